This is an optimization exercise on Yosys and OpenROAD, whose aim is a short achievable clock period and few clock cycles per item, not a production implementation.
Function was checked by simulation only, so behaviour that the tests miss may differ from the original.
Runs are listed by start time; runs that overlapped did not see each other's results, and the first one shown may already differ from the original design.
Not every run is shown, and edits may drop behaviour that the tests do not exercise.
Power figures rest on the tool's default switching activity, not on a simulated workload.

**flow/design.v**
```verilog
package taie_pkg;
    localparam int unsigned DATA_W = 32;
    localparam int unsigned IDX_W  = 8;
    localparam int unsigned CMD_W  = 5;
    localparam logic [CMD_W-1:0] OP_ADD    = 5'd0;
    localparam logic [CMD_W-1:0] OP_SUB    = 5'd1;
    localparam logic [CMD_W-1:0] OP_MUL    = 5'd2;
    localparam logic [CMD_W-1:0] OP_DIV    = 5'd3;
    localparam logic [CMD_W-1:0] OP_MOD    = 5'd4;
    localparam logic [CMD_W-1:0] OP_SHL    = 5'd5;
    localparam logic [CMD_W-1:0] OP_SHR    = 5'd6;
    localparam logic [CMD_W-1:0] OP_EQ     = 5'd7;
    localparam logic [CMD_W-1:0] OP_NE     = 5'd8;
    localparam logic [CMD_W-1:0] OP_LT     = 5'd9;
    localparam logic [CMD_W-1:0] OP_LE     = 5'd10;
    localparam logic [CMD_W-1:0] OP_GT     = 5'd11;
    localparam logic [CMD_W-1:0] OP_GE     = 5'd12;
    localparam logic [CMD_W-1:0] OP_AND    = 5'd13;
    localparam logic [CMD_W-1:0] OP_OR     = 5'd14;
    localparam logic [CMD_W-1:0] OP_XOR    = 5'd15;
    localparam logic [CMD_W-1:0] OP_LAND   = 5'd16;
    localparam logic [CMD_W-1:0] OP_LOR    = 5'd17;
    localparam logic [CMD_W-1:0] OP_LNOT   = 5'd18;
    localparam logic [CMD_W-1:0] OP_BNOT   = 5'd19;
    localparam logic [CMD_W-1:0] OP_LBL    = 5'd20;
    localparam logic [CMD_W-1:0] OP_JMP    = 5'd21;
    localparam logic [CMD_W-1:0] OP_JTRUE  = 5'd22;
    localparam logic [CMD_W-1:0] OP_JFALSE = 5'd23;
    localparam logic [CMD_W-1:0] OP_COPY   = 5'd24;
    localparam logic [CMD_W-1:0] OP_PRN    = 5'd25;
    localparam logic [CMD_W-1:0] OP_END    = 5'd26;
    localparam logic [CMD_W-1:0] OP_SETVAR = 5'd27;
    typedef struct packed {
        logic [DATA_W-1:0] immediate;
        logic [IDX_W-1:0]  dest;
        logic [IDX_W-1:0]  src_b;
        logic [IDX_W-1:0]  src_a;
        logic [CMD_W-1:0]  cmd;
    } instr_t;
    typedef struct packed {
        logic              arith_error;
        logic              halt;
        logic [DATA_W-1:0] print_value;
        logic              print_valid;
        logic [IDX_W-1:0]  target_label;
        logic              branch_taken;
    } result_t;
    typedef struct packed {
        logic start;
        logic is_mod;
    } div_ctl_t;
    typedef struct packed {
        logic              done;
        logic              err;
        logic [DATA_W-1:0] value;
    } div_sts_t;
endpackage
module taie_ram #(
    parameter int unsigned WIDTH = 32,
    parameter int unsigned DEPTH = 256
) (
    input  logic                     clk,
    input  logic                     wr_en,
    input  logic [$clog2(DEPTH)-1:0] wr_addr,
    input  logic [WIDTH-1:0]         wr_data,
    input  logic [$clog2(DEPTH)-1:0] rd_addr,
    output logic [WIDTH-1:0]         rd_data
);
    logic [WIDTH-1:0] mem [DEPTH];
    always_ff @(posedge clk)
    begin
        if (wr_en)
        begin
            mem[wr_addr] <= wr_data;
        end
        rd_data <= mem[rd_addr];
    end
endmodule
import taie_pkg::*;
module taie_div (
    input  logic                      clk,
    input  logic                      rst_n,
    input  taie_pkg::div_ctl_t        ctl,
    input  logic [taie_pkg::DATA_W-1:0] a,
    input  logic [taie_pkg::DATA_W-1:0] b,
    output taie_pkg::div_sts_t        sts
);
    logic              busy_reg, busy_next;
    logic [5:0]        cnt_reg, cnt_next;
    logic [DATA_W-1:0] q_reg, q_next;
    logic [DATA_W-1:0] r_reg, r_next;
    logic [DATA_W-1:0] d_reg, d_next;
    logic              qneg_reg, qneg_next;
    logic              rneg_reg, rneg_next;
    logic              mod_reg, mod_next;
    logic              done_reg, done_next;
    logic              err_reg, err_next;
    logic [DATA_W-1:0] val_reg, val_next;
    logic [DATA_W:0]   trial;
    logic [DATA_W:0]   diff;
    logic [DATA_W-1:0] qres, rres;
    always_comb
    begin
        trial = {r_reg, q_reg[DATA_W-1]};
        diff  = trial - {1'b0, d_reg};
        qres  = qneg_reg ? (~q_reg + 1'b1) : q_reg;
        rres  = rneg_reg ? (~r_reg + 1'b1) : r_reg;
    end
    always_comb
    begin
        busy_next = busy_reg;
        cnt_next  = cnt_reg;
        q_next    = q_reg;
        r_next    = r_reg;
        d_next    = d_reg;
        qneg_next = qneg_reg;
        rneg_next = rneg_reg;
        mod_next  = mod_reg;
        done_next = 1'b0;
        err_next  = err_reg;
        val_next  = val_reg;
        if (ctl.start)
        begin
            if (b == '0 || (a == {1'b1, {(DATA_W-1){1'b0}}} && b == '1))
            begin
                done_next = 1'b1;
                err_next  = 1'b1;
            end
            else
            begin
                busy_next = 1'b1;
                cnt_next  = 6'(DATA_W);
                q_next    = a[DATA_W-1] ? (~a + 1'b1) : a;
                d_next    = b[DATA_W-1] ? (~b + 1'b1) : b;
                r_next    = '0;
                qneg_next = a[DATA_W-1] ^ b[DATA_W-1];
                rneg_next = a[DATA_W-1];
                mod_next  = ctl.is_mod;
                err_next  = 1'b0;
            end
        end
        else if (busy_reg)
        begin
            if (cnt_reg == '0)
            begin
                busy_next = 1'b0;
                done_next = 1'b1;
                val_next  = mod_reg ? rres : qres;
            end
            else
            begin
                cnt_next = cnt_reg - 1'b1;
                if (!diff[DATA_W])
                begin
                    r_next = diff[DATA_W-1:0];
                    q_next = {q_reg[DATA_W-2:0], 1'b1};
                end
                else
                begin
                    r_next = trial[DATA_W-1:0];
                    q_next = {q_reg[DATA_W-2:0], 1'b0};
                end
            end
        end
    end
    always_ff @(posedge clk or negedge rst_n)
    begin
        if (!rst_n)
        begin
            busy_reg <= 1'b0;
            done_reg <= 1'b0;
            cnt_reg  <= '0;
        end
        else
        begin
            busy_reg <= busy_next;
            done_reg <= done_next;
            cnt_reg  <= cnt_next;
        end
    end
    always_ff @(posedge clk)
    begin
        q_reg    <= q_next;
        r_reg    <= r_next;
        d_reg    <= d_next;
        qneg_reg <= qneg_next;
        rneg_reg <= rneg_next;
        mod_reg  <= mod_next;
        err_reg  <= err_next;
        val_reg  <= val_next;
    end
    assign sts.done  = done_reg;
    assign sts.err   = err_reg;
    assign sts.value = val_reg;
endmodule
import taie_pkg::*;
module three_address_ir_execute_unit #(
    parameter int unsigned NUM_VARS   = 64,
    parameter int unsigned NUM_LABELS = 256
) (
    input  logic        clk,
    input  logic        rst_n,
    input  logic        s_axis_tvalid,
    output logic        s_axis_tready,
    input  logic [63:0] s_axis_tdata,
    output logic        m_axis_tvalid,
    input  logic        m_axis_tready,
    output logic [47:0] m_axis_tdata
);
    localparam int unsigned AW = (NUM_VARS > 1) ? $clog2(NUM_VARS) : 1;
    localparam logic [2:0] ST_CLEAR = 3'd0;
    localparam logic [2:0] ST_IDLE  = 3'd1;
    localparam logic [2:0] ST_RDA   = 3'd2;
    localparam logic [2:0] ST_RDB   = 3'd3;
    localparam logic [2:0] ST_EXEC  = 3'd4;
    localparam logic [2:0] ST_DIV   = 3'd5;
    localparam logic [2:0] ST_OUT   = 3'd6;
    logic [2:0]        state_reg, state_next;
    logic [AW:0]       clr_reg, clr_next;
    taie_pkg::instr_t            ins_reg, ins_next;
    logic [DATA_W-1:0] a_reg, a_next;
    logic [DATA_W-1:0] b_reg, b_next;
    logic              ain_reg, ain_next;
    logic              bin_reg, bin_next;
    taie_pkg::result_t           res_reg, res_next;
    logic              wr_en;
    logic [AW-1:0]     wr_addr;
    logic [DATA_W-1:0] wr_data;
    logic [AW-1:0]     rd_addr;
    logic [DATA_W-1:0] rd_data;
    taie_pkg::div_ctl_t          dctl;
    taie_pkg::div_sts_t          dsts;
    logic [DATA_W-1:0] alu;
    logic [DATA_W-1:0] prod;
    logic              lt, eq;
    logic              dest_in;
    logic              jcond;
    taie_ram #(.WIDTH(DATA_W), .DEPTH(NUM_VARS)) u_ram (
        .clk     (clk),
        .wr_en   (wr_en),
        .wr_addr (wr_addr),
        .wr_data (wr_data),
        .rd_addr (rd_addr),
        .rd_data (rd_data)
    );
    taie_div u_div (
        .clk   (clk),
        .rst_n (rst_n),
        .ctl   (dctl),
        .a     (a_reg),
        .b     (b_reg),
        .sts   (dsts)
    );
    assign dest_in = {{(32-IDX_W){1'b0}}, ins_reg.dest} < NUM_VARS;
    assign eq      = a_reg == b_reg;
    assign lt      = $signed(a_reg) < $signed(b_reg);
    assign prod    = a_reg * b_reg;
    always_comb
    begin
        case (ins_reg.cmd)
            OP_ADD:    alu = a_reg + b_reg;
            OP_SUB:    alu = a_reg - b_reg;
            OP_MUL:    alu = prod;
            OP_SHL:    alu = a_reg << b_reg[4:0];
            OP_SHR:    alu = DATA_W'($signed(a_reg) >>> b_reg[4:0]);
            OP_EQ:     alu = DATA_W'(eq);
            OP_NE:     alu = DATA_W'(!eq);
            OP_LT:     alu = DATA_W'(lt);
            OP_LE:     alu = DATA_W'(lt || eq);
            OP_GT:     alu = DATA_W'(!lt && !eq);
            OP_GE:     alu = DATA_W'(!lt);
            OP_AND:    alu = a_reg & b_reg;
            OP_OR:     alu = a_reg | b_reg;
            OP_XOR:    alu = a_reg ^ b_reg;
            OP_LAND:   alu = DATA_W'(a_reg != '0 && b_reg != '0);
            OP_LOR:    alu = DATA_W'(a_reg != '0 || b_reg != '0);
            OP_LNOT:   alu = DATA_W'(a_reg == '0);
            OP_BNOT:   alu = ~a_reg;
            OP_COPY:   alu = a_reg;
            OP_SETVAR: alu = ins_reg.immediate;
            default:   alu = '0;
        endcase
    end
    always_comb
    begin
        case (ins_reg.cmd)
            OP_JMP:    jcond = 1'b1;
            OP_JTRUE:  jcond = a_reg != '0;
            OP_JFALSE: jcond = a_reg == '0;
            default:   jcond = 1'b0;
        endcase
    end
    always_comb
    begin
        state_next = state_reg;
        clr_next   = clr_reg;
        ins_next   = ins_reg;
        a_next     = a_reg;
        b_next     = b_reg;
        ain_next   = ain_reg;
        bin_next   = bin_reg;
        res_next   = res_reg;
        wr_en      = 1'b0;
        wr_addr    = AW'(ins_reg.dest);
        wr_data    = alu;
        rd_addr    = AW'(ins_reg.src_a);
        dctl       = '0;
        case (state_reg)
            ST_CLEAR:
            begin
                wr_en   = 1'b1;
                wr_addr = clr_reg[AW-1:0];
                wr_data = '0;
                clr_next = clr_reg + 1'b1;
                if (clr_reg == (AW+1)'(NUM_VARS - 1))
                begin
                    state_next = ST_IDLE;
                end
            end
            ST_IDLE:
            begin
                if (s_axis_tvalid)
                begin
                    ins_next   = s_axis_tdata[60:0];
                    state_next = ST_RDA;
                end
            end
            ST_RDA:
            begin
                rd_addr  = AW'(ins_reg.src_a);
                ain_next = {{(32-IDX_W){1'b0}}, ins_reg.src_a} < NUM_VARS;
                state_next = ST_RDB;
            end
            ST_RDB:
            begin
                a_next   = ain_reg ? rd_data : '0;
                rd_addr  = (ins_reg.cmd == OP_PRN) ? AW'(ins_reg.dest)
                                                   : AW'(ins_reg.src_b);
                bin_next = (ins_reg.cmd == OP_PRN) ? dest_in
                         : ({{(32-IDX_W){1'b0}}, ins_reg.src_b} < NUM_VARS);
                state_next = ST_EXEC;
            end
            ST_EXEC:
            begin
                b_next   = bin_reg ? rd_data : '0;
                bin_next = 1'b0;
                state_next = ST_OUT;
                res_next = '0;
                case (ins_reg.cmd)
                    OP_DIV, OP_MOD:
                    begin
                        state_next = ST_DIV;
                    end
                    OP_JMP, OP_JTRUE, OP_JFALSE:
                    begin
                        res_next.target_label = ins_reg.dest;
                        res_next.branch_taken = jcond &&
                            ({{(32-IDX_W){1'b0}}, ins_reg.dest} < NUM_LABELS);
                    end
                    OP_PRN:
                    begin
                        res_next.print_valid = 1'b1;
                        res_next.print_value = bin_reg ? rd_data : '0;
                    end
                    OP_END:
                    begin
                        res_next.halt = 1'b1;
                    end
                    OP_LBL:
                    begin
                        res_next.halt = 1'b0;
                    end
                    default:
                    begin
                        state_next = ST_DIV;
                    end
                endcase
                if (ins_reg.cmd == OP_DIV || ins_reg.cmd == OP_MOD)
                begin
                    state_next = ST_DIV;
                end
                else if (ins_reg.cmd <= OP_BNOT || ins_reg.cmd == OP_COPY ||
                         ins_reg.cmd == OP_SETVAR)
                begin
                    state_next = ST_DIV;
                end
                else
                begin
                    state_next = ST_OUT;
                end
            end
            ST_DIV:
            begin
                if (ins_reg.cmd == OP_DIV || ins_reg.cmd == OP_MOD)
                begin
                    if (!bin_reg)
                    begin
                        bin_next = 1'b1;
                        dctl.start  = 1'b1;
                        dctl.is_mod = ins_reg.cmd == OP_MOD;
                    end
                    else if (dsts.done)
                    begin
                        res_next.arith_error = dsts.err;
                        wr_en   = !dsts.err && dest_in;
                        wr_data = dsts.value;
                        state_next = ST_OUT;
                    end
                end
                else
                begin
                    wr_en      = dest_in;
                    state_next = ST_OUT;
                end
            end
            ST_OUT:
            begin
                if (m_axis_tready)
                begin
                    state_next = ST_IDLE;
                end
            end
            default:
            begin
                state_next = ST_IDLE;
            end
        endcase
    end
    always_ff @(posedge clk or negedge rst_n)
    begin
        if (!rst_n)
        begin
            state_reg <= ST_CLEAR;
            clr_reg   <= '0;
        end
        else
        begin
            state_reg <= state_next;
            clr_reg   <= clr_next;
        end
    end
    always_ff @(posedge clk)
    begin
        ins_reg <= ins_next;
        a_reg   <= a_next;
        b_reg   <= b_next;
        ain_reg <= ain_next;
        bin_reg <= bin_next;
        res_reg <= res_next;
    end
    assign s_axis_tready = state_reg == ST_IDLE;
    assign m_axis_tvalid = state_reg == ST_OUT;
    assign m_axis_tdata  = {4'b0, res_reg};
endmodule
```
**flow/run.sh**
```bash
#!/bin/bash
# synth_recipe.tcl (not shown) runs the flow's synth.tcl, then flattens the netlist and writes it again
# the make line also repeats each setting of config.mk as NAME=value (left out here)
make -C /OpenROAD-flow-scripts/flow DESIGN_CONFIG=/design/flow/config.mk WORK_HOME=/design/flow/orfs CLKGATE_MAP_FILE= SYNTH_SCRIPT=/design/flow/synth_recipe.tcl finish
```
**flow/config.mk**
```make
export PLATFORM = sky130hd
export DESIGN_NAME = three_address_ir_execute_unit
export DESIGN_NICKNAME = three_address_ir_execute_unit
export VERILOG_FILES = /design/flow/design.v
export SDC_FILE = /design/flow/constraint.sdc
export NUM_CORES = 4
export LEC_CHECK = 0
export CAP_MARGIN = 20
export CORE_MARGIN = 2
export CORE_UTILIZATION = 25
export SLEW_MARGIN = 20
```
**flow/constraint.sdc**
```tcl
create_clock -name core_clock -period 10.0 [get_ports {clk}]
set_input_delay 2.0000 -clock core_clock [delete_from_list [all_inputs] [get_ports {clk}]]
set_output_delay 2.0000 -clock core_clock [all_outputs]
set_load 0.01 [all_outputs]
```
==> impl_metrics.tcl, run 1 <==
set metrics [dict create \
    status "timing/DRC/antenna clean" \
    cts-root-buf "clkbuf_16" \
    port_buffers 110 \
    htreeDepth 4 \
    maxCapViolations 0 \
    die_x_um 698.3 \
    synth_seq_cells 2401 \
    postCtsSetupRepairBufs 0 \
    fin_area_mm2 0.1385 \
    relSlewSlack 0.2165 \
    worst_pin_slew_ns 1.168 \
    synthCells 8184 \
    drive_above_1_share 0.1610 \
    crit_fanout 33 \
    async_flop_share 0.007497 \
    setup_tns_ns 0 \
    wire_per_inst_um 25.73 \
    synth_flop_cell "edfxtp_1" \
    cp_cell_sequence "clkinv_1, nor2_1, fa_1, fa_1, fa_1, inv_1, fa_1, inv_1, fa_1, fa_1, fa_1, fa_1, ha_1, a21o_1, a31o_2, a221o_1, a21o_1, a31o_2, a21oi_1, xnor2_1, a221oi_1, o21ai_0, a22o_2, buf_12" \
    grt_pass1_vias 71810 \
    utilization 0.2889 \
    post_dp_cell_area_mm2 0.1307 \
    drv_slew 0 \
    clk_pin_slew_ns 0.07 \
    cts_resized 0 \
    cpPeakStageDelay_ns 0.62 \
    syn_avg_cell_area_um2 14.73 \
    setup_viol 0 \
    crit_top_cell "fa_1" \
    yosysSeqAreaShare 0.5949 \
    grt_overflow 0 \
    area_delta_synth_final_pct 14.90 \
    final_nets 9041 \
    clock.fmax_mhz 109.0 \
    synth.distinct_cells 90 \
    die_h_um 698.3 \
    fin_cells 14930 \
    vias 73160 \
    tritoncts "done" \
    ios 118 \
    placed_cells 14460 \
    critPathArrivalTime_ns 9.73 \
    cp-end-kind "register" \
    drt-initial-drc-count 8741 \
    rsz0062_at_grt "false" \
    first_pass_iters 6 \
    via_per_inst 4.901 \
    grt_use_total 0.1525 \
    fin_skew_ns 0.1147 \
    dieArea_mm2 0.4876 \
    drc 0 \
    crit_buf_inv 4 \
    antenna_left 0 \
    crit_family "adder cells" \
    grt_first_pass_wirelength_mm 541.8 \
    core-area_mm2 0.4793 \
    final_common_cell "edfxtp_1" \
    required_ns 10.56 \
    critPathLaunchType "register" \
    hold_buffers 0 \
    dp.final_hpwl_mm 245.8 \
    period_share 0.9176 \
    largest_reg_flops 2048 \
    grt_max_degree 158 \
    floorplan.initialDensity 0.2515 \
    cts_sinks 2401 \
    syn_area_mm2 0.1205 \
    finalWirelength_mm 384.0 \
    ys.warnings.count 3 \
    crit_type "reg2reg" \
    antenna_found_initial 28 \
    gp_congestion 1.002 \
    numCtsBuffers 238 \
    hold_viol 0 \
    hold_path_class "reg2reg" \
    critPathSlowestCell "clkinv_1" \
    rows 254 \
    synth_edf_count 2351 \
    period_needed_ns 9.176 \
    layout_common_cells "edfxtp_1 (2,351), nor2_1 (590), mux4_2 (535)" \
    clockBufferDepth 4 \
    clk_latency_ns 0.95 \
]
-- synth_stat cells, drive strengths merged (10+ instances only) --
cell	n	area, um2
nand3	58	290.3
nor2	661	2489
a22o	11	96.34
nand3b	12	90.09
nand2b	41	279.0
a21oi	348	1742
mux2i	256	2562
o31ai	47	371.6
or3	41	266.5
nor2b	147	919.6
ha	260	3253
a211oi	243	1824
inv	516	1937
o22ai	18	112.6
xor2	64	560.5
buf	199	965.9
a22oi	18	135.1
o21a	15	112.6
clkinv	10	37.54
edfxtp	2351	70600
and2	94	588.1
o221ai	18	157.7
o2111ai	16	140.1
o21bai	13	97.59
a221o	13	130.1
dfxtp	32	640.6
dfrtp	18	450.4
a221oi	38	339.1
and3	44	275.3
a21o	56	420.4
nand4	38	252.7
xnor2	188	1647
o41ai	14	130.1
or4	12	101.3
mux4	535	12050
a31oi	16	100.1
nor3	42	210.2
clkbuf	318	1194
fa	411	8228
nand2	508	1907
o211ai	25	187.7
o21ai	273	1366
mux2	17	191.4
nor4	27	168.9
-- cells by family after synthesis --
group                    synth area share
flip-flops                         0.5949
AND/OR/NAND/NOR                   0.06690
XOR/XNOR                          0.01831
other                          0.00003112
adder cells (fa/ha/maj)           0.09536
multiplexers                       0.1228
buffers and inverters             0.03430
AO/OA/AOI/OAI                     0.06737
-- through the flow --
| stage | setup WS [ns] | hold WS (ns) |
|---|---|---|
| after floorplan | 0.1651 | 0.4462 |
| after global placement | 1.007 | 0.4632 |
| after detailed placement | 0.9891 | 0.4742 |
| after CTS | 0.9131 | 0.4862 |
| after global routing | 0.6173 | 0.4999 |
| final | 0.8236 | 0.4913 |
-- per-layer routing --
metal / part of all wire / up-vias / global-route usage
li1: - / 30980 / -
met1: 0.41 / 38120 / 0.2060
met2: 0.45 / 3365 / 0.2376
met3: 0.093 / 685 / 0.03577
met4: 0.043 / 6 / 0.05827
met5: 0.00010 / - / 0
-- final cells by class --
| cell class | count | area [um2] |
|---|---|---|
| Sequential cell | 2401 | 71690 |
| Antenna cell | 22 | 55.05 |
| Clock inverter | 157 | 1405 |
| Multi-Input combinational cell | 4743 | 45660 |
| Fill cell | 48170 | 340800 |
| Timing Repair Buffer | 392 | 3451 |
| Clock buffer | 285 | 6223 |
| Inverter | 526 | 1976 |
| Tap cell | 6400 | 8008 |
-- final timing paths --
check	start	depth (start not counted)	slack, ns	endpoint
worst max-delay path	b_reg[3]	24	0.82	u_ram.mem[34][27]
worst min-delay path	clr_reg[6]	1	0.49	clr_reg[6]
worst max register to register	b_reg[3]	24	0.82	u_ram.mem[34][27]
worst min register to register	clr_reg[6]	1	0.49	clr_reg[6]
max in group asynchronous	rst_n	1	8.49	clr_reg[2]
min in group asynchronous	rst_n	1	1.10	clr_reg[1]
-- worst register-to-register path: stages, from the launching register on --
cell,delay (ns)
edfxtp_1,0.35
clkinv_1,0.62
nor2_1,0.38
fa_1,0.48
fa_1,0.47
fa_1,0.51
inv_1,0.09
fa_1,0.54
inv_1,0.05
fa_1,0.48
fa_1,0.61
fa_1,0.46
fa_1,0.44
ha_1,0.38
a21o_1,0.23
a31o_2,0.21
a221o_1,0.31
a21o_1,0.18
a31o_2,0.27
a21oi_1,0.19
xnor2_1,0.14
a221oi_1,0.31
o21ai_0,0.22
a22o_2,0.54
buf_12,0.29
Testbench counts, summed over its fixed seeds: cycles 133,006, items 19,200.
Power of run 1 is not shown: the default activity estimate is doubtful for this run.
==> run 2, diff against run 1 <==
==> flow/design.v (replaced) <==
package taie_pkg;
    localparam int unsigned DATA_W = 32;
    localparam int unsigned IDX_W  = 8;
    localparam int unsigned CMD_W  = 5;
    localparam logic [CMD_W-1:0] OP_ADD    = 5'd0;
    localparam logic [CMD_W-1:0] OP_SUB    = 5'd1;
    localparam logic [CMD_W-1:0] OP_MUL    = 5'd2;
    localparam logic [CMD_W-1:0] OP_DIV    = 5'd3;
    localparam logic [CMD_W-1:0] OP_MOD    = 5'd4;
    localparam logic [CMD_W-1:0] OP_SHL    = 5'd5;
    localparam logic [CMD_W-1:0] OP_SHR    = 5'd6;
    localparam logic [CMD_W-1:0] OP_EQ     = 5'd7;
    localparam logic [CMD_W-1:0] OP_NE     = 5'd8;
    localparam logic [CMD_W-1:0] OP_LT     = 5'd9;
    localparam logic [CMD_W-1:0] OP_LE     = 5'd10;
    localparam logic [CMD_W-1:0] OP_GT     = 5'd11;
    localparam logic [CMD_W-1:0] OP_GE     = 5'd12;
    localparam logic [CMD_W-1:0] OP_AND    = 5'd13;
    localparam logic [CMD_W-1:0] OP_OR     = 5'd14;
    localparam logic [CMD_W-1:0] OP_XOR    = 5'd15;
    localparam logic [CMD_W-1:0] OP_LAND   = 5'd16;
    localparam logic [CMD_W-1:0] OP_LOR    = 5'd17;
    localparam logic [CMD_W-1:0] OP_LNOT   = 5'd18;
    localparam logic [CMD_W-1:0] OP_BNOT   = 5'd19;
    localparam logic [CMD_W-1:0] OP_LBL    = 5'd20;
    localparam logic [CMD_W-1:0] OP_JMP    = 5'd21;
    localparam logic [CMD_W-1:0] OP_JTRUE  = 5'd22;
    localparam logic [CMD_W-1:0] OP_JFALSE = 5'd23;
    localparam logic [CMD_W-1:0] OP_COPY   = 5'd24;
    localparam logic [CMD_W-1:0] OP_PRN    = 5'd25;
    localparam logic [CMD_W-1:0] OP_END    = 5'd26;
    localparam logic [CMD_W-1:0] OP_SETVAR = 5'd27;
    typedef struct packed {
        logic [DATA_W-1:0] immediate;
        logic [IDX_W-1:0]  dest;
        logic [IDX_W-1:0]  src_b;
        logic [IDX_W-1:0]  src_a;
        logic [CMD_W-1:0]  cmd;
    } instr_t;
    typedef struct packed {
        logic              arith_error;
        logic              halt;
        logic [DATA_W-1:0] print_value;
        logic              print_valid;
        logic [IDX_W-1:0]  target_label;
        logic              branch_taken;
    } result_t;
    typedef struct packed {
        logic start;
        logic is_mod;
    } div_ctl_t;
    typedef struct packed {
        logic              done;
        logic              err;
        logic [DATA_W-1:0] value;
    } div_sts_t;
endpackage
module taie_ram #(
    parameter int unsigned WIDTH = 32,
    parameter int unsigned DEPTH = 256
) (
    input  logic                     clk,
    input  logic                     wr_en,
    input  logic [$clog2(DEPTH)-1:0] wr_addr,
    input  logic [WIDTH-1:0]         wr_data,
    input  logic [$clog2(DEPTH)-1:0] rd_addr,
    output logic [WIDTH-1:0]         rd_data
);
    logic [WIDTH-1:0] mem [DEPTH];
    always_ff @(posedge clk)
    begin
        if (wr_en)
        begin
            mem[wr_addr] <= wr_data;
        end
        rd_data <= mem[rd_addr];
    end
endmodule
import taie_pkg::*;
module taie_div (
    input  logic        clk,
    input  logic        rst_n,
    input  logic        start,
    input  logic        is_mod,
    input  logic [31:0] a,
    input  logic [31:0] b,
    output logic        busy,
    output logic        fin,
    output logic [31:0] value
);
    function automatic logic [36:0] ksadd(input logic [36:0] x, input logic [36:0] y,
                                          input logic cin);
        logic [36:0] g, p, pp0;
        g   = x & y;
        p   = x ^ y;
        pp0 = p;
        g[0] = g[0] | (p[0] & cin);
        for (int d = 1; d < 37; d = d * 2)
        begin
            g = g | (p & (g << d));
            p = p & (p << d);
        end
        ksadd = pp0 ^ {g[35:0], cin};
    endfunction
    function automatic logic [31:0] smear(input logic [31:0] x);
        logic [31:0] y;
        y = x;
        y = y | (y >> 1);
        y = y | (y >> 2);
        y = y | (y >> 4);
        y = y | (y >> 8);
        y = y | (y >> 16);
        smear = y;
    endfunction
    function automatic logic [71:0] csa36(input logic [35:0] x, input logic [35:0] y,
                                          input logic [35:0] z);
        csa36 = {((x & y) | (x & z) | (y & z)) << 1, x ^ y ^ z};
    endfunction
    logic        setup_reg, iter_reg, fin_reg;
    logic [2:0]  cnt_reg;
    logic        qneg_reg, rneg_reg, mod_reg;
    logic [31:0] rem_reg, q_reg;
    logic [35:0] dm_reg [1:15];
    logic [31:0] absa, absa_reg;
    logic [31:0] ta, tb;
    logic [8:0]  mge;
    logic [7:0]  msel, msel_reg;
    logic [35:0] bx, bxn, bx_reg;
    logic        bs, bs_reg;
    logic [71:0] cs3, cs5, cs7, cs9, cs11, cs13, cs15, cs_t;
    logic [71:0] cs3_reg, cs5_reg, cs7_reg, cs9_reg, cs11_reg, cs13_reg, cs15_reg;
    always_comb
    begin
        absa = a[31] ? 32'(ksadd({5'd0, ~a}, 37'd0, 1'b1)) : a;
        ta   = smear(a[31] ? {~a[30:0], 1'b1} : a);
        tb   = smear(b[31] ? ~b : b) | 32'd1;
        mge[0] = 1'b1;
        mge[8] = 1'b0;
        for (int j = 1; j < 8; j++)
            mge[j] = (tb & ~(ta >> (4 * j))) == 32'd0;
        for (int k = 0; k < 8; k++)
            msel[k] = mge[k] && !mge[k+1];
        bs   = b[31];
        bx   = {4'd0, b ^ {32{bs}}};
        bxn  = ~bx;
        cs3  = csa36(bx << 1, bx,  36'(bs ? 3 : 0));
        cs5  = csa36(bx << 2, bx,  36'(bs ? 5 : 0));
        cs7  = csa36(bx << 3, bxn, 36'(bs ? 8 : 1));
        cs9  = csa36(bx << 3, bx,  36'(bs ? 9 : 0));
        cs15 = csa36(bx << 4, bxn, 36'(bs ? 16 : 1));
        cs_t = csa36(bx << 3, bx << 1, bx);
        cs11 = csa36(cs_t[35:0], cs_t[71:36], 36'(bs ? 11 : 0));
        cs_t = csa36(bx << 3, bx << 2, bx);
        cs13 = csa36(cs_t[35:0], cs_t[71:36], 36'(bs ? 13 : 0));
    end
    logic [31:0] rem0, q0;
    logic [35:0] d1, d3, d5, d7, d9, d11, d13, d15;
    always_comb
    begin
        rem0 = 32'd0;
        q0   = 32'd0;
        for (int k = 0; k < 8; k++)
        begin
            rem0 = rem0 | ({32{msel_reg[k]}} & 32'({32'd0, absa_reg} >> (4 * k + 4)));
            q0   = q0   | ({32{msel_reg[k]}} & 32'({absa_reg, 32'd0} >> (4 * k + 4)));
        end
        d1  = 36'(ksadd({1'b0, bx_reg}, 37'd0, bs_reg));
        d3  = 36'(ksadd({1'b0, cs3_reg[35:0]}, {1'b0, cs3_reg[71:36]}, 1'b0));
        d5  = 36'(ksadd({1'b0, cs5_reg[35:0]}, {1'b0, cs5_reg[71:36]}, 1'b0));
        d7  = 36'(ksadd({1'b0, cs7_reg[35:0]}, {1'b0, cs7_reg[71:36]}, 1'b0));
        d9  = 36'(ksadd({1'b0, cs9_reg[35:0]}, {1'b0, cs9_reg[71:36]}, 1'b0));
        d11 = 36'(ksadd({1'b0, cs11_reg[35:0]}, {1'b0, cs11_reg[71:36]}, 1'b0));
        d13 = 36'(ksadd({1'b0, cs13_reg[35:0]}, {1'b0, cs13_reg[71:36]}, 1'b0));
        d15 = 36'(ksadd({1'b0, cs15_reg[35:0]}, {1'b0, cs15_reg[71:36]}, 1'b0));
    end
    logic [35:0] t;
    logic [36:0] r [1:15];
    logic [15:0] ge, ge_top;
    logic [31:0] rem_nx;
    logic [3:0]  dig;
    always_comb
    begin
        t = {rem_reg, q_reg[31:28]};
        ge[0] = 1'b1;
        for (int k = 1; k < 16; k++)
        begin
            r[k]  = ksadd({1'b0, t}, ~{1'b0, dm_reg[k]}, 1'b1);
            ge[k] = !r[k][36];
        end
        ge_top = {1'b0, ge[15:1]};
        rem_nx = {32{!ge[1]}} & t[31:0];
        dig    = 4'd0;
        for (int k = 1; k < 16; k++)
        begin
            rem_nx = rem_nx | ({32{ge[k] && !ge_top[k]}} & r[k][31:0]);
            dig    = dig | ({4{ge[k] && !ge_top[k]}} & 4'(k));
        end
    end
    always_ff @(posedge clk or negedge rst_n)
    begin
        if (!rst_n)
        begin
            setup_reg <= 1'b0;
            iter_reg  <= 1'b0;
            fin_reg   <= 1'b0;
        end
        else
        begin
            setup_reg <= start;
            if (setup_reg)
                iter_reg <= 1'b1;
            else if (iter_reg && cnt_reg == 3'd0)
                iter_reg <= 1'b0;
            fin_reg <= iter_reg && cnt_reg == 3'd0;
        end
    end
    always_ff @(posedge clk)
    begin
        if (start)
        begin
            absa_reg   <= absa;
            msel_reg   <= msel;
            bx_reg     <= bx;
            bs_reg     <= bs;
            cs3_reg    <= cs3;
            cs5_reg    <= cs5;
            cs7_reg    <= cs7;
            cs9_reg    <= cs9;
            cs11_reg   <= cs11;
            cs13_reg   <= cs13;
            cs15_reg   <= cs15;
            qneg_reg   <= a[31] ^ b[31];
            rneg_reg   <= a[31];
            mod_reg    <= is_mod;
        end
        if (setup_reg)
        begin
            rem_reg    <= rem0;
            q_reg      <= q0;
            cnt_reg    <= 3'(msel_reg[1] ? 1 : 0) | 3'(msel_reg[2] ? 2 : 0) |
                          3'(msel_reg[3] ? 3 : 0) | 3'(msel_reg[4] ? 4 : 0) |
                          3'(msel_reg[5] ? 5 : 0) | 3'(msel_reg[6] ? 6 : 0) |
                          3'(msel_reg[7] ? 7 : 0);
            dm_reg[1]  <= d1;
            dm_reg[2]  <= d1 << 1;
            dm_reg[3]  <= d3;
            dm_reg[4]  <= d1 << 2;
            dm_reg[5]  <= d5;
            dm_reg[6]  <= d3 << 1;
            dm_reg[7]  <= d7;
            dm_reg[8]  <= d1 << 3;
            dm_reg[9]  <= d9;
            dm_reg[10] <= d5 << 1;
            dm_reg[11] <= d11;
            dm_reg[12] <= d3 << 2;
            dm_reg[13] <= d13;
            dm_reg[14] <= d7 << 1;
            dm_reg[15] <= d15;
        end
        else if (iter_reg)
        begin
            rem_reg <= rem_nx;
            q_reg   <= {q_reg[27:0], dig};
            cnt_reg <= cnt_reg - 3'd1;
        end
    end
    assign busy  = setup_reg | iter_reg;
    assign fin   = fin_reg;
    assign value = mod_reg ? (rneg_reg ? 32'(ksadd({5'd0, ~rem_reg}, 37'd0, 1'b1)) : rem_reg)
                           : (qneg_reg ? 32'(ksadd({5'd0, ~q_reg}, 37'd0, 1'b1)) : q_reg);
endmodule
import taie_pkg::*;
module three_address_ir_execute_unit #(
    parameter int unsigned NUM_VARS   = 64,
    parameter int unsigned NUM_LABELS = 256
) (
    input  logic        clk,
    input  logic        rst_n,
    input  logic        s_axis_tvalid,
    output logic        s_axis_tready,
    input  logic [63:0] s_axis_tdata,
    output logic        m_axis_tvalid,
    input  logic        m_axis_tready,
    output logic [47:0] m_axis_tdata
);
    localparam int unsigned OQ_DEPTH = 4;
    function automatic logic [36:0] ksadd(input logic [36:0] x, input logic [36:0] y,
                                          input logic cin);
        logic [36:0] g, p, pp0;
        g   = x & y;
        p   = x ^ y;
        pp0 = p;
        g[0] = g[0] | (p[0] & cin);
        for (int d = 1; d < 37; d = d * 2)
        begin
            g = g | (p & (g << d));
            p = p & (p << d);
        end
        ksadd = pp0 ^ {g[35:0], cin};
    endfunction
    function automatic logic [63:0] csa(input logic [31:0] x, input logic [31:0] y,
                                        input logic [31:0] z);
        logic [31:0] s, c;
        s = x ^ y ^ z;
        c = (x & y) | (x & z) | (y & z);
        csa = {c[30:0], 1'b0, s};
    endfunction
    logic [31:0] vars [64];
    function automatic logic [63:0] dec64(input logic [7:0] i);
        dec64 = (i[7:6] == 2'b00) ? (64'd1 << i[5:0]) : 64'd0;
    endfunction
    logic [60:0] iq_ins [2];
    logic [63:0] iq_aoh [2];
    logic [63:0] iq_boh [2];
    logic [63:0] iq_doh [2];
    logic        iq_wp, iq_rp;
    logic [1:0]  iq_cnt;
    logic        accept;
    logic [60:0] ir_reg;
    logic        ir_v;
    logic        issue;
    logic        rdy_q;
    assign s_axis_tready = rdy_q;
    assign accept        = s_axis_tvalid && rdy_q;
    assign ir_v          = iq_cnt != 2'd0;
    assign ir_reg        = iq_ins[iq_rp];
    logic [1:0] iq_cnt_nx;
    assign iq_cnt_nx = iq_cnt + 2'(accept) - 2'(issue);
    always_ff @(posedge clk or negedge rst_n)
    begin
        if (!rst_n)
        begin
            iq_wp  <= 1'b0;
            iq_rp  <= 1'b0;
            iq_cnt <= 2'd0;
            rdy_q  <= 1'b1;
        end
        else
        begin
            if (accept)
                iq_wp <= !iq_wp;
            if (issue)
                iq_rp <= !iq_rp;
            iq_cnt <= iq_cnt_nx;
            rdy_q  <= iq_cnt_nx != 2'd2;
        end
    end
    always_ff @(posedge clk)
    begin
        for (int k = 0; k < 2; k++)
        begin
            if (accept && iq_wp == 1'(k))
            begin
                iq_ins[k] <= s_axis_tdata[60:0];
                iq_aoh[k] <= dec64(s_axis_tdata[12:5]);
                iq_boh[k] <= dec64((s_axis_tdata[4:0] == OP_PRN) ? s_axis_tdata[28:21]
                                                                 : s_axis_tdata[20:13]);
                iq_doh[k] <= dec64(s_axis_tdata[28:21]);
            end
        end
    end
    logic [4:0]  rd_cmd;
    logic [7:0]  rd_sa, rd_sb, rd_d, rd_bi;
    logic [31:0] rd_imm;
    logic        rd_use_a, rd_use_b, rd_wr, rd_d_ok;
    logic        rd_is_div, rd_is_mul;
    assign rd_cmd = ir_reg[4:0];
    assign rd_sa  = ir_reg[12:5];
    assign rd_sb  = ir_reg[20:13];
    assign rd_d   = ir_reg[28:21];
    assign rd_imm = ir_reg[60:29];
    assign rd_bi  = (rd_cmd == OP_PRN) ? rd_d : rd_sb;
    assign rd_d_ok = rd_d[7:6] == 2'b00;
    assign rd_use_a = (rd_cmd <= OP_BNOT) || rd_cmd == OP_JTRUE ||
                      rd_cmd == OP_JFALSE || rd_cmd == OP_COPY;
    assign rd_use_b = (rd_cmd <= OP_LOR) || rd_cmd == OP_PRN;
    assign rd_wr    = (rd_cmd <= OP_BNOT) || rd_cmd == OP_COPY ||
                      rd_cmd == OP_SETVAR;
    assign rd_is_div = rd_cmd == OP_DIV || rd_cmd == OP_MOD;
    assign rd_is_mul = rd_cmd == OP_MUL;
    logic        ex_v;
    logic [31:0] ex_a, ex_b, ex_imm;
    logic [7:0]  ex_d;
    logic        ex_d_ok;
    logic [63:0] ex_doh;
    logic [4:0]  ex_sh;
    logic [31:0] ex_pv, ex_old, ex_sa, mul_a, mul_b, div_a, div_b;
    logic        ex_wr_alu;           
    logic        ex_is_mul, ex_is_div, ex_is_mod;
    logic        ex_s_add, ex_s_sub, ex_s_shl, ex_s_shr, ex_s_and, ex_s_or, ex_s_xor;
    logic        ex_s_bnot, ex_s_a, ex_s_imm, ex_s_bool;
    logic        ex_o_eq, ex_o_ne, ex_o_lt, ex_o_le, ex_o_gt, ex_o_ge;
    logic        ex_o_land, ex_o_lor, ex_o_lnot;
    logic        ex_jmp, ex_jt, ex_jf, ex_prn, ex_end;
    logic [31:0] alu_out;
    logic        ex_we;               
    logic        ex_div_slow;         
    logic        m3_v;
    logic [7:0]  m3_d;
    logic [63:0] m3_doh;
    logic [31:0] m3_r [4];
    logic [31:0] mul_out;
    logic        dv_busy, dv_fin, dv1_busy, dv1_fin;
    logic [31:0] dv_out, dv1_out;
    logic [7:0]  dv_d, dv1_d;
    logic [63:0] dv_doh, dv1_doh;
    logic        wa_v, wm_v;
    logic [7:0]  wa_d, wm_d;
    logic [63:0] wa_doh, wm_doh;
    logic [31:0] wa_val, wm_val;
    function automatic logic [31:0] rdvar(input logic [63:0] oh);
        rdvar = 32'd0;
        for (int k = 0; k < 64; k++)
            rdvar = rdvar | ({32{oh[k]}} & vars[k]);
    endfunction
    function automatic logic [31:0] fwd(input logic [7:0] i, input logic [31:0] fv);
        logic hm, h0, h1, ha, hw;
        hm = m3_v && m3_d == i;
        h0 = dv_fin && dv_d == i;
        h1 = dv1_fin && dv1_d == i;
        ha = wa_v && wa_d == i;
        hw = wm_v && wm_d == i;
        fwd = ({32{hm}} & mul_out) | ({32{h0}} & dv_out) | ({32{h1}} & dv1_out) |
              ({32{ha}} & wa_val) | ({32{hw}} & wm_val) |
              ({32{!(hm || h0 || h1 || ha || hw)}} & fv);
    endfunction
    logic [31:0] rd_a, rd_b, rd_o;
    always_comb
    begin
        rd_o = fwd(rd_d,  iq_rp ? rdvar(iq_doh[1]) : rdvar(iq_doh[0]));
        rd_a = fwd(rd_sa, iq_rp ? rdvar(iq_aoh[1]) : rdvar(iq_aoh[0]));
        rd_b = fwd(rd_bi, iq_rp ? rdvar(iq_boh[1]) : rdvar(iq_boh[0]));
        if (ex_we && ex_d == rd_d)
            rd_o = alu_out;
        if (ex_we && ex_d == rd_sa)
            rd_a = alu_out;
        if (ex_we && ex_d == rd_bi)
            rd_b = alu_out;
    end
    function automatic logic pend(input logic [7:0] i);
        pend = (ex_v && ex_is_mul && ex_d_ok && ex_d == i) ||
               (ex_v && ex_div_slow && ex_d == i) ||
               (dv_busy && dv_d == i) ||
               (dv1_busy && dv1_d == i);
    endfunction
    logic hazard, div_block, room;
    logic [2:0] oq_cnt;
    logic       ob_v;
    assign hazard = (rd_use_a && pend(rd_sa)) ||
                    (rd_use_b && pend(rd_bi)) ||
                    (rd_wr && rd_d_ok && pend(rd_d));
    assign div_block = rd_is_div && ((dv_busy && dv1_busy) ||
                                     ((dv_busy || dv1_busy) && ex_v && ex_div_slow));
    assign room  = (3'(ex_v) + oq_cnt + 3'(ob_v)) <= 3'(OQ_DEPTH);
    assign issue = ir_v && !hazard && !div_block && room;
    always_ff @(posedge clk or negedge rst_n)
    begin
        if (!rst_n)
            ex_v <= 1'b0;
        else
            ex_v <= issue;
    end
    always_ff @(posedge clk)
    begin
        ex_a      <= rd_a;
        ex_b      <= rd_b;
        ex_imm    <= rd_imm;
        ex_d      <= rd_d;
        ex_d_ok   <= rd_d_ok;
        ex_doh    <= dec64(rd_d);
        ex_sh     <= rd_b[4:0];
        ex_pv     <= rd_b;
        ex_old    <= rd_o;
        ex_sa     <= rd_a;
        mul_a     <= rd_a;
        mul_b     <= rd_b;
        div_a     <= rd_a;
        div_b     <= rd_b;
        ex_wr_alu <= rd_d_ok && rd_wr && !rd_is_mul;
        ex_is_mul <= rd_is_mul;
        ex_is_div <= rd_is_div;
        ex_is_mod <= rd_cmd == OP_MOD;
        ex_s_add  <= rd_cmd == OP_ADD;
        ex_s_sub  <= rd_cmd == OP_SUB;
        ex_s_shl  <= rd_cmd == OP_SHL;
        ex_s_shr  <= rd_cmd == OP_SHR;
        ex_s_and  <= rd_cmd == OP_AND;
        ex_s_or   <= rd_cmd == OP_OR;
        ex_s_xor  <= rd_cmd == OP_XOR;
        ex_s_bnot <= rd_cmd == OP_BNOT;
        ex_s_a    <= rd_cmd == OP_COPY;
        ex_s_imm  <= rd_cmd == OP_SETVAR;
        ex_s_bool <= (rd_cmd >= OP_EQ && rd_cmd <= OP_GE) ||
                     (rd_cmd >= OP_LAND && rd_cmd <= OP_LNOT);
        ex_o_eq   <= rd_cmd == OP_EQ;
        ex_o_ne   <= rd_cmd == OP_NE;
        ex_o_lt   <= rd_cmd == OP_LT;
        ex_o_le   <= rd_cmd == OP_LE;
        ex_o_gt   <= rd_cmd == OP_GT;
        ex_o_ge   <= rd_cmd == OP_GE;
        ex_o_land <= rd_cmd == OP_LAND;
        ex_o_lor  <= rd_cmd == OP_LOR;
        ex_o_lnot <= rd_cmd == OP_LNOT;
        ex_jmp    <= rd_cmd == OP_JMP;
        ex_jt     <= rd_cmd == OP_JTRUE;
        ex_jf     <= rd_cmd == OP_JFALSE;
        ex_prn    <= rd_cmd == OP_PRN;
        ex_end    <= rd_cmd == OP_END;
    end
    logic [31:0] sum, dif;
    logic        eq, lt, anz, bnz, bool_v;
    logic        div_err, div_fast, div_zq;
    logic [31:0] fa_x, fb_x, fa_s;
    function automatic logic [31:0] smear(input logic [31:0] x);
        logic [31:0] y;
        y = x;
        y = y | (y >> 1);
        y = y | (y >> 2);
        y = y | (y >> 4);
        y = y | (y >> 8);
        y = y | (y >> 16);
        smear = y;
    endfunction
    always_comb
    begin
        div_err = div_b == 32'd0 ||
                  (div_a == 32'h8000_0000 && div_b == 32'hFFFF_FFFF);
        fa_x = div_a[31] ? {~div_a[30:0], 1'b1} : div_a;
        fb_x = div_b[31] ? ~div_b : div_b;
        fa_s = smear(fa_x);
        div_fast = (fb_x & ~fa_s) != 32'd0;
        div_zq = !div_err && div_fast;
    end
    always_comb
    begin
        sum = 32'(ksadd({5'd0, ex_a}, {5'd0, ex_b}, 1'b0));
        dif = 32'(ksadd({5'd0, ex_a}, {5'd0, ~ex_b}, 1'b1));
        eq  = ex_a == ex_b;
        lt  = (ex_a[31] != ex_b[31]) ? ex_a[31] : dif[31];
        anz = ex_a != 32'd0;
        bnz = ex_b != 32'd0;
        bool_v = (ex_o_eq && eq) || (ex_o_ne && !eq) || (ex_o_lt && lt) ||
                 (ex_o_le && (lt || eq)) || (ex_o_gt && !lt && !eq) ||
                 (ex_o_ge && !lt) || (ex_o_land && anz && bnz) ||
                 (ex_o_lor && (anz || bnz)) || (ex_o_lnot && !anz);
        alu_out = ({32{ex_s_add}}  & sum) |
                  ({32{ex_s_sub}}  & dif) |
                  ({32{ex_s_shl}}  & (ex_sa << ex_sh)) |
                  ({32{ex_s_shr}}  & 32'($signed(ex_sa) >>> ex_sh)) |
                  ({32{ex_s_and}}  & (ex_a & ex_b)) |
                  ({32{ex_s_or}}   & (ex_a | ex_b)) |
                  ({32{ex_s_xor}}  & (ex_a ^ ex_b)) |
                  ({32{ex_s_bnot}} & ~ex_a) |
                  ({32{ex_s_a}}    & ex_a) |
                  ({32{ex_s_imm}}  & ex_imm) |
                  ({32{ex_is_mod && div_zq}}  & ex_a) |
                  ({32{ex_is_div && !div_zq}} & ex_old) |
                  {31'd0, ex_s_bool && bool_v};
    end
    assign ex_we  = ex_v && ex_wr_alu;
    assign ex_div_slow = ex_is_div && ex_d_ok && !div_err && !div_fast;
    logic [43:0] res_w;
    always_comb
    begin
        res_w = '0;
        res_w[0]     = ex_jmp || (ex_jt && anz) || (ex_jf && !anz);
        res_w[8:1]   = (ex_jmp || ex_jt || ex_jf) ? ex_d : 8'd0;
        res_w[9]     = ex_prn;
        res_w[41:10] = ex_prn ? ex_pv : 32'd0;
        res_w[42]    = ex_end;
        res_w[43]    = ex_is_div && div_err;
    end
    logic [31:0] pp [17];
    logic [31:0] l1 [12];
    logic [31:0] l2 [8];
    logic [31:0] l3 [6];
    logic [31:0] l4 [4];
    logic [31:0] l5 [3];
    logic [31:0] l6 [2];
    logic [32:0] bb;
    logic        bo, bt, bn;
    logic [31:0] bm;
    always_comb
    begin
        bb = {mul_b, 1'b0};
        pp[16] = 32'd0;
        for (int i = 0; i < 16; i++)
        begin
            bo = bb[2*i+1] ^ bb[2*i];
            bt = (bb[2*i+2] && !bb[2*i+1] && !bb[2*i]) ||
                 (!bb[2*i+2] && bb[2*i+1] && bb[2*i]);
            bn = bb[2*i+2] && !(bb[2*i+1] && bb[2*i]);
            bm = ({32{bo}} & mul_a) | ({32{bt}} & {mul_a[30:0], 1'b0});
            pp[i] = (bn ? ~bm : bm) << (2 * i);
            pp[16][2*i] = bn;
        end
        for (int i = 0; i < 5; i++)
            {l1[2*i+1], l1[2*i]} = csa(pp[3*i], pp[3*i+1], pp[3*i+2]);
        l1[10] = pp[15];
        l1[11] = pp[16];
        for (int i = 0; i < 4; i++)
            {l2[2*i+1], l2[2*i]} = csa(l1[3*i], l1[3*i+1], l1[3*i+2]);
        for (int i = 0; i < 2; i++)
            {l3[2*i+1], l3[2*i]} = csa(l2[3*i], l2[3*i+1], l2[3*i+2]);
        l3[4] = l2[6];
        l3[5] = l2[7];
        for (int i = 0; i < 2; i++)
            {l4[2*i+1], l4[2*i]} = csa(l3[3*i], l3[3*i+1], l3[3*i+2]);
    end
    always_comb
    begin
        {l5[1], l5[0]} = csa(m3_r[0], m3_r[1], m3_r[2]);
        l5[2] = m3_r[3];
        {l6[1], l6[0]} = csa(l5[0], l5[1], l5[2]);
        mul_out = 32'(ksadd({5'd0, l6[0]}, {5'd0, l6[1]}, 1'b0));
    end
    always_ff @(posedge clk or negedge rst_n)
    begin
        if (!rst_n)
            m3_v <= 1'b0;
        else
            m3_v <= ex_v && ex_is_mul && ex_d_ok;
    end
    always_ff @(posedge clk)
    begin
        m3_d   <= ex_d;
        m3_doh <= ex_doh;
        for (int i = 0; i < 4; i++)
            m3_r[i] <= l4[i];
    end
    logic dv_start, dv1_start;
    assign dv_start  = ex_v && ex_div_slow && !dv_busy;
    assign dv1_start = ex_v && ex_div_slow && dv_busy;
    taie_div u_div (
        .clk    (clk),
        .rst_n  (rst_n),
        .start  (dv_start),
        .is_mod (ex_is_mod),
        .a      (div_a),
        .b      (div_b),
        .busy   (dv_busy),
        .fin    (dv_fin),
        .value  (dv_out)
    );
    taie_div u_div1 (
        .clk    (clk),
        .rst_n  (rst_n),
        .start  (dv1_start),
        .is_mod (ex_is_mod),
        .a      (div_a),
        .b      (div_b),
        .busy   (dv1_busy),
        .fin    (dv1_fin),
        .value  (dv1_out)
    );
    always_ff @(posedge clk)
    begin
        if (dv_start)
        begin
            dv_d   <= ex_d;
            dv_doh <= ex_doh;
        end
        if (dv1_start)
        begin
            dv1_d   <= ex_d;
            dv1_doh <= ex_doh;
        end
    end
    always_ff @(posedge clk or negedge rst_n)
    begin
        if (!rst_n)
        begin
            wa_v <= 1'b0;
            wm_v <= 1'b0;
        end
        else
        begin
            wa_v <= ex_we;
            wm_v <= m3_v;
        end
    end
    always_ff @(posedge clk)
    begin
        wa_d   <= ex_d;
        wa_doh <= ex_doh;
        wa_val <= alu_out;
        wm_d   <= m3_d;
        wm_doh <= m3_doh;
        wm_val <= mul_out;
    end
    always_ff @(posedge clk or negedge rst_n)
    begin
        if (!rst_n)
        begin
            for (int i = 0; i < 64; i++)
                vars[i] <= 32'd0;
        end
        else
        begin
            for (int i = 0; i < 64; i++)
            begin
                if (wa_v && wa_doh[i])
                    vars[i] <= wa_val;
                else if (wm_v && wm_doh[i])
                    vars[i] <= wm_val;
                else if (dv_fin && dv_doh[i])
                    vars[i] <= dv_out;
                else if (dv1_fin && dv1_doh[i])
                    vars[i] <= dv1_out;
            end
        end
    end
    logic [43:0] oq [OQ_DEPTH];
    logic [1:0]  oq_wp, oq_rp;
    logic [43:0] ob;
    logic        ob_v_q;              
    logic        pop, ob_take, oq_push, oq_pop;
    assign pop     = ob_v && m_axis_tready;
    assign ob_take = !ob_v || pop;
    assign oq_pop  = ob_take && oq_cnt != 3'd0;
    assign oq_push = ex_v && !(ob_take && oq_cnt == 3'd0);
    always_ff @(posedge clk or negedge rst_n)
    begin
        if (!rst_n)
        begin
            ob_v   <= 1'b0;
            ob_v_q <= 1'b0;
            oq_cnt <= 3'd0;
            oq_wp  <= 2'd0;
            oq_rp  <= 2'd0;
        end
        else
        begin
            if (ob_take)
            begin
                ob_v   <= oq_cnt != 3'd0 || ex_v;
                ob_v_q <= oq_cnt != 3'd0 || ex_v;
            end
            if (oq_push)
                oq_wp <= oq_wp + 2'd1;
            if (oq_pop)
                oq_rp <= oq_rp + 2'd1;
            oq_cnt <= oq_cnt + 3'(oq_push) - 3'(oq_pop);
        end
    end
    always_ff @(posedge clk)
    begin
        if (ob_take)
            ob <= (oq_cnt != 3'd0) ? oq[oq_rp] : res_w;
        if (oq_push)
            oq[oq_wp] <= res_w;
    end
    assign m_axis_tvalid = ob_v_q;
    assign m_axis_tdata  = {4'b0, ob};
endmodule
--- a/flow/config.mk
+++ b/flow/config.mk
@@ -7,5 +7,10 @@
 export LEC_CHECK = 0
 export CAP_MARGIN = 20
 export CORE_MARGIN = 2
-export CORE_UTILIZATION = 25
+export CORE_UTILIZATION = 30
+export CTS_CLUSTER_DIAMETER = 100
+export CTS_CLUSTER_SIZE = 30
+export GPL_TIMING_DRIVEN = 1
+export SETUP_SLACK_MARGIN = 5
 export SLEW_MARGIN = 20
+export TNS_END_PERCENT = 5
==> impl_metrics.tcl, run 2 <==
set metrics [dict create \
    status "stopped before the end" \
    stop_stage "global routing (5_1_grt)" \
    error "[ERROR GRT-0116] Global routing finished with congestion. Check the congestion regions in the DRC Viewer." \
    numCtsBuffers 383 \
    yosysSeqAreaShare 0.3447 \
    die_x_mm 1.160 \
    synth.top_cell.area_share 0.1890 \
    syn_avg_cell_area_um2 8.295 \
    synth_flop_cell "edfxtp_1" \
    rows 424 \
    cts_sinks 5120 \
    post-synth-top-area-cell "edfxtp_1" \
    clockBufferDepth 5 \
    die_h_mm 1.160 \
    synthTopCellsByCount "nor2_1 (6,481), a21oi_1 (5,375), clkbuf_1 (3,777)" \
    synth.most_common_cell "nor2_1" \
    synthCells 48310 \
    async_flop_share 0.4045 \
    grt_max_degree 142 \
    synth.distinct_cells 126 \
    gp_congestion 1.363 \
    dp.final_hpwl_mm 3793 \
    hold_buffers 0 \
    grt_first_pass_wirelength_mm 8043 \
    grt_use_total 0.8967 \
    synth_edf_count 2522 \
    grt_pass1_vias 586800 \
    syn_area_mm2 0.4007 \
    ios 118 \
    synth_area_leaders "edfxtp_1 (19%), dfrtp_1 (13%), a21oi_1 (6.7%)" \
    htreeDepth 5 \
    ys.warnings.count 17 \
    post_dp_cell_area_mm2 0.4414 \
    synth_seq_cells 5120 \
    grt_overflow 23420 \
    port_buffers 110 \
    cts-root-buf "clkbuf_16" \
    floorplan.initialDensity 0.3008 \
]
## run 2: cell count changes after synthesis, moves of 1640 or more
cell / delta
dfrtp_1: +2052
nor2_1: +5821
clkbuf_1: +3459
a221oi_1: +1640
nand2_1: +2290
a22oi_1: +3445
a21oi_1: +5027
## run 2: layer usage
metal,GRT overflow,GRT usage
met1,3718,0.9094
met2,9991,0.9506
met3,4111,0.8656
met4,5087,0.8241
met5,509,0.7801
## run 2: per-stage QoR
step	worst slack (ns)	hold WS [ns]	cells	total power [mW]
4_1_cts	4.322	0.3031	65870	190.5
3_5_place_dp	2.955	0.3524	65040	169.9
3_3_place_gp	2.078	0.3520	64990	171.1
2_1_floorplan	-3.416	0.3425	48310	91.62
## run 2: worst min-delay path by stage
stage / to / start / cells past startpoint
2_1_floorplan: m3_doh[0] / ex_doh[0] / 0
3_3_place_gp: m3_doh[62] / ex_doh[62] / 0
3_5_place_dp: m3_doh[50] / ex_doh[50] / 0
4_1_cts: wm_doh[26] / m3_doh[26] / 0
## run 2: timing repair
item,CTS
pin swaps,87
endpoints found under the setup margin,1888
gates cloned,7
gates resized for setup,354
setup buffers,141
## run 2: cell families after synthesis
group	count (synthesis)	share of synthesized area
muxes	257	0.008940
other	1	0.000009359
xor gates and xnor gates	1992	0.04356
DFF	5120	0.3447
adders and majority gates	1997	0.06644
buffers and inverters	5766	0.05457
AOI/OAI and AO/OA	18750	0.3213
and+or+nand+nor	14420	0.1605
## run 2: power groups by stage
stage                     combinational (mW)  sequential [mW]  clock [mW]
after floorplan                         55.3             36.3           0
after global placement                   124             47.3           0
after detailed placement                 123             46.8           0
after CTS                                125             46.4        19.3
Testbench counts for the RTL of run 2, summed over its fixed seeds: cycles 19,759, items 19,200.
==> run 3, diff against run 2 <==
--- a/flow/config.mk
+++ b/flow/config.mk
@@ -7,7 +7,7 @@
 export LEC_CHECK = 0
 export CAP_MARGIN = 20
 export CORE_MARGIN = 2
-export CORE_UTILIZATION = 30
+export CORE_UTILIZATION = 20
 export CTS_CLUSTER_DIAMETER = 100
 export CTS_CLUSTER_SIZE = 30
 export GPL_TIMING_DRIVEN = 1
==> impl_metrics.tcl, run 3 <==
set metrics [dict create \
    synth_edf_count 2522 \
    dp_slack_ns 1.973 \
    cts_sinks 5120 \
    clockBufferDepth 6 \
    syn_area_mm2 0.4007 \
    rows 520 \
    syn_avg_cell_area_um2 8.295 \
    die_h_mm 1.419 \
    synth.distinct_cells 126 \
    synth_flop_cell "edfxtp_1" \
    htreeDepth 5 \
    async_flop_share 0.4045 \
    synth_seq_cells 5120 \
    synth.top_cell.area_share 0.1890 \
    grt_use_total 0.6804 \
    dp.final_hpwl_mm 4826 \
    synth_area_leaders "edfxtp_1 (19%), dfrtp_1 (13%), a21oi_1 (6.7%)" \
    stop_stage "global routing (5_1_grt)" \
    synthCells 48310 \
    synthTopCellsByCount "nor2_1 (6,481), a21oi_1 (5,375), clkbuf_1 (3,777)" \
    die_x_mm 1.419 \
    ys.warnings.count 17 \
    synth.most_common_cell "nor2_1" \
    status "stopped before the end" \
    floorplan.initialDensity 0.2002 \
    grt_pass1_vias 558400 \
    post-synth-top-area-cell "edfxtp_1" \
    hold_buffers 0 \
    grt_max_degree 131 \
    grt_overflow 17220 \
    numCtsBuffers 470 \
    yosysSeqAreaShare 0.3447 \
    grt_first_pass_wirelength_mm 8668 \
    ios 118 \
    port_buffers 110 \
    cts-root-buf "clkbuf_16" \
    gp_congestion 1.263 \
    error "[ERROR GRT-0116] Global routing finished with congestion. Check the congestion regions in the DRC Viewer." \
]
## run 3: cell counts after synthesis
No cell type changed its count.
## run 3: power by group through the flow
stage / sequential (mW) / combinational, mW / clock (mW)
floorplan: 36.3 / 55.3 / 0
global placement: 47.5 / 143 / 0
detailed placement: 47.0 / 141 / 0
CTS: 46.5 / 143 / 23.5
## run 3: routing by layer
metal / GRT usage / GRT overflow
met1: 0.7752 / 3870
met2: 0.7465 / 7026
met3: 0.5747 / 3332
met4: 0.5097 / 2637
met5: 0.4520 / 359
## run 3: logic make-up after synthesis
logic type | synth area share
AOI/OAI and AO/OA | 0.3213
xor gates and xnor gates | 0.04356
adders and majority gates | 0.06644
buffers and inverters | 0.05457
DFF | 0.3447
muxes | 0.008940
other | 0.000009359
and+or+nand+nor | 0.1605
## run 3: worst max-delay path by stage
stage	cells after the start	to	slack, ns	start
after floorplan	3	u_div.setup_reg	-3.42	u_div.setup_reg
after global placement	11	div_b[22]	1.92	iq_rp
after detailed placement	26	ex_old[0]	1.97	div_b[3]
after CTS	27	div_b[0]	4.23	div_a[2]
## run 3: what timing repair did
item,CTS
setup endpoints to repair,2634
resized for setup,667
setup buffers,208
gates cloned,7
pin swaps,151
## run 3: metrics by stage
| stage | cell area, um2 | std cells | setup TNS, ns | util | power, mW |
|---|---|---|---|---|---|
| detailed placement | 461100 | 74970 | 0 | 0.2304 | 187.9 |
| global placement | 460000 | 74920 | 0 | 0.2299 | 190.6 |
| floorplan | 400700 | 48310 | -3562.48 | - | 91.62 |
| CTS | 484800 | 76040 | 0 | 0.2423 | 213.2 |
==> run 4, diff against run 3 <==
--- a/flow/design.v
+++ b/flow/design.v
@@ -88,20 +88,6 @@
     output logic        fin,
     output logic [31:0] value
 );
-    function automatic logic [36:0] ksadd(input logic [36:0] x, input logic [36:0] y,
-                                          input logic cin);
-        logic [36:0] g, p, pp0;
-        g   = x & y;
-        p   = x ^ y;
-        pp0 = p;
-        g[0] = g[0] | (p[0] & cin);
-        for (int d = 1; d < 37; d = d * 2)
-        begin
-            g = g | (p & (g << d));
-            p = p & (p << d);
-        end
-        ksadd = pp0 ^ {g[35:0], cin};
-    endfunction
     function automatic logic [31:0] smear(input logic [31:0] x);
         logic [31:0] y;
         y = x;
@@ -131,7 +117,7 @@
     logic [71:0] cs3_reg, cs5_reg, cs7_reg, cs9_reg, cs11_reg, cs13_reg, cs15_reg;
     always_comb
     begin
-        absa = a[31] ? 32'(ksadd({5'd0, ~a}, 37'd0, 1'b1)) : a;
+        absa = a[31] ? (~a + 32'd1) : a;
         ta   = smear(a[31] ? {~a[30:0], 1'b1} : a);
         tb   = smear(b[31] ? ~b : b) | 32'd1;
         mge[0] = 1'b1;
@@ -164,14 +150,14 @@
             rem0 = rem0 | ({32{msel_reg[k]}} & 32'({32'd0, absa_reg} >> (4 * k + 4)));
             q0   = q0   | ({32{msel_reg[k]}} & 32'({absa_reg, 32'd0} >> (4 * k + 4)));
         end
-        d1  = 36'(ksadd({1'b0, bx_reg}, 37'd0, bs_reg));
-        d3  = 36'(ksadd({1'b0, cs3_reg[35:0]}, {1'b0, cs3_reg[71:36]}, 1'b0));
-        d5  = 36'(ksadd({1'b0, cs5_reg[35:0]}, {1'b0, cs5_reg[71:36]}, 1'b0));
-        d7  = 36'(ksadd({1'b0, cs7_reg[35:0]}, {1'b0, cs7_reg[71:36]}, 1'b0));
-        d9  = 36'(ksadd({1'b0, cs9_reg[35:0]}, {1'b0, cs9_reg[71:36]}, 1'b0));
-        d11 = 36'(ksadd({1'b0, cs11_reg[35:0]}, {1'b0, cs11_reg[71:36]}, 1'b0));
-        d13 = 36'(ksadd({1'b0, cs13_reg[35:0]}, {1'b0, cs13_reg[71:36]}, 1'b0));
-        d15 = 36'(ksadd({1'b0, cs15_reg[35:0]}, {1'b0, cs15_reg[71:36]}, 1'b0));
+        d1  = bx_reg + 36'(bs_reg);
+        d3  = cs3_reg[35:0]  + cs3_reg[71:36];
+        d5  = cs5_reg[35:0]  + cs5_reg[71:36];
+        d7  = cs7_reg[35:0]  + cs7_reg[71:36];
+        d9  = cs9_reg[35:0]  + cs9_reg[71:36];
+        d11 = cs11_reg[35:0] + cs11_reg[71:36];
+        d13 = cs13_reg[35:0] + cs13_reg[71:36];
+        d15 = cs15_reg[35:0] + cs15_reg[71:36];
     end
     logic [35:0] t;
     logic [36:0] r [1:15];
@@ -184,7 +170,7 @@
         ge[0] = 1'b1;
         for (int k = 1; k < 16; k++)
         begin
-            r[k]  = ksadd({1'b0, t}, ~{1'b0, dm_reg[k]}, 1'b1);
+            r[k]  = {1'b0, t} - {1'b0, dm_reg[k]};
             ge[k] = !r[k][36];
         end
         ge_top = {1'b0, ge[15:1]};
@@ -266,8 +252,8 @@
     end
     assign busy  = setup_reg | iter_reg;
     assign fin   = fin_reg;
-    assign value = mod_reg ? (rneg_reg ? 32'(ksadd({5'd0, ~rem_reg}, 37'd0, 1'b1)) : rem_reg)
-                           : (qneg_reg ? 32'(ksadd({5'd0, ~q_reg}, 37'd0, 1'b1)) : q_reg);
+    assign value = mod_reg ? (rneg_reg ? (~rem_reg + 32'd1) : rem_reg)
+                           : (qneg_reg ? (~q_reg + 32'd1) : q_reg);
 endmodule
 import taie_pkg::*;
 module three_address_ir_execute_unit #(
@@ -284,20 +270,6 @@
     output logic [47:0] m_axis_tdata
 );
     localparam int unsigned OQ_DEPTH = 4;
-    function automatic logic [36:0] ksadd(input logic [36:0] x, input logic [36:0] y,
-                                          input logic cin);
-        logic [36:0] g, p, pp0;
-        g   = x & y;
-        p   = x ^ y;
-        pp0 = p;
-        g[0] = g[0] | (p[0] & cin);
-        for (int d = 1; d < 37; d = d * 2)
-        begin
-            g = g | (p & (g << d));
-            p = p & (p << d);
-        end
-        ksadd = pp0 ^ {g[35:0], cin};
-    endfunction
     function automatic logic [63:0] csa(input logic [31:0] x, input logic [31:0] y,
                                         input logic [31:0] z);
         logic [31:0] s, c;
@@ -317,6 +289,7 @@
     logic [1:0]  iq_cnt;
     logic        accept;
     logic [60:0] ir_reg;
+    logic [63:0] ir_aoh, ir_boh, ir_doh;
     logic        ir_v;
     logic        issue;
     logic        rdy_q;
@@ -324,6 +297,9 @@
     assign accept        = s_axis_tvalid && rdy_q;
     assign ir_v          = iq_cnt != 2'd0;
     assign ir_reg        = iq_ins[iq_rp];
+    assign ir_aoh        = iq_aoh[iq_rp];
+    assign ir_boh        = iq_boh[iq_rp];
+    assign ir_doh        = iq_doh[iq_rp];
     logic [1:0] iq_cnt_nx;
     assign iq_cnt_nx = iq_cnt + 2'(accept) - 2'(issue);
     always_ff @(posedge clk or negedge rst_n)
@@ -404,38 +380,44 @@
     logic [31:0] dv_out, dv1_out;
     logic [7:0]  dv_d, dv1_d;
     logic [63:0] dv_doh, dv1_doh;
-    logic        wa_v, wm_v;
-    logic [7:0]  wa_d, wm_d;
-    logic [63:0] wa_doh, wm_doh;
-    logic [31:0] wa_val, wm_val;
     function automatic logic [31:0] rdvar(input logic [63:0] oh);
         rdvar = 32'd0;
         for (int k = 0; k < 64; k++)
             rdvar = rdvar | ({32{oh[k]}} & vars[k]);
     endfunction
-    function automatic logic [31:0] fwd(input logic [7:0] i, input logic [31:0] fv);
-        logic hm, h0, h1, ha, hw;
-        hm = m3_v && m3_d == i;
-        h0 = dv_fin && dv_d == i;
-        h1 = dv1_fin && dv1_d == i;
-        ha = wa_v && wa_d == i;
-        hw = wm_v && wm_d == i;
-        fwd = ({32{hm}} & mul_out) | ({32{h0}} & dv_out) | ({32{h1}} & dv1_out) |
-              ({32{ha}} & wa_val) | ({32{hw}} & wm_val) |
-              ({32{!(hm || h0 || h1 || ha || hw)}} & fv);
-    endfunction
     logic [31:0] rd_a, rd_b, rd_o;
     always_comb
     begin
-        rd_o = fwd(rd_d,  iq_rp ? rdvar(iq_doh[1]) : rdvar(iq_doh[0]));
-        rd_a = fwd(rd_sa, iq_rp ? rdvar(iq_aoh[1]) : rdvar(iq_aoh[0]));
-        rd_b = fwd(rd_bi, iq_rp ? rdvar(iq_boh[1]) : rdvar(iq_boh[0]));
         if (ex_we && ex_d == rd_d)
             rd_o = alu_out;
+        else if (m3_v && m3_d == rd_d)
+            rd_o = mul_out;
+        else if (dv_fin && dv_d == rd_d)
+            rd_o = dv_out;
+        else if (dv1_fin && dv1_d == rd_d)
+            rd_o = dv1_out;
+        else
+            rd_o = rdvar(ir_doh);
         if (ex_we && ex_d == rd_sa)
             rd_a = alu_out;
+        else if (m3_v && m3_d == rd_sa)
+            rd_a = mul_out;
+        else if (dv_fin && dv_d == rd_sa)
+            rd_a = dv_out;
+        else if (dv1_fin && dv1_d == rd_sa)
+            rd_a = dv1_out;
+        else
+            rd_a = rdvar(ir_aoh);
         if (ex_we && ex_d == rd_bi)
             rd_b = alu_out;
+        else if (m3_v && m3_d == rd_bi)
+            rd_b = mul_out;
+        else if (dv_fin && dv_d == rd_bi)
+            rd_b = dv_out;
+        else if (dv1_fin && dv1_d == rd_bi)
+            rd_b = dv1_out;
+        else
+            rd_b = rdvar(ir_boh);
     end
     function automatic logic pend(input logic [7:0] i);
         pend = (ex_v && ex_is_mul && ex_d_ok && ex_d == i) ||
@@ -467,7 +449,7 @@
         ex_imm    <= rd_imm;
         ex_d      <= rd_d;
         ex_d_ok   <= rd_d_ok;
-        ex_doh    <= dec64(rd_d);
+        ex_doh    <= ir_doh;
         ex_sh     <= rd_b[4:0];
         ex_pv     <= rd_b;
         ex_old    <= rd_o;
@@ -533,8 +515,8 @@
     end
     always_comb
     begin
-        sum = 32'(ksadd({5'd0, ex_a}, {5'd0, ex_b}, 1'b0));
-        dif = 32'(ksadd({5'd0, ex_a}, {5'd0, ~ex_b}, 1'b1));
+        sum = ex_a + ex_b;
+        dif = ex_a - ex_b;
         eq  = ex_a == ex_b;
         lt  = (ex_a[31] != ex_b[31]) ? ex_a[31] : dif[31];
         anz = ex_a != 32'd0;
@@ -612,7 +594,7 @@
         {l5[1], l5[0]} = csa(m3_r[0], m3_r[1], m3_r[2]);
         l5[2] = m3_r[3];
         {l6[1], l6[0]} = csa(l5[0], l5[1], l5[2]);
-        mul_out = 32'(ksadd({5'd0, l6[0]}, {5'd0, l6[1]}, 1'b0));
+        mul_out = l6[0] + l6[1];
     end
     always_ff @(posedge clk or negedge rst_n)
     begin
@@ -670,28 +652,6 @@
     begin
         if (!rst_n)
         begin
-            wa_v <= 1'b0;
-            wm_v <= 1'b0;
-        end
-        else
-        begin
-            wa_v <= ex_we;
-            wm_v <= m3_v;
-        end
-    end
-    always_ff @(posedge clk)
-    begin
-        wa_d   <= ex_d;
-        wa_doh <= ex_doh;
-        wa_val <= alu_out;
-        wm_d   <= m3_d;
-        wm_doh <= m3_doh;
-        wm_val <= mul_out;
-    end
-    always_ff @(posedge clk or negedge rst_n)
-    begin
-        if (!rst_n)
-        begin
             for (int i = 0; i < 64; i++)
                 vars[i] <= 32'd0;
         end
@@ -699,10 +659,10 @@
         begin
             for (int i = 0; i < 64; i++)
             begin
-                if (wa_v && wa_doh[i])
-                    vars[i] <= wa_val;
-                else if (wm_v && wm_doh[i])
-                    vars[i] <= wm_val;
+                if (ex_we && ex_doh[i])
+                    vars[i] <= alu_out;
+                else if (m3_v && m3_doh[i])
+                    vars[i] <= mul_out;
                 else if (dv_fin && dv_doh[i])
                     vars[i] <= dv_out;
                 else if (dv1_fin && dv1_doh[i])
--- a/flow/config.mk
+++ b/flow/config.mk
@@ -7,10 +7,11 @@
 export LEC_CHECK = 0
 export CAP_MARGIN = 20
 export CORE_MARGIN = 2
-export CORE_UTILIZATION = 20
+export CORE_UTILIZATION = 25
 export CTS_CLUSTER_DIAMETER = 100
 export CTS_CLUSTER_SIZE = 30
 export GPL_TIMING_DRIVEN = 1
+export PLACE_DENSITY = 0.35
 export SETUP_SLACK_MARGIN = 5
 export SLEW_MARGIN = 20
 export TNS_END_PERCENT = 5
==> impl_metrics.tcl, run 4 <==
set metrics [dict create \
    status "stopped before the end" \
    stop_stage "global routing (5_1_grt)" \
    error "[ERROR GRT-0232] Routing congestion too high. Check the congestion heatmap in the GUI." \
    syn_avg_cell_area_um2 8.990 \
    placed_cells 58050 \
    post_dp_cell_area_mm2 0.3993 \
    cts-root-buf "clkbuf_16" \
    rows 439 \
    synth.distinct_cells 114 \
    async_flop_share 0.4153 \
    synth.most_common_cell "a21oi_1" \
    numCtsBuffers 423 \
    cts_sinks 4982 \
    floorplan.initialDensity 0.2507 \
    synth.top_cell.area_share 0.2115 \
    ys.warnings.count 17 \
    synth_seq_cells 4982 \
    hold_buffers 0 \
    port_buffers 110 \
    synth_flop_cell "edfxtp_1" \
    post-synth-top-area-cell "edfxtp_1" \
    grt_use_total 0.6389 \
    syn_area_mm2 0.3580 \
    grt_max_degree 136 \
    synth_area_leaders "edfxtp_1 (21%), dfrtp_1 (14%), ha_1 (6.2%)" \
    gp_congestion 1.257 \
    grt_overflow 1 \
    yosysSeqAreaShare 0.3780 \
    htreeDepth 5 \
    clockBufferDepth 5 \
    die_x_mm 1.201 \
    synth_edf_count 2522 \
    dp_slack_ns 2.351 \
    synthTopCellsByCount "a21oi_1 (3,494), nand2_1 (3,191), clkbuf_1 (3,176)" \
    synthCells 39830 \
    die_h_mm 1.201 \
    ios 118 \
    dp.final_hpwl_mm 3446 \
]
run 4: changes by cell type after synthesis, sizes merged, moves of 385 or more:
cell | previous run | this run
nand4 | 1089 | 549
clkbuf | 3780 | 3190
a22oi | 3463 | 1112
nand3 | 981 | 596
nor3 | 1590 | 440
o21ai | 1672 | 2311
nor2 | 6482 | 2872
o22ai | 75 | 1184
a21oi | 5376 | 3507
nand2 | 2799 | 3192
run 4: logic make-up after synthesis:
family / share of synthesized area
AOI/OAI and AO/OA: 0.3128
other: 0.00001047
muxes: 0.01773
adders and majority gates: 0.07503
DFF: 0.3780
buffers and inverters: 0.05325
xor gates and xnor gates: 0.04880
and+or+nand+nor: 0.1144
run 4: per-layer routing:
layer,global-route usage,overflow
met1,0.7136,1
met2,0.7060,0
met3,0.5470,0
met4,0.4926,0
met5,0.4442,0
run 4: worst min-delay path by stage:
stage / to / from / slack [ns]
after floorplan: m3_doh[16] / ex_doh[16] / 0.36
after global placement: m3_doh[49] / ex_doh[49] / 0.39
after detailed placement: m3_doh[49] / ex_doh[49] / 0.39
after CTS: m3_doh[61] / ex_doh[61] / 0.40
run 4: timing repair:
action,4_1_cts
gates resized for setup,788
pin swaps,98
setup buffers,257
cloned,45
endpoints found under the setup margin,3481
run 4: power by group through the flow:
stage | registers (mW) | clock network, mW | logic (mW)
3_3_place_gp | 40.2 | 0 | 79.7
4_1_cts | 39.5 | 20.9 | 81.7
2_1_floorplan | 31.5 | 0 | 29.1
3_5_place_dp | 40.0 | 0 | 79.0
Testbench counts for the RTL of run 4, summed over its fixed seeds: cycles 19,759, items 19,200.

[afterwards: timing with drivers on the ports]
The results above use ideal ports. As a check the final layout listed here was re-extracted and re-timed, cells and wires unchanged. Step 1, drivers: a clkbuf_16 drives clk and a buf_2 each remaining input, both assumed. Step 2 times the ports against the registers' clock, not the clock port: input delays grow and output delays shrink by t, the midpoint of the rising clock arrivals with the driver on. a / b / c = no drivers / after step 1 / after step 2; a / b = the first two.
run: run 1
shift t [ns]: 0.973
setup WS [ns]: 0.824 / 0.824 / 0.824
worst setup path after step 2: register to register
After both steps run 1 still meets setup and hold. For run 1, drivers alone change the setup slack by 0.000 ns; drivers and shift together by 0.000 ns.
